From an optimization exercise on the open Yosys and OpenROAD flow, aimed at small area and a short achievable clock period; shortcuts taken in it are not production practice.
Where RTL was checked, it was by simulation tests only, not by an equivalence proof against the original.
Order is by start time. A run may have started before the one above it ended, and the first run may already hold edits.
Not every run is shown, and edits may drop behaviour that the tests do not exercise.
Function not checked in runs 1 to 4: the RTL went through the layout flow alone.
Power figures rest on the tool's default switching activity, not on a simulated workload.

==> design.v <==
module dmem_sized #(
    parameter int DEPTH   = 64,
    parameter int LATENCY = 1,
    parameter int AW      = 32
) (
    input  logic          clk,
    input  logic          reset,
    input  logic          req,
    input  logic          we,
    input  logic [1:0]    size,
    input  logic          uns,
    input  logic [AW-1:0] addr,
    input  logic [31:0]   wd,
    output logic [31:0]   rd,
    output logic          stall,
    output logic          done,
    output logic          misalign
);
    localparam int IW = $clog2(DEPTH);
    logic             b1, b2, done_q, pw;
    logic             busy_q;      
    logic             open_q;      
    logic             idle;
    logic             legal;
    logic             accept;
    logic             l_we, l_uns;
    logic [1:0]       l_size;
    logic [IW+1:0]    l_addr;
    logic [31:0]      l_wd;
    logic [31:0]      rd_q;
    logic [3:0]       keep;
    logic [DEPTH-1:0] row;
    logic [DEPTH-1:0] wsel, whld;
    logic [31:0]      mem [0:DEPTH-1];
    logic [31:0]      mem_d [0:DEPTH-1];
    logic [31:0]      rword;
    logic [31:0]      ldata;
    logic             unused_addr_hi;
    assign unused_addr_hi = ^addr[AW-1:IW+2];
    assign legal  = (size == 2'b00) | ((size == 2'b01) & ~addr[0]) |
                    ((size == 2'b10) & (addr[1:0] == 2'b00));
    assign idle   = ~b1 & ~b2;
    assign accept = open_q & req & legal;
    assign rd       = rd_q;
    assign done     = done_q;
    assign stall    = busy_q | (open_q & req & legal);
    assign misalign = open_q & req & ~legal;
    always_ff @(posedge clk) begin
        if (reset) begin
            b1     <= 1'b0;
            b2     <= 1'b0;
            done_q <= 1'b0;
            pw     <= 1'b0;
            busy_q <= 1'b0;
            open_q <= 1'b1;
        end else begin
            b1     <= accept;
            b2     <= b1;
            done_q <= b2;
            pw     <= b2 & l_we;
            busy_q <= accept | b1;
            open_q <= ~accept & ~b1 & ~b2;
        end
    end
    always_comb begin
        keep = 4'b0000;
        if (l_we)
            case (l_size)
                2'b00:   keep = 4'b0001 << l_addr[1:0];
                2'b01:   keep = l_addr[1] ? 4'b1100 : 4'b0011;
                default: keep = 4'b1111;
            endcase
    end
    always_ff @(posedge clk) begin
        if (idle) begin
            l_we   <= we;
            l_uns  <= uns;
            l_size <= size;
            l_addr <= addr[IW+1:0];
            case (size)
                2'b00:   l_wd <= {4{wd[7:0]}};
                2'b01:   l_wd <= {2{wd[15:0]}};
                default: l_wd <= wd;
            endcase
        end else if (b1) begin
            for (int i = 0; i < 4; i++)
                if (!keep[i]) l_wd[8*i +: 8] <= rword[8*i +: 8];
        end
    end
    always_comb
        for (int w = 0; w < DEPTH; w++)
            row[w] = (l_addr[IW+1:2] == IW'(w));
    for (genvar i = 0; i < 32; i++) begin : g_rcol
        logic [DEPTH-1:0] col;
        for (genvar w = 0; w < DEPTH; w++) begin : g_c
            assign col[w] = mem[w][i];
        end
        dmem_sized_rcol #(.N(DEPTH)) u_rcol (.d(col), .s(row), .y(rword[i]));
    end
    always_comb begin
        logic [7:0]  b;
        logic [15:0] h;
        case (l_addr[1:0])
            2'd0:    b = l_wd[7:0];
            2'd1:    b = l_wd[15:8];
            2'd2:    b = l_wd[23:16];
            default: b = l_wd[31:24];
        endcase
        h = l_addr[1] ? l_wd[31:16] : l_wd[15:0];
        case (l_size)
            2'b00:   ldata = l_uns ? {24'd0, b} : {{24{b[7]}}, b};
            2'b01:   ldata = l_uns ? {16'd0, h} : {{16{h[15]}}, h};
            default: ldata = l_wd;
        endcase
    end
    always_ff @(posedge clk) begin
        if (reset)              rd_q <= 32'd0;
        else if (b2 && !l_we)   rd_q <= ldata;
    end
    assign wsel = row & {DEPTH{pw}};
    assign whld = ~wsel;
    for (genvar w = 0; w < DEPTH; w++) begin : g_word
        for (genvar i = 0; i < 32; i++) begin : g_bit
            dmem_sized_hold u_nx (.q(mem[w][i]), .h(whld[w]), .s(wsel[w]), .d(l_wd[i]),
                                  .y(mem_d[w][i]));
        end
        always_ff @(posedge clk) mem[w] <= mem_d[w];
    end
endmodule
module dmem_sized_hold (
    input  logic q,
    input  logic h,
    input  logic s,
    input  logic d,
    output logic y
);
    assign y = (q & h) | (d & s);
endmodule
module dmem_sized_rcol #(
    parameter int N = 64
) (
    input  logic [N-1:0] d,
    input  logic [N-1:0] s,
    output logic         y
);
    localparam int G3 = N / 3;             
    localparam int R  = N - 3 * G3;        
    localparam int G  = G3 + (R != 0);     
    localparam int G4 = (G + 3) / 4;       
    logic [4*G4-1:0] gn;                   
    logic [G4-1:0]   t;                    
    if (4 * G4 > G) begin : g_pad
        assign gn[4*G4-1:G] = '1;
    end
    for (genvar g = 0; g < G3; g++) begin : g_aoi
        dmem_sized_aoi3 u_aoi (.a(d[3*g]), .sa(s[3*g]), .b(d[3*g+1]), .sb(s[3*g+1]),
                               .c(d[3*g+2]), .sc(s[3*g+2]), .y(gn[g]));
    end
    if (R == 1) begin : g_r1
        assign gn[G3] = ~(d[N-1] & s[N-1]);
    end else if (R == 2) begin : g_r2
        assign gn[G3] = ~((d[N-2] & s[N-2]) | (d[N-1] & s[N-1]));
    end
    for (genvar k = 0; k < G4; k++) begin : g_nand
        assign t[k] = ~&gn[4*k +: 4];
    end
    assign y = |t;
endmodule
module dmem_sized_aoi3 (
    input  logic a,
    input  logic sa,
    input  logic b,
    input  logic sb,
    input  logic c,
    input  logic sc,
    output logic y
);
    assign y = ~((a & sa) | (b & sb) | (c & sc));
endmodule
==> run.sh <==
#!/bin/bash
# synth_recipe.tcl (not shown) runs the flow's synth.tcl, then flattens the netlist and writes it again
# the make line also repeats each setting of config.mk as NAME=value (left out here)
make -C /OpenROAD-flow-scripts/flow DESIGN_CONFIG=/design/flow/config.mk WORK_HOME=/design/flow/orfs CLKGATE_MAP_FILE= SYNTH_SCRIPT=/design/flow/synth_recipe.tcl finish
==> config.mk <==
export PLATFORM = sky130hd
export DESIGN_NAME = dmem_sized
export DESIGN_NICKNAME = dmem_sized
export VERILOG_FILES = /design/flow/design.v
export SDC_FILE = /design/flow/constraint.sdc
export NUM_CORES = 4
export LEC_CHECK = 0
export CAP_MARGIN = 20
export CORE_MARGIN = 2
export CORE_UTILIZATION = 40
export SLEW_MARGIN = 20
export SYNTH_HIERARCHICAL = 1
==> constraint.sdc <==
create_clock -name core_clock -period 4.5 [get_ports {clk}]
set_input_delay 0.9000 -clock core_clock [delete_from_list [all_inputs] [get_ports {clk}]]
set_output_delay 0.9000 -clock core_clock [all_outputs]
set_load 0.01 [all_outputs]
==> results.ini, run 1 <==
[flow_run]
drv_cap=0

[clock_network]
clockBufferDepth=3
post_cts_buffers=0
clkSlewWorstSetupHoldPaths_ns=0.06
cts_max_level=4
cts.hold.buffers_added=0
postCtsResizedCells=1
clk_latency_ns=0.86
cts_buffers=208
cts_tree=built
clkSinkCount=2130
cts_root_buf=clkbuf_16

[route]
drt_wl_total_um=285000
drtIter0Drc=10600
num_vias=61700
drt-wirelength-per-cell_um=32.2
ant_nets=0
drc=0
firstDrtPassIters=13
viasPerCell=6.97

[placement]
port_buffers=81
placed_cells=8475
hpwl_um=169000
gp_congestion=0.955

[die]
core_area_mm2=0.180
die-area_mm2=0.184
num_rows=156
initial_core_util=0.402
pin_count=106
die_w_um=429
die_h_um=429

[yosys]
syn-mean-instance-area_um2=12.6
yosysTopAreaCell=dfxtp_1
yosysMostFrequentCell=dfxtp_1
netlist_area_mm2=0.0723
seq_area_frac_synth=0.596
postSynthNetCount=5795
ys_top_cells_by_area=dfxtp_1, a22o_1, a222oi_1
ys_warn_count=10
syn_inst=5724
synth_common_cells=dfxtp_1, a22o_1, a222oi_1
synth_top_area_frac=0.577
synth_async_sr_flop_share=0
synthDistinctLibCells=41
synth_edf_count=44
ys.flop_type=dfxtp_1
yosys_register_bits=2130

[timing]
whs_ns=0.482
tightest_slew_ns=1.28
fin_skew_ns=0.0282
maxSlewViolCount=0
fmax_mhz=230
slew_headroom=0.143
finalHoldViolCount=0
period_minus_slack_ns=4.36
finalSetupViolCount=0
rsz0062_at_grt=false
timing.final.crit_share=0.968

[power]
p_sw_frac=0.235
intPower_mw=30.0
p_comb_frac=0.045
p_sw_mw=9.22
p_seq_frac=0.493
vdd_drop_max_mv=0.326
powerDensity_mw_per_mm2=455
p_leak_nw=33.0
clock_power_share=0.463

[critical_path]
crit_path_max_incr_delay_ns=0.90
cpMaxStageDelayCell=nor4_1
cp-end-kind=register
critPathTopFamily=simple AND/OR/NAND/NOR gates
worstSetupPathType=reg2reg
worstPathCellList=nor2b_1 > nand2_1 > nor2_2 > buf_4 > a222oi_1 > nand4_1 > nor4_1 > buf_4 > nand2_1 > nand2_1 > o21ai_0
start_kind=register
cpMostUsedCell=nand2_1
crit_required_ns=5.09
arrival_ns=4.95
worstPathMaxFanout=32
cp_num_buf_inv=2

[final_layout]
drive_gt1_frac=0.120
syn_to_final_growth_pct=19.0
final_nets=6387
final_cells=8861

[global_routing]
grt_pass1_vias=59400
grt_pass1_wl_um=412000
grt_max_degree=69
antenna_found_initial=16
grt_overflow=0
grt_use_total=0.295

[worst_hold_path]
hp-class=reg2reg

[outcome]
status=no timing/DRC/antenna violations

[per-module statistics from Yosys (local to each module, per instance), excerpt]
module	cells	flip-flops and latches	area (um^2)
dmem_sized_aoi3	1	0	10.0
dmem_sized	2716	2130	46000
dmem_sized_hold	1	0	8.76
[cells in the final DEF, fill, tap and decap left out, drive strengths merged, types with 2 or more instances in the layout]
cell,synthesis,routed
a222oi,672,672
clkinv,2,49
a221oi,8,8
a21oi,20,20
nand2,216,216
bufinv,0,16
edfxtp,44,44
or3,6,6
a311oi,6,6
mux2i,32,32
dfxtp,2086,2086
inv,67,74
nor4,33,33
o21ai,28,28
buf,13,351
a211oi,57,57
nor2b,11,11
nand2b,15,15
o221ai,2,2
or2,2,2
nor2,120,120
o32ai,6,6
clkbuf,36,309
clkinvlp,0,5
nor3,6,6
clkdlybuf4s50,0,80
nand3,39,39
a22o,2055,2055
a21o,3,3
and2,2,2
nand4,129,129
[per-layer routing]
metal | global-route usage | vias to the layer above | share of wire
li1 | - | 26100 | -
met1 | 0.390 | 31300 | 0.40
met2 | 0.445 | 3708 | 0.44
met3 | 0.0803 | 613 | 0.11
met4 | 0.137 | 26 | 0.048
met5 | 0 | - | 0.00054
[worst paths after layout]
kind	endpoint	from	cells past startpoint	slack [ns]
max	l_wd[14]	l_addr[3]	11	0.14
min	mem[3][31]	mem[3][31]	1	0.48
max reg2reg	l_wd[14]	l_addr[3]	11	0.14
min reg2reg	mem[3][31]	mem[3][31]	1	0.48
[cell type report]
| cell class | instances | area [um^2] |
|---|---|---|
| fillers | 15900 | 94100 |
| well taps | 2370 | 2970 |
| inverters | 69 | 259 |
| clock buffers | 309 | 6230 |
| multi-input cells | 3476 | 29100 |
| diodes | 1 | 2.50 |
| repair buffers | 431 | 3560 |
| flip-flops and latches | 2130 | 43100 |
| clock inverters | 75 | 885 |
[metrics by stage]
stage / cell area, um^2 / utilization / setup WS, ns / total power [mW] / TNS [ns]
after floorplan: 72300 / - / 1.63 / 20.5 / 0
after global placement: 78900 / 0.438 / -0.216 / 21.4 / -0.216
after detailed placement: 78900 / 0.438 / 0.0243 / 21.4 / 0
after CTS: 86100 / 0.478 / 0.327 / 39.3 / 0
after global routing: 86100 / 0.478 / 0.226 / 40.2 / 0
final: 86100 / 0.478 / 0.144 / 39.2 / 0
[power by group through the flow]
stage               clock network, mW  registers (mW)  logic (mW)
floorplan                           0            20.1       0.419
global placement                    0            19.7        1.67
finish                           18.1            19.3        1.76
global route                     19.1            19.3        1.80
detailed placement                  0            19.7        1.70
CTS                              18.3            19.3        1.70
[registers in the layout (all words and copies together), names as in the netlist]
register  cells
l_wd         32
l_addr        8
l_uns         1
open_q        1
b2            1
busy_q        1
b1            1
done_q        1
l_size        2
pw            1
rd_q         32
l_we          1
mem        2048
[logic make-up (layout without fill, tap and decap cells)]
family / after synthesis / in the layout / share of synthesized area
AO/OA/AOI/OAI: 2862 / 2862 / 0.355
flip-flops: 2130 / 2130 / 0.596
AND/OR/NAND/NOR: 581 / 581 / 0.0379
buffers and inverters: 118 / 884 / 0.00649
multiplexers: 33 / 33 / 0.00474
other: 0 / 1 / 0
==> inputs of run 2 (changes only) <==
--- a/config.mk
+++ b/config.mk
@@ -9,3 +9,6 @@
 export CORE_MARGIN = 2
-export CORE_UTILIZATION = 40
+export CORE_UTILIZATION = 60
+export CTS_BUF_LIST = sky130_fd_sc_hd__clkbuf_8
+export CTS_CLUSTER_SIZE = 30
+export SETUP_SLACK_MARGIN = 1.5
 export SLEW_MARGIN = 20
==> run 2 against run 1 <==
Against the previous run:
- synthesized cell count stayed put
- die area is 33% lower
- sequential share of layout area is 0.54 points lower
- area after synthesis stayed put
- non-clock buffer count is 104 higher
- worst setup slack better by 0.47 ns
- design area is 1.1% higher
- first-iteration DRC count is 14% higher
- global-route usage is 15 points higher
- sequential power hardly changed
- power is 3.9% lower
- largest cell class unchanged
==> results.ini, run 2 <==
[outcome]
status=no timing/DRC/antenna violations

[critical_path]
r2r_slack_ns=0.61
arrival_ns=4.66
cp-end-kind=register
start_kind=register
worstPathMaxFanout=7
crit_required_ns=5.27
worstSetupPathType=reg2reg

[power]
powerDensity_mw_per_mm2=433
p_comb_frac=0.053
intPower_mw=28.4
p_sw_frac=0.245
p_sw_mw=9.24
clock_power_share=0.434
p_seq_frac=0.513
vdd_drop_max_mv=0.414
p_leak_nw=34.0

[global_routing]
use_met3=0.170
use_met2=0.616
grt_overflow=0
grt_max_degree=69
grt_use_met1=0.585
grt_pass1_vias=60500
antenna_found_initial=6
grt_use_total=0.446
grt_pass1_wl_um=410000
top_usage_layer=met2

[yosys]
syn_inst=5724
ys_warn_count=10
yosysMostFrequentCell=dfxtp_1
synth_common_cells=dfxtp_1, a22o_1, a222oi_1
netlist_area_mm2=0.0723
ys_top_cells_by_area=dfxtp_1, a22o_1, a222oi_1
seq_area_frac_synth=0.596
synth_async_sr_flop_share=0
synth_edf_count=44
yosys_register_bits=2130
syn-mean-instance-area_um2=12.6
yosysTopAreaCell=dfxtp_1
synthDistinctLibCells=41
ys.flop_type=dfxtp_1
synth_top_area_frac=0.577
postSynthNetCount=5795

[timing]
maxSlewViolCount=0
rsz0062_at_grt=true
finalHoldViolCount=0
timing.final.crit_share=0.864
tightest_slew_ns=1.20
fin_skew_ns=0.0424
whs_ns=0.325
finalSetupViolCount=0
period_minus_slack_ns=3.89
tns_ns=0
fmax_mhz=257
slew_headroom=0.199

[route]
drtIter0Drc=12100
drc=0
firstDrtPassIters=11
drt_wl_total_um=287000
num_vias=64500
viasPerCell=7.66
ant_nets=0
drt-wirelength-per-cell_um=34.1

[worst_hold_path]
hp-class=in2reg

[final_layout]
largestRegisters=mem: 2048 flops, l_wd: 32 flops, rd_q: 32 flops
final_nets=6651
largest_register_ffs=2048
seqCellArea_mm2=0.0431
fillers=8599
final_common_cell=dfxtp_1
syn_to_final_growth_pct=20.3
regMostFlops=mem
final_cell_mix=dfxtp_1, a22o_1, a222oi_1, clkbuf_8, buf_4
fin_util=0.726
drive_gt1_frac=0.167
multi_input_area_mm2=0.0300

[placement]
port_buffers=81
gp_congestion=0.983
hpwl_um=160000

[clock_network]
clkSlewWorstSetupHoldPaths_ns=0.06
cts_tree=built
clkSinkCount=2130
clk_latency_ns=1.06
cts_buffers=341
cts_root_buf=clkbuf_8
cts.hold.buffers_added=0
clockBufferDepth=4
cts_max_level=5

[die]
pin_count=106
num_rows=127
core_area_mm2=0.120
die_w_um=351
initial_core_util=0.604
die_h_um=351
die-area_mm2=0.123

[flow_run]
drv_cap=0

==> run 2: changes by cell type in the layout (fill, tap and decap cells not counted), moves of 15 or more <==
cell / change
buf_12: +15
clkbuf_1: -43
inv_1: +88
clkinv_2: -19
nor2_4: +28
buf_4: +18
clkbuf_8: +366
nand2_1: -28
clkbuf_16: -213
clkinvlp_4: +24
buf_6: +50
nor4_1: -19
==> run 2: kinds of logic (layout without fill, tap and decap cells) <==
kind of cell           Yosys count  in the layout  share of synthesized area
multiplexers                    33             33                    0.00474
other                            0              5                          0
flip-flops                    2130           2130                      0.596
AO/OA/AOI/OAI                 2862           2862                      0.355
AND/OR/NAND/NOR                581            605                     0.0379
buffers and inverters          118           1173                    0.00649
==> run 2: area by class of cell <==
cell class,count,area share
Multi-Input combinational cell,3500,0.344
Inverter,69,0.00401
Timing Repair inverter,3,0.000230
Sequential cell,2130,0.495
Timing Repair Buffer,535,0.0576
Antenna cell,5,0.000144
Clock buffer,418,0.0661
Clock inverter,148,0.00959
Tap cell,1612,0.0232
==> run 2: what timing repair did <==
item	CTS	global route
setup buffers	88	38
setup endpoints to repair	342	839
gates resized for setup	218	79
pin swaps	143	62
gates cloned	28	7
==> run 2: power groups by stage <==
stage	clock, mW	sequential, mW	combinational, mW
after floorplan	0	20.1	0.419
after global placement	0	19.8	1.60
after detailed placement	0	19.7	1.65
after CTS	16.4	19.3	1.85
after global routing	17.2	19.3	2.01
final	16.3	19.3	2.01
==> run 2: worst max-delay path, stage by stage, from the launching register on <==
cell and delay (ns):
edfxtp_1 0.54, nand2_8 0.19, buf_6 0.12, nor2_4 0.08, buf_6 0.15, a222oi_1 0.62
nand4_1 0.70, nor4_4 0.72, buf_4 0.23, nand2_4 0.09, nand2_2 0.09, nand2_1 0.06
==> run 2: routing by layer <==
| layer | share of wire | vias to the layer above |
|---|---|---|
| li1 | - | 26700 |
| met2 | 0.41 | 4939 |
| met3 | 0.15 | 967 |
| met4 | 0.066 | 6 |
| met5 | 0.00039 | - |
| met1 | 0.37 | 32000 |
==> run 2: path summary, 6_finish.rpt <==
check	cells past startpoint	endpoint	startpoint
worst max register to register	11	l_wd[4]	l_addr[7]
worst min-delay path	1	l_addr[0]	addr[0]
worst max-delay path	11	l_wd[4]	l_addr[7]
worst min register to register	1	mem[63][23]	mem[63][23]
==> run 2: Yosys stat by module (local to each module, per instance), a selection <==
module	flip-flops and latches	area [um^2]	times used
dmem_sized_aoi3	0	10.0	672
dmem_sized	2130	46000	1
dmem_sized_hold	0	8.76	2048
==> run 2: through the flow <==
step / area, um^2 / setup WS, ns / std cells / power (mW)
finish: 87000 / 0.614 / 8420 / 37.7
global route: 87000 / 0.837 / 8416 / 38.5
CTS: 86300 / 1.20 / 8369 / 37.5
detailed placement: 77700 / 0.276 / 7687 / 21.4
global placement: 77600 / 0.250 / 7684 / 21.4
floorplan: 72300 / 1.63 / 5724 / 20.5
==> inputs of run 3 (changes only) <==
--- a/design.v
+++ b/design.v
@@ -27,3 +27,4 @@
     logic [1:0]       l_size;
-    logic [IW+1:0]    l_addr;
+    logic [1:0]       l_addr;      
+    logic [DEPTH-1:0] row;         
     logic [31:0]      l_wd;
@@ -31,3 +32,3 @@
     logic [3:0]       keep;
-    logic [DEPTH-1:0] row;
+    logic [DEPTH-1:0] row_d;
     logic [DEPTH-1:0] wsel, whld;
@@ -78,3 +79,4 @@
             l_size <= size;
-            l_addr <= addr[IW+1:0];
+            l_addr <= addr[1:0];
+            row    <= row_d;
             case (size)
@@ -91,3 +93,3 @@
         for (int w = 0; w < DEPTH; w++)
-            row[w] = (l_addr[IW+1:2] == IW'(w));
+            row_d[w] = (addr[IW+1:2] == IW'(w));
     for (genvar i = 0; i < 32; i++) begin : g_rcol
@@ -149,7 +151,6 @@
     localparam int G4 = (G + 3) / 4;       
-    logic [4*G4-1:0] gn;                   
-    logic [G4-1:0]   t;                    
-    if (4 * G4 > G) begin : g_pad
-        assign gn[4*G4-1:G] = '1;
-    end
+    localparam int G2 = (G4 + 1) / 2;      
+    logic [G-1:0]  gn;                     
+    logic [G4-1:0] t;                      
+    logic [G2-1:0] u;                      
     for (genvar g = 0; g < G3; g++) begin : g_aoi
@@ -159,3 +160,3 @@
     if (R == 1) begin : g_r1
-        assign gn[G3] = ~(d[N-1] & s[N-1]);
+        dmem_sized_nand #(.N(2)) u_r (.a({d[N-1], s[N-1]}), .y(gn[G3]));
     end else if (R == 2) begin : g_r2
@@ -164,5 +165,10 @@
     for (genvar k = 0; k < G4; k++) begin : g_nand
-        assign t[k] = ~&gn[4*k +: 4];
-    end
-    assign y = |t;
+        localparam int K = (G - 4 * k < 4) ? G - 4 * k : 4;
+        dmem_sized_nand #(.N(K)) u_n (.a(gn[4*k +: K]), .y(t[k]));
+    end
+    for (genvar k = 0; k < G2; k++) begin : g_nor
+        localparam int K = (G4 - 2 * k < 2) ? G4 - 2 * k : 2;
+        dmem_sized_nor #(.N(K)) u_n (.a(t[2*k +: K]), .y(u[k]));
+    end
+    dmem_sized_nand #(.N(G2)) u_y (.a(u), .y(y));
 endmodule
@@ -179 +185,17 @@
 endmodule
+module dmem_sized_nand #(
+    parameter int N = 2
+) (
+    input  logic [N-1:0] a,
+    output logic         y
+);
+    assign y = ~&a;
+endmodule
+module dmem_sized_nor #(
+    parameter int N = 2
+) (
+    input  logic [N-1:0] a,
+    output logic         y
+);
+    assign y = ~|a;
+endmodule
--- a/config.mk
+++ b/config.mk
@@ -9,6 +9,4 @@
 export CORE_MARGIN = 2
-export CORE_UTILIZATION = 60
-export CTS_BUF_LIST = sky130_fd_sc_hd__clkbuf_8
-export CTS_CLUSTER_SIZE = 30
-export SETUP_SLACK_MARGIN = 1.5
+export CORE_UTILIZATION = 55
+export SETUP_SLACK_MARGIN = 2.0
 export SLEW_MARGIN = 20
==> run 3 against run 2 <==
Against the previous run:
- clock power increased by 15%
- design area up 1.6%
- register-to-register slack better by 0.63 ns
- clock skew fell by 0.017 ns
- sequential power rose by about 10%
- non-clock buffer count shrank 2
==> results.ini, run 3 <==
[die]
initial_core_util=0.554
die_h_um=371
die_w_um=371
die-area_mm2=0.138
num_rows=134
pin_count=106
core_area_mm2=0.134

[clock_network]
clockBufferDepth=3
clkSlewWorstSetupHoldPaths_ns=0.07
cts_root_buf=clkbuf_16
cts_tree=built
cts_max_level=4
cts.hold.buffers_added=0
clk_latency_ns=0.83
cts_buffers=212
clkSinkCount=2188

[global_routing]
grt_use_total=0.399
grt_overflow=0
grt_pass1_wl_um=409000
antenna_found_initial=7
grt_pass1_vias=58000
grt_max_degree=66

[final_layout]
drive_gt1_frac=0.133
final_cell_mix=dfxtp_1, a22o_1, a222oi_1, buf_4, clkbuf_16
final_common_cell=dfxtp_1
syn_to_final_growth_pct=19.4
largest_register_ffs=2048
final_nets=6590
regMostFlops=mem
largestRegisters=mem: 2048 flops, row: 64 flops

[yosys]
syn_inst=5816
ys.flop_type=dfxtp_1
synth_async_sr_flop_share=0
synth_top_area_frac=0.564
yosys_register_bits=2188
ys_warn_count=10
yosysTopAreaCell=dfxtp_1
synth_common_cells=dfxtp_1, a22o_1, a222oi_1
yosysMostFrequentCell=dfxtp_1
seq_area_frac_synth=0.605
ys_top_cells_by_area=dfxtp_1, a22o_1, a222oi_1
postSynthNetCount=5887
syn-mean-instance-area_um2=12.7
netlist_area_mm2=0.0741
synthDistinctLibCells=38
synth_edf_count=102

[worst_hold_path]
hp-class=in2reg
whs_path_depth=1

[timing]
slew_headroom=0.230
period_minus_slack_ns=3.26
rsz0062_at_grt=true
finalHoldViolCount=0
tns_ns=0
tightest_slew_ns=1.16
finalSetupViolCount=0
timing.final.crit_share=0.724
maxSlewViolCount=0
fmax_mhz=307
fin_skew_ns=0.0257

[critical_path]
cp-end-kind=register
worstSetupPathType=reg2reg
arrival_ns=3.81
reg2reg_depth=8
worstPathMaxFanout=4
start_kind=register
crit_required_ns=5.05

[route]
drc=0
firstDrtPassIters=14
drt_wl_total_um=285000
drt-wirelength-per-cell_um=33.7
ant_nets=0
drtIter0Drc=11700
num_vias=62900
viasPerCell=7.43

[power]
p_leak_nw=34.7
powerDensity_mw_per_mm2=502
vdd_drop_max_mv=0.353
p_total_mw=44.4

[placement]
gp_congestion=0.962
hpwl_um=171000
port_buffers=81

[flow_run]
drv_cap=0

[outcome]
status=no timing/DRC/antenna violations

[run 3: cell count changes after synthesis, sizes merged, moves of 3 or more]
cell    change
nor2       +84
edfxtp     +58
nor4       -33
a211oi     -32
nand4      +32
nor3        -6
nand2b      -4
nand2       -3
[run 3: stage by stage]
step                 util  cell area (um^2)  cells  hold WS, ns  worst slack, ns
floorplan               -             74100   5816        0.455             1.95
global placement    0.591             79000   7892        0.465             1.14
detailed placement  0.593             79200   7901        0.470             1.14
CTS                 0.658             88000   8424        0.397             1.59
global route        0.662             88400   8462        0.240             1.37
finish              0.662             88400   8463        0.260             1.24
[run 3: path summary, 6_finish.rpt]
path | from | endpoint | slack [ns]
worst max-delay path | row[21] | l_wd[17] | 1.24
worst min-delay path | addr[1] | l_addr[1] | 0.26
worst max register to register | row[21] | l_wd[17] | 1.24
worst min register to register | mem[59][3] | mem[59][3] | 0.48
[run 3: where the power goes]
part | total, mW | switching (mW) | internal [mW] | leakage [nW]
Combinational | 4.31 | 2.82 | 1.49 | 13.0
Clock | 18.8 | 7.66 | 11.1 | 3.65
Sequential | 21.3 | 0.676 | 20.6 | 18.0
Total | 44.4 | 11.2 | 33.2 | 34.7
[run 3: routing by layer]
| layer | part of all wire | track usage | vias to the layer above |
|---|---|---|---|
| li1 | - | - | 26600 |
| met3 | 0.13 | 0.126 | 615 |
| met1 | 0.40 | 0.556 | 31700 |
| met4 | 0.049 | 0.182 | 4 |
| met5 | 0.000084 | 0 | - |
| met2 | 0.42 | 0.564 | 4060 |
[run 3: logic make-up (layout without fill, tap and decap cells)]
group / Yosys count / in the layout / share of synthesized area
AOI/OAI and AO/OA: 2830 / 2830 / 0.344
muxes: 33 / 33 / 0.00463
DFF: 2188 / 2188 / 0.605
buffers and inverters: 115 / 992 / 0.00615
and+or+nand+nor: 650 / 650 / 0.0402
other: 0 / 2 / 0
[run 3: what timing repair did]
action / 4_1_cts / 5_1_grt
pin swaps: 128 / 48
setup buffers: 131 / 31
setup endpoints to repair: 579 / 269
endpoints found under the hold margin: 0 / 0
gates cloned: 4 / 2
resized for setup: 164 / 44
[run 3: critical path, stage by stage (launching register included)]
cell and delay, ns:
edfxtp_1 0.41, buf_4 0.17, buf_6 0.13, a222oi_1 0.89, nand4_1 0.75, nor2_1 0.27, nand3_1 0.18, nand2_1 0.10
o21ai_0 0.08
[run 3: area by class of cell]
| class | instances | area (um^2) |
|---|---|---|
| inverters | 68 | 279 |
| clock buffers | 313 | 6350 |
| fillers | 10200 | 45200 |
| diodes | 2 | 5.00 |
| repair buffers | 533 | 4650 |
| flip-flops and latches | 2188 | 44800 |
| clock inverters | 75 | 1020 |
| repair inverters | 3 | 17.5 |
| well taps | 1768 | 2210 |
| multi-input cells | 3513 | 29100 |
[run 3: per-module statistics from Yosys (local to each module, per instance), a selection]
module           cell area (um^2)  flip-flops and latches  cells inside
dmem_sized_aoi3              10.0                       0             1
dmem_sized                  47600                    2188          2744
dmem_sized_hold              8.76                       0             1
==> inputs of run 4 (changes only) <==
==> flow/run.sh (new file) <==
#!/bin/bash
# The standard layout (standard.sh), except that the input and output ports are
# buffered with a plain buffer: left to itself, buffer_ports picks a delay cell
# (clkdlybuf4s50_1) on this platform, which puts about 0.5 ns on every port path.
set -euo pipefail
export BUFFER_PORTS_ARGS="-buffer_cell sky130_fd_sc_hd__buf_2"
bash standard.sh > standard.log 2>&1
==> standard.sh (new file) <==
#!/bin/bash
# synth_recipe.tcl (not shown) runs the flow's synth.tcl, then flattens the netlist and writes it again
# the make line also repeats each setting of config.mk as NAME=value (left out here)
make -C /OpenROAD-flow-scripts/flow DESIGN_CONFIG=/design/flow/config.mk WORK_HOME=/design/flow/orfs CLKGATE_MAP_FILE= SYNTH_SCRIPT=/design/flow/synth_recipe.tcl "${@:-finish}"
--- a/config.mk
+++ b/config.mk
@@ -10,2 +10,4 @@
 export CORE_UTILIZATION = 55
+export CTS_CLUSTER_DIAMETER = 60
+export CTS_CLUSTER_SIZE = 24
 export SETUP_SLACK_MARGIN = 2.0
removed: run.sh
==> run 4 against run 3 <==
Against the previous run:
- still clean on timing, DRC and antenna
- cell count fell by 2.1%
- flip-flop and latch count unchanged
- wire length down 2.0%
- critical path type unchanged
- largest cell class unchanged
==> results.ini, run 4 <==
[timing]
maxSlewViolCount=0
fin_skew_ns=0.0242
finalHoldViolCount=0
whs_ns=0.277
timing.final.crit_share=0.687
fmax_mhz=323
tns_ns=0
rsz0062_at_grt=true
tightest_slew_ns=1.05
finalSetupViolCount=0
period_minus_slack_ns=3.09
slew_headroom=0.294

[clock_network]
cts_root_buf=clkbuf_16
cts_buffers=145
clockBufferDepth=3
cts_max_level=4
clk_latency_ns=0.80
cts_tree=built
clkSlewWorstSetupHoldPaths_ns=0.08
cts.hold.buffers_added=0
clkSinkCount=2188

[power]
p_comb_frac=0.103
p_sw_mw=10.7
clock_power_share=0.360
p_seq_frac=0.537
vdd_drop_max_mv=0.334
p_sw_frac=0.270
p_total_mw=39.7
intPower_mw=29.0
powerDensity_mw_per_mm2=466
p_leak_nw=33.1

[global_routing]
grt_pass1_vias=56100
grt_overflow=0
grt_pass1_wl_um=399000
grt_max_degree=59
grt_use_total=0.390
antenna_found_initial=13

[placement]
gp_congestion=0.929
hpwl_um=171000
port_buffers=81

[final_layout]
regMostFlops=mem
final_nets=6484
largestRegisters=mem: 2048 flops, row: 64 flops
largest_register_ffs=2048
final_cell_mix=dfxtp_1, a22o_1, a222oi_1, buf_4, nand2_1
syn_to_final_growth_pct=15.1
drive_gt1_frac=0.126
final_common_cell=dfxtp_1

[critical_path]
cp-end-kind=register
arrival_ns=3.60
start_kind=register
cp_num_buf_inv=1
worstPathMaxFanout=5
worstSetupPathType=reg2reg
critPathTopFamily=simple AND/OR/NAND/NOR gates
r2r-end=l_wd[27]
crit_required_ns=5.01
worstPathCellList=buf_4 > a222oi_1 > nand4_1 > nor2_1 > nand3_1 > nand2_1 > o21ai_0
crit_path_max_incr_delay_ns=0.76
reg2reg_depth=7
cpMaxStageDelayCell=nand4_1
r2r_slack_ns=1.41
reg2reg_from=row[21]

[yosys]
yosys_register_bits=2188
synthDistinctLibCells=38
yosysMostFrequentCell=dfxtp_1
synth_top_area_frac=0.564
seq_area_frac_synth=0.605
ys.flop_type=dfxtp_1
ys_warn_count=10
synth_async_sr_flop_share=0
synth_common_cells=dfxtp_1, a22o_1, a222oi_1
yosysTopAreaCell=dfxtp_1
postSynthNetCount=5887
ys_top_cells_by_area=dfxtp_1, a22o_1, a222oi_1
synth_edf_count=102
netlist_area_mm2=0.0741
syn_inst=5816
syn-mean-instance-area_um2=12.7

[die]
pin_count=106
num_rows=134
die-area_mm2=0.138
die_w_um=371
initial_core_util=0.554
die_h_um=371
core_area_mm2=0.134

[flow_run]
drv_cap=0

[route]
viasPerCell=7.46
drc=0
drtIter0Drc=11100
drt-wirelength-per-cell_um=33.8
drt_wl_total_um=280000
num_vias=61900
ant_nets=0
firstDrtPassIters=15

[worst_hold_path]
hold_end=l_uns
whs_path_depth=1
hp-start=uns
hp-class=in2reg

[outcome]
status=no timing/DRC/antenna violations

==> run 4: cell types whose count changed in the layout (fill, tap and decap cells not counted), moves of 20 or more <==
cell	previous run	this run
clkbuf_8	45	9
clkbuf_16	223	147
buf_2	5	79
buf_6	42	22
clkdlybuf4s50_1	41	0
clkinv_2	41	15
dlygate4sd2_1	34	0
clkbuf_1	46	5
==> run 4: Yosys stat by module, one instance, submodules excluded, a selection <==
module           flip-flops and latches  copies in the design  area, um^2  cells
dmem_sized                         2188                     1       47600   2744
dmem_sized_aoi3                       0                   672        10.0      1
dmem_sized_hold                       0                  2048        8.76      1
==> run 4: cell families after synthesis <==
family / count (synthesis) / share of synthesized area
AOI/OAI and AO/OA: 2830 / 0.344
DFF: 2188 / 0.605
and+or+nand+nor: 650 / 0.0402
buffers and inverters: 115 / 0.00615
muxes: 33 / 0.00463
==> run 4: what timing repair did <==
item                       in CTS  in global routing
setup endpoints to repair     329                241
hold endpoints to repair        0                  0
resized for setup              81                 24
cloned                          6                  1
setup buffers                  92                 25
pin swaps                      53                 44
==> run 4: area by class of cell <==
class,count,area [um^2]
fillers,10400,48400
well taps,1768,2210
inverters,68,309
multi-input cells,3513,29000
diodes,4,10.0
flip-flops and latches,2188,44800
repair inverters,2,12.5
repair buffers,495,4020
clock buffers,159,3770
clock inverters,92,1090
==> run 4: worst max path at each step <==
| stage | startpoint | end | slack [ns] | depth (start not counted) |
|---|---|---|---|---|
| after CTS | row[21] | l_wd[2] | 1.62 | 7 |
| after global routing | row[15] | l_wd[0] | 1.41 | 8 |
| final | row[21] | l_wd[27] | 1.41 | 7 |
| after floorplan | l_wd[23] | rd_q[25] | 1.95 | 6 |
| after global placement | row[17] | l_wd[0] | 1.31 | 7 |
| after detailed placement | row[15] | l_wd[1] | 1.28 | 7 |
==> run 4: per-layer routing <==
layer,global-route usage,vias up,routed length [um]
li1,-,26300,-
met1,0.570,31100,116000
met2,0.548,3895,117000
met3,0.0938,503,34800
met4,0.165,14,12600
met5,0,-,73
==> run 4: metrics by stage <==
stage	util	setup slack, ns	cells	cell area (um^2)
global route	0.638	1.41	8288	85300
global placement	0.589	1.31	7903	78700
finish	0.638	1.41	8289	85300
CTS	0.635	1.62	8258	84900
detailed placement	0.590	1.28	7909	78800
floorplan	-	1.95	5816	74100
==> run 4: power by group through the flow <==
stage | logic [mW] | clock network, mW | registers [mW]
2_1_floorplan | 1.47 | 0 | 22.1
3_3_place_gp | 3.58 | 0 | 21.8
3_5_place_dp | 3.64 | 0 | 21.8
4_1_cts | 3.89 | 14.4 | 21.3
5_1_grt | 4.19 | 15.1 | 21.4
6_report | 4.11 | 14.3 | 21.3
==> inputs of run 5 (changes only) <==
--- a/design.v
+++ b/design.v
@@ -19,2 +19,4 @@
     localparam int IW = $clog2(DEPTH);
+    localparam int NG = 4;                 
+    localparam int GW = DEPTH / NG;        
     logic             b1, b2, done_q, pw;
@@ -37,2 +39,4 @@
     logic [31:0]      rword;
+    logic [31:0]      rp_d [0:NG-1];       
+    logic [31:0]      rp   [0:NG-1];
     logic [31:0]      ldata;
@@ -86,3 +90,3 @@
             endcase
-        end else if (b1) begin
+        end else if (b2) begin
             for (int i = 0; i < 4; i++)
@@ -94,8 +98,17 @@
             row_d[w] = (addr[IW+1:2] == IW'(w));
-    for (genvar i = 0; i < 32; i++) begin : g_rcol
-        logic [DEPTH-1:0] col;
-        for (genvar w = 0; w < DEPTH; w++) begin : g_c
-            assign col[w] = mem[w][i];
-        end
-        dmem_sized_rcol #(.N(DEPTH)) u_rcol (.d(col), .s(row), .y(rword[i]));
+    for (genvar g = 0; g < NG; g++) begin : g_grp
+        for (genvar i = 0; i < 32; i++) begin : g_rcol
+            logic [GW-1:0] col;
+            for (genvar w = 0; w < GW; w++) begin : g_c
+                assign col[w] = mem[g*GW+w][i];
+            end
+            dmem_sized_rcol #(.N(GW)) u_rcol (.d(col), .s(row[g*GW +: GW]), .yn(rp_d[g][i]));
+        end
+        always_ff @(posedge clk) rp[g] <= rp_d[g];
+    end
+    always_comb begin
+        rword = '1;
+        for (int g = 0; g < NG; g++)
+            rword = rword & rp[g];
+        rword = ~rword;
     end
@@ -105,8 +118,8 @@
         case (l_addr[1:0])
-            2'd0:    b = l_wd[7:0];
-            2'd1:    b = l_wd[15:8];
-            2'd2:    b = l_wd[23:16];
-            default: b = l_wd[31:24];
+            2'd0:    b = rword[7:0];
+            2'd1:    b = rword[15:8];
+            2'd2:    b = rword[23:16];
+            default: b = rword[31:24];
         endcase
-        h = l_addr[1] ? l_wd[31:16] : l_wd[15:0];
+        h = l_addr[1] ? rword[31:16] : rword[15:0];
         case (l_size)
@@ -114,3 +127,3 @@
             2'b01:   ldata = l_uns ? {16'd0, h} : {{16{h[15]}}, h};
-            default: ldata = l_wd;
+            default: ldata = rword;
         endcase
@@ -145,3 +158,3 @@
     input  logic [N-1:0] s,
-    output logic         y
+    output logic         yn
 );
@@ -151,6 +164,4 @@
     localparam int G4 = (G + 3) / 4;       
-    localparam int G2 = (G4 + 1) / 2;      
     logic [G-1:0]  gn;                     
     logic [G4-1:0] t;                      
-    logic [G2-1:0] u;                      
     for (genvar g = 0; g < G3; g++) begin : g_aoi
@@ -168,7 +179,3 @@
     end
-    for (genvar k = 0; k < G2; k++) begin : g_nor
-        localparam int K = (G4 - 2 * k < 2) ? G4 - 2 * k : 2;
-        dmem_sized_nor #(.N(K)) u_n (.a(t[2*k +: K]), .y(u[k]));
-    end
-    dmem_sized_nand #(.N(G2)) u_y (.a(u), .y(y));
+    dmem_sized_nor #(.N(G4)) u_y (.a(t), .y(yn));
 endmodule
==> run.sh (new file) <==
#!/bin/bash
# synth_recipe.tcl (not shown) runs the flow's synth.tcl, then flattens the netlist and writes it again
# the make line also repeats each setting of config.mk as NAME=value (left out here)
make -C /OpenROAD-flow-scripts/flow DESIGN_CONFIG=/design/flow/config.mk WORK_HOME=/design/flow/orfs CLKGATE_MAP_FILE= SYNTH_SCRIPT=/design/flow/synth_recipe.tcl finish
--- a/config.mk
+++ b/config.mk
@@ -10,4 +10,2 @@
 export CORE_UTILIZATION = 55
-export CTS_CLUSTER_DIAMETER = 60
-export CTS_CLUSTER_SIZE = 24
 export SETUP_SLACK_MARGIN = 2.0
removed: flow/run.sh
removed: standard.sh
==> run 5 against run 4 <==
Against the previous run:
- first-iteration DRC count is 3.4% lower
- global-route usage rose by 0.11 points
- sequential power increased by 8%
- via count is 2.8% higher
- power rose by 19%
- worst setup slack improved by 0.53 ns
- fmax up 21%
- still clean
- largest cell class unchanged
==> results.ini, run 5 <==
[route]
firstDrtPassIters=11
drt-wirelength-per-cell_um=33.3
drc=0
drtIter0Drc=10700
ant_nets=0
viasPerCell=7.28
drt_wl_total_um=291000
num_vias=63600

[yosys]
netlist_area_mm2=0.0771
synth_top_area_frac=0.575
ys_warn_count=13
yosysMostFrequentCell=dfxtp_1
syn_inst=6098
synth_common_cells=dfxtp_1, a22o_1, a222oi_1
postSynthNetCount=6169
yosys_register_bits=2316
syn-mean-instance-area_um2=12.6
synth_async_sr_flop_share=0
seq_area_frac_synth=0.615
synthDistinctLibCells=44
yosysTopAreaCell=dfxtp_1
ys_top_cells_by_area=dfxtp_1, a22o_1, a222oi_1
ys.flop_type=dfxtp_1
synth_edf_count=102

[die]
pin_count=106
die-area_mm2=0.143
core_area_mm2=0.139
num_rows=137
die_h_um=378
initial_core_util=0.553
die_w_um=378

[clock_network]
clk_latency_ns=0.84
clkSinkCount=2316
clockBufferDepth=3
cts_buffers=223
cts_max_level=4
cts_tree=built
cts_root_buf=clkbuf_16
clkSlewWorstSetupHoldPaths_ns=0.06

[critical_path]
cpMaxStageDelayCell=clkinvlp_2
cp-end-kind=register
arrival_ns=3.29
critPathTopFamily=buffers and inverters
worstSetupPathType=reg2reg
worstPathCellList=buf_12 > nand2_1 > buf_4 > clkinvlp_2 > a22o_1
crit_path_max_incr_delay_ns=0.71
crit_required_ns=5.23
cp_num_buf_inv=3
start_kind=register
worstPathMaxFanout=34

[final_layout]
final_nets=6738
antenna_cells=0
largestRegisters=mem: 2048 flops, rp: 128 flops, row: 64 flops
final_cells=8739
final_common_cell=dfxtp_1
final_cell_mix=dfxtp_1, a22o_1, a222oi_1, nand2_1, buf_4
fin_util=0.648
drive_gt1_frac=0.109
syn_to_final_growth_pct=17.2
regMostFlops=mem
largest_register_ffs=2048

[timing]
period_minus_slack_ns=2.56
tns_ns=0
finalHoldViolCount=0
slew_headroom=0.213
timing.final.crit_share=0.569
maxSlewViolCount=0
whs_ns=0.317
tightest_slew_ns=1.18
fin_skew_ns=0.0263
fmax_mhz=390
rsz0062_at_grt=true
finalSetupViolCount=0

[global_routing]
grt_pass1_vias=58700
grt_overflow=0
grt_pass1_wl_um=415000
grt_use_total=0.391
grt_max_degree=65
antenna_found_initial=6

[outcome]
status=no timing/DRC/antenna violations

[power]
vdd_drop_max_mv=0.408
powerDensity_mw_per_mm2=522
p_total_mw=47.1
p_leak_nw=35.5

[flow_run]
drv_cap=0

[placement]
port_buffers=81
hpwl_um=175000
placed_cells=8286
gp_congestion=0.966

[worst_hold_path]
hp-class=in2reg

==> run 5: cell types whose count changed in the layout (fill, tap and decap cells not counted), sizes merged, moves of 31 or more <==
| cell | change |
|---|---|
| clkbuf | +195 |
| nand2 | +144 |
| a21oi | +33 |
| clkdlybuf4s50 | +41 |
| nor2 | +35 |
| nand3 | -32 |
| inv | -31 |
| dfxtp | +128 |
| buf | -183 |
| a222oi | -32 |
==> run 5: power breakdown <==
group	internal (mW)	leakage, nW	switching (mW)	total (mW)
registers	22.0	19.1	1.01	23.0
logic	1.45	12.6	3.08	4.54
clock network	11.5	3.84	8.09	19.6
total	34.9	35.5	12.2	47.1
==> run 5: cell type report <==
type / count / area [um^2]
fill: 10700 / 49100
sequential: 2316 / 47400
multi-input combinational: 3666 / 29300
clock buffer: 352 / 6920
timing repair buffer: 387 / 3220
tap: 1876 / 2350
clock inverter: 69 / 798
inverter: 69 / 312
timing repair inverter: 4 / 25.0
==> run 5: Yosys stat by module (local to each module, per instance), excerpt <==
| module | flops+latches | cells | area (um^2) |
|---|---|---|---|
| dmem_sized_aoi3 | 0 | 1 | 10.0 |
| dmem_sized | 2316 | 2898 | 50500 |
| dmem_sized_hold | 0 | 1 | 8.76 |
==> run 5: per-layer routing <==
metal  share of wire  wire [um]  GRT usage
met1            0.41     118000      0.544
met2            0.43     124000      0.568
met3            0.12      34300      0.101
met4           0.050      14600      0.182
met5        0.000096         28          0
==> run 5: worst paths after layout <==
check,endpoint,depth (start not counted),slack (ns),start
setup / recovery,mem[32][16],5,1.94,pw
hold / removal,l_addr[1],1,0.32,addr[1]
hold reg to reg,mem[63][21],1,0.48,mem[63][21]
setup reg to reg,mem[32][16],5,1.94,pw
==> run 5: metrics by stage <==
| stage | area [um^2] | setup slack, ns |
|---|---|---|
| 3_3_place_gp | 82200 | 1.20 |
| 3_5_place_dp | 82300 | 1.25 |
| 4_1_cts | 90100 | 1.90 |
| 6_report | 90300 | 1.94 |
| 5_1_grt | 90300 | 2.00 |
| 2_1_floorplan | 77100 | 2.06 |
==> run 5: logic make-up after synthesis <==
logic type | count (synthesis) | synth area share
AOI/OAI and AO/OA | 2844 | 0.329
buffers and inverters | 116 | 0.00604
DFF | 2316 | 0.615
muxes | 33 | 0.00467
and+or+nand+nor | 789 | 0.0451
==> run 5: worst reg2reg max path, cell delays in order, from the launching register on <==
cell and delay (ns):
dfxtp_4 0.51, buf_12 0.27, nand2_1 0.10, buf_4 0.47, clkinvlp_2 0.74, a22o_1 0.37
==> run 5: what timing repair did <==
action                                  4_1_cts  5_1_grt
gates resized for setup                      73       20
setup buffers                                11       16
hold buffers                                  0        0
endpoints found under the setup margin      282       99
gates cloned                                  3        1
pin swaps                                     4        8
==> inputs of run 6 (changes only) <==
==> flow/run.sh (new file) <==
#!/bin/bash
# The standard layout (standard.sh), except that the input and output ports are
# buffered with a plain buffer: left to itself, buffer_ports picks a delay cell
# (clkdlybuf4s50_1) on this platform, which puts about 0.5 ns on every port path.
set -euo pipefail
export BUFFER_PORTS_ARGS="-buffer_cell sky130_fd_sc_hd__buf_2"
bash standard.sh > standard.log 2>&1
==> standard.sh (new file) <==
#!/bin/bash
# synth_recipe.tcl (not shown) runs the flow's synth.tcl, then flattens the netlist and writes it again
# the make line also repeats each setting of config.mk as NAME=value (left out here)
make -C /OpenROAD-flow-scripts/flow DESIGN_CONFIG=/design/flow/config.mk WORK_HOME=/design/flow/orfs CLKGATE_MAP_FILE= SYNTH_SCRIPT=/design/flow/synth_recipe.tcl "${@:-finish}"
--- a/config.mk
+++ b/config.mk
@@ -10,3 +10,5 @@
 export CORE_UTILIZATION = 55
-export SETUP_SLACK_MARGIN = 2.0
+export CTS_CLUSTER_DIAMETER = 60
+export CTS_CLUSTER_SIZE = 24
+export SETUP_SLACK_MARGIN = 2.2
 export SLEW_MARGIN = 20
removed: run.sh
==> run 6 against run 5 <==
Against the previous run:
- still clean
- wire length is 0.83% higher
- fmax is 0.58% lower
- worst setup slack worse by 0.015 ns
- clock skew is 0.0049 ns higher
- sequential share of layout area is 1.2 points higher
- die area stayed put
- sequential power hardly changed
- critical path depth is 1 higher
- hold slack worse by 0.017 ns
- flip-flop and latch count stayed put
- power is 9.4% lower
==> results.ini, run 6 <==
[global_routing]
grt_overflow=0
antenna_found_initial=20
grt_max_degree=65
grt_pass1_wl_um=415000
grt_use_total=0.393
grt_pass1_vias=57300

[timing]
finalSetupViolCount=0
fmax_mhz=388
fin_skew_ns=0.0312
tightest_slew_ns=1.20
timing.final.crit_share=0.573
rsz0062_at_grt=true
tns_ns=0
period_minus_slack_ns=2.58
slew_headroom=0.199
finalHoldViolCount=0
maxSlewViolCount=0

[power]
p_total_mw=42.7
vdd_drop_max_mv=0.398
p_leak_nw=34.1
powerDensity_mw_per_mm2=483

[critical_path]
worstSetupPathType=reg2reg
r2r_slack_ns=1.92
start_kind=register
crit_required_ns=5.19
cp-end-kind=register
crit_start=row[25]
arrival_ns=3.26
reg2reg_from=row[25]
worstPathMaxFanout=6
reg2reg_depth=6
r2r-end=rp[1][14]
cp-endpoint=rp[1][14]

[outcome]
status=no timing/DRC/antenna violations

[worst_hold_path]
hp-class=in2reg

[die]
die_h_um=378
initial_core_util=0.553
core_area_mm2=0.139
pin_count=106
die-area_mm2=0.143
num_rows=137
die_w_um=378

[yosys]
netlist_area_mm2=0.0771
syn-mean-instance-area_um2=12.6
syn_inst=6098
yosys_register_bits=2316
synth_edf_count=102
seq_area_frac_synth=0.615
postSynthNetCount=6169
synth_async_sr_flop_share=0
synth_common_cells=dfxtp_1, a22o_1, a222oi_1
yosysTopAreaCell=dfxtp_1
yosysMostFrequentCell=dfxtp_1
synthDistinctLibCells=44
synth_top_area_frac=0.575
ys.flop_type=dfxtp_1
ys_top_cells_by_area=dfxtp_1, a22o_1, a222oi_1
ys_warn_count=13

[route]
drt_wl_total_um=293000
drc=0
viasPerCell=7.41
drtIter0Drc=11000
firstDrtPassIters=11
num_vias=63900
drt-wirelength-per-cell_um=34.0
ant_nets=0

[clock_network]
cts_tree=built
clk_latency_ns=0.80
clockBufferDepth=3
cts_buffers=145
cts_max_level=4
clkSlewWorstSetupHoldPaths_ns=0.09
cts_root_buf=clkbuf_16
clkSinkCount=2316

[placement]
hpwl_um=171000
port_buffers=81
gp_congestion=1.04

[final_layout]
final_cell_mix=dfxtp_1, a22o_1, a222oi_1, nand2_1, buf_4
largest_register_ffs=2048
syn_to_final_growth_pct=14.7
final_nets=6696
drive_gt1_frac=0.127
final_common_cell=dfxtp_1
largestRegisters=mem: 2048 flops, rp: 128 flops, row: 64 flops
regMostFlops=mem

[flow_run]
drv_cap=0

==> run 6: cell counts after synthesis <==
No cell type changed its count.
==> run 6: worst min path at each step <==
| stage | from | end | slack (ns) | cells after the start |
|---|---|---|---|---|
| finish | we | l_we | 0.30 | 1 |
| floorplan | b1 | b2 | 0.45 | 2 |
| CTS | we | l_we | 0.26 | 1 |
| global route | uns | l_uns | 0.28 | 1 |
| detailed placement | mem[28][19] | mem[28][19] | 0.47 | 1 |
| global placement | mem[38][12] | mem[38][12] | 0.46 | 1 |
==> run 6: critical path, stage by stage (launching register included) <==
cell and delay (ns):
edfxtp_1 0.44, buf_6 0.15, buf_6 0.12, buf_6 0.13, a222oi_1 0.92, nand4_1 0.40, nor2_4 0.31
==> run 6: Yosys stat by module (local to each module, per instance), excerpt <==
module	cell area, um^2	flip-flops and latches	times used
dmem_sized_aoi3	10.0	0	640
dmem_sized	50500	2316	1
dmem_sized_hold	8.76	0	2048
==> run 6: logic make-up (layout without fill, tap and decap cells) <==
logic type | count (synthesis) | after routing | synth area share
other | 0 | 3 | 0
buffers and inverters | 116 | 761 | 0.00604
and+or+nand+nor | 789 | 790 | 0.0451
AOI/OAI and AO/OA | 2844 | 2844 | 0.329
DFF | 2316 | 2316 | 0.615
muxes | 33 | 33 | 0.00467
==> run 6: layout make-up <==
type	count	area, um^2
antenna	3	7.51
clock buffer	170	4010
clock inverter	96	1150
fill	11100	51000
inverter	69	450
multi-input combinational	3667	29600
sequential	2316	47400
tap	1876	2350
timing repair buffer	410	3310
timing repair inverter	16	120
==> run 6: power by group <==
group | internal (mW) | switching (mW) | leakage [nW]
clock network | 7.47 | 7.65 | 2.50
logic | 1.50 | 3.13 | 12.5
registers | 22.0 | 0.968 | 19.1
total | 30.9 | 11.7 | 34.1
==> run 6: per-stage QoR <==
| stage | setup slack (ns) | cell area (um^2) | cells | utilization | hold WS (ns) |
|---|---|---|---|---|---|
| 5_1_grt | 1.98 | 88400 | 8622 | 0.634 | 0.280 |
| 6_report | 1.92 | 88400 | 8623 | 0.634 | 0.301 |
| 2_1_floorplan | 2.13 | 77300 | 6098 | - | 0.451 |
| 4_1_cts | 2.01 | 87800 | 8586 | 0.630 | 0.260 |
| 3_5_place_dp | 1.52 | 81600 | 8232 | 0.586 | 0.470 |
| 3_3_place_gp | 1.52 | 81600 | 8231 | 0.585 | 0.465 |
==> run 6: what timing repair did <==
item,4_1_cts,5_1_grt
pin swaps,67,50
cloned,15,4
resized for setup,105,47
setup buffers,73,27
setup endpoints to repair,948,459
hold buffers,0,0
==> run 6: metal layers <==
metal,vias up,part of all wire,track usage
met2,4116,0.41,0.541
met1,32300,0.42,0.578
met3,495,0.13,0.104
li1,27000,-,-
met4,12,0.044,0.160
met5,-,0.00095,0.0113
==> inputs of run 7 (changes only) <==
--- a/config.mk
+++ b/config.mk
@@ -10,5 +10,6 @@
 export CORE_UTILIZATION = 55
-export CTS_CLUSTER_DIAMETER = 60
-export CTS_CLUSTER_SIZE = 24
-export SETUP_SLACK_MARGIN = 2.2
+export CTS_BUF_LIST = sky130_fd_sc_hd__clkbuf_8
+export CTS_CLUSTER_DIAMETER = 50
+export CTS_CLUSTER_SIZE = 16
+export SETUP_SLACK_MARGIN = 2.3
 export SLEW_MARGIN = 20
==> run 7 against run 6 <==
Against the previous run:
- sequential share of layout area grew 0.35 points
- core utilization shrank 0.32 points
- area after synthesis is the same
- flip-flop and latch count is the same
- die area is the same
- design area shrank 0.51%
- count of clock-buffer cells in the layout grew 41
- sequential power is essentially flat
- worst setup slack lost 0.078 ns
- still clean
- combinational power shrank 3%
- critical path depth shrank 1
- highest routed layer unchanged
==> results.ini, run 7 <==
[route]
drt-wirelength-per-cell_um=34.0
met2_wirelength_um=123000
viasPerCell=7.34
firstDrtPassIters=13
drc=0
wirelength_met1_um=121000
ant_nets=0
num_vias=63900
drt_wl_total_um=296000
top_layer=met5
wl_met3_um=36500
drtIter0Drc=11100

[flow_run]
drv_cap=0

[yosys]
synth_edf_count=102
ys_warn_count=13
synth_top_area_frac=0.575
seq_area_frac_synth=0.615
yosysMostFrequentCell=dfxtp_1
synth_common_cells=dfxtp_1, a22o_1, a222oi_1
postSynthNetCount=6169
yosysTopAreaCell=dfxtp_1
ys.flop_type=dfxtp_1
yosys_register_bits=2316
synth_async_sr_flop_share=0
syn-mean-instance-area_um2=12.6
synthDistinctLibCells=44
netlist_area_mm2=0.0771
ys_top_cells_by_area=dfxtp_1, a22o_1, a222oi_1
syn_inst=6098

[critical_path]
crit_required_ns=3.60
arrival_ns=1.75
cp-end-kind=output pin
critPathTopFamily=simple AND/OR/NAND/NOR gates
worstPathCellList=buf_4 > nor3_4 > o21bai_4 > nand2b_1 > buf_2
crit_path_max_incr_delay_ns=0.32
worstPathMaxFanout=13
worstSetupPathType=in2out
cpMaxStageDelayCell=nor3_4
cp_num_buf_inv=2
start_kind=primary input

[final_layout]
final_nets=6761
final_cell_mix=dfxtp_1, a22o_1, a222oi_1, nand2_1, buf_4
syn_to_final_growth_pct=14.1
largestRegisters=mem: 2048 flops, rp: 128 flops, row: 64 flops
drive_gt1_frac=0.138
largest_register_ffs=2048
final_common_cell=dfxtp_1
regMostFlops=mem
fillers=11000
finalInstanceArea_mm2=0.0879

[timing]
slew_headroom=0.209
period_minus_slack_ns=2.65
rsz0062_at_grt=true
tns_ns=0
maxSlewViolCount=0
tightest_slew_ns=1.19
fmax_mhz=377
final.setup.worst_slack_ns=1.85
timing.final.crit_share=0.590
finalHoldViolCount=0
fin_skew_ns=0.0355
finalSetupViolCount=0

[die]
die_w_um=378
core_area_mm2=0.139
num_rows=137
initial_core_util=0.553
die_h_um=378
die-area_mm2=0.143
pin_count=106

[clock_network]
clockBufferDepth=3
cts_tree=built
cts_root_buf=clkbuf_8
clk_latency_ns=0.98
cts_max_level=4
clkSinkCount=2316
cts_buffers=190
clkSlewWorstSetupHoldPaths_ns=0.10

[global_routing]
grt_use_total=0.397
antenna_found_initial=14
grt_max_degree=65
grt_pass1_wl_um=420000
grt_overflow=0
grt_pass1_vias=58500

[placement]
hpwl_um=171000
place_ws_ns=1.67
placed_cell_area_mm2=0.0817
port_buffers=81
gp_congestion=0.970

[power]
powerDensity_mw_per_mm2=463
intPower_mw=29.4
p_sw_frac=0.278
p_comb_frac=0.110
vdd_drop_max_mv=0.429
p_leak_nw=33.9
clock_power_share=0.326
p_sw_mw=11.3
p_seq_frac=0.564

[worst_hold_path]
hp-class=in2reg

[outcome]
status=no timing/DRC/antenna violations

[run 7: cell counts after synthesis]
No cell type changed its count.
[run 7: worst register-to-register path: cells and delay by family (launching register included)]
kind | cells | cell delay (ns)
AO/OA/AOI/OAI | 1 | 1.01
buffers and inverters | 2 | 0.31
flip-flops | 1 | 0.42
AND/OR/NAND/NOR | 2 | 0.71
[run 7: power by group through the flow]
stage	logic [mW]	clock network [mW]	registers (mW)
finish	4.47	13.3	23.0
global route	4.55	14.1	23.1
detailed placement	4.05	0	23.5
CTS	4.27	13.3	22.9
global placement	3.98	0	23.4
floorplan	1.69	0	23.6
[run 7: final cells by class]
type | count | area (um^2) | area share
inverter | 69 | 450 | 0.00512
clock buffer | 211 | 2900 | 0.0330
antenna | 7 | 17.5 | 0.000199
clock inverter | 117 | 1380 | 0.0157
sequential | 2316 | 47500 | 0.540
timing repair inverter | 20 | 148 | 0.00168
timing repair buffer | 426 | 3690 | 0.0419
multi-input combinational | 3667 | 29500 | 0.336
tap | 1876 | 2350 | 0.0267
[run 7: kinds of logic (layout without fill, tap and decap cells)]
| logic type | Yosys count | after routing | synth area share |
|---|---|---|---|
| simple gates | 789 | 790 | 0.0451 |
| other cells | 0 | 7 | 0 |
| buf+inv | 116 | 843 | 0.00604 |
| mux | 33 | 33 | 0.00467 |
| flops | 2316 | 2316 | 0.615 |
| compound gates | 2844 | 2844 | 0.329 |
[run 7: modules after synthesis (local to each module, per instance), excerpt]
| module | flip-flops and latches | cells | area, um^2 | times used |
|---|---|---|---|---|
| dmem_sized_aoi3 | 0 | 1 | 10.0 | 640 |
| dmem_sized_hold | 0 | 1 | 8.76 | 2048 |
| dmem_sized | 2316 | 2898 | 50500 | 1 |
[run 7: through the flow]
stage               utilization  std cells  total power [mW]  hold slack (ns)
floorplan                     -       6098              25.3            0.451
global placement          0.586       8235              27.4            0.465
detailed placement        0.586       8239              27.5            0.470
CTS                       0.628       8672              40.5           0.0487
global route              0.631       8704              41.8           0.0795
finish                    0.631       8709              40.7           0.0988
[run 7: path summary, 6_finish.rpt]
kind	startpoint	endpoint	slack (ns)	depth (start not counted)
max reg2reg	row[51]	rp[3][24]	1.99	5
min	uns	l_uns	0.1	1
max	size[0]	stall	1.85	5
min reg2reg	mem[31][4]	rp[1][4]	0.48	3
[run 7: routing by layer]
metal  track usage  vias up
li1              -    27000
met1         0.564    32100
met2         0.563     4076
met3         0.106      609
met4         0.181       10
met5             0        -
[run 7: what timing repair did]
action | 4_1_cts | 5_1_grt
gates resized for setup | 166 | 41
pin swaps | 51 | 51
setup buffers | 89 | 21
cloned | 16 | 7
hold buffers | 0 | 0
endpoints found under the setup margin | 1553 | 374
==> inputs of run 8 (changes only) <==
--- a/design.v
+++ b/design.v
@@ -39,2 +39,3 @@
     logic [31:0]      rword;
+    logic [31:0]      wrep;                
     logic [31:0]      rp_d [0:NG-1];       
@@ -50,4 +51,4 @@
     assign done     = done_q;
-    assign stall    = busy_q | (open_q & req & legal);
-    assign misalign = open_q & req & ~legal;
+    dmem_sized_outs u_outs (.req(req), .size(size), .a(addr[1:0]), .open_q(open_q),
+                            .busy_q(busy_q), .stall(stall), .misalign(misalign));
     always_ff @(posedge clk) begin
@@ -78,2 +79,8 @@
     end
+    always_comb
+        case (l_size)
+            2'b00:   wrep = {4{l_wd[7:0]}};
+            2'b01:   wrep = {2{l_wd[15:0]}};
+            default: wrep = l_wd;
+        endcase
     always_ff @(posedge clk) begin
@@ -84,13 +91,15 @@
             l_addr <= addr[1:0];
-            row    <= row_d;
-            case (size)
-                2'b00:   l_wd <= {4{wd[7:0]}};
-                2'b01:   l_wd <= {2{wd[15:0]}};
-                default: l_wd <= wd;
-            endcase
+            l_wd   <= wd;
         end else if (b2) begin
             for (int i = 0; i < 4; i++)
-                if (!keep[i]) l_wd[8*i +: 8] <= rword[8*i +: 8];
-        end
-    end
+                l_wd[8*i +: 8] <= keep[i] ? wrep[8*i +: 8] : rword[8*i +: 8];
+        end
+    end
+    logic [DEPTH-1:0] row_n;
+    logic             busy_c;
+    assign busy_c = ~idle;
+    for (genvar w = 0; w < DEPTH; w++) begin : g_row
+        dmem_sized_hold u_rh (.q(row[w]), .h(busy_c), .s(idle), .d(row_d[w]), .y(row_n[w]));
+    end
+    always_ff @(posedge clk) row <= row_n;
     always_comb
@@ -208 +217,16 @@
 endmodule
+module dmem_sized_outs (
+    input  logic       req,
+    input  logic [1:0] size,
+    input  logic [1:0] a,
+    input  logic       open_q,
+    input  logic       busy_q,
+    output logic       stall,
+    output logic       misalign
+);
+    logic go;
+    assign go       = open_q & req;
+    assign stall    = busy_q | (go & ~size[1] & ~size[0]) | (go & ~size[1] & ~a[0]) |
+                      (go & size[1] & ~size[0] & ~a[1] & ~a[0]);
+    assign misalign = (go & size[1] & (size[0] | a[1] | a[0])) | (go & size[0] & a[0]);
+endmodule
--- a/config.mk
+++ b/config.mk
@@ -10,6 +10,5 @@
 export CORE_UTILIZATION = 55
-export CTS_BUF_LIST = sky130_fd_sc_hd__clkbuf_8
-export CTS_CLUSTER_DIAMETER = 50
-export CTS_CLUSTER_SIZE = 16
-export SETUP_SLACK_MARGIN = 2.3
+export CTS_CLUSTER_DIAMETER = 60
+export CTS_CLUSTER_SIZE = 24
+export SETUP_SLACK_MARGIN = 2.2
 export SLEW_MARGIN = 20
==> run 8 against run 7 <==
Against the previous run:
- fmax is 4.7% higher
- highest routed layer unchanged
- first-iteration DRC count down 4.1%
- critical path type is now reg2reg
- worst setup slack better by 0.12 ns
==> results.ini, run 8 <==
[outcome]
status=no timing/DRC/antenna violations

[global_routing]
grt_max_degree=97
grt_overflow=0
grt_use_total=0.408
antenna_found_initial=16
grt_pass1_vias=59600
grt_pass1_wl_um=430000

[route]
ant_nets=0
firstDrtPassIters=17
drt-wirelength-per-cell_um=34.9
drt_wl_total_um=305000
drtIter0Drc=10600
viasPerCell=7.46
drc=0
num_vias=65200

[critical_path]
r2r-end=mem[33][3]
arrival_ns=3.24
r2r_slack_ns=1.97
reg2reg_depth=4
cp_num_buf_inv=2
crit_start=pw
start_kind=register
critPathTopFamily=buffers and inverters
worstPathCellList=nand2_1 > buf_4 > clkinvlp_2 > a22o_1
worstSetupPathType=reg2reg
reg2reg_from=pw
crit_required_ns=5.20
crit_cells=4
cp-endpoint=mem[33][3]
cpMaxStageDelayCell=clkinvlp_2
worstPathMaxFanout=33
cp-end-kind=register
crit_path_max_incr_delay_ns=0.91

[yosys]
postSynthNetCount=6279
seq_area_frac_synth=0.604
synth_common_cells=dfxtp_1, a22o_1, a222oi_1
netlist_area_mm2=0.0773
synth_async_sr_flop_share=0
yosysMostFrequentCell=dfxtp_1
yosys_register_bits=2316
synthDistinctLibCells=54
synth_edf_count=38
ys.flop_type=dfxtp_1
ys_warn_count=13
syn-mean-instance-area_um2=12.5
synth_top_area_frac=0.590
yosysTopAreaCell=dfxtp_1
syn_inst=6208
ys_top_cells_by_area=dfxtp_1, a22o_1, a222oi_1

[final_layout]
largestRegisters=mem: 2048 flops, rp: 128 flops, row: 64 flops
multi_input_area_mm2=0.0301
drive_gt1_frac=0.123
fillers=11100
regMostFlops=mem
final_nets=6804
final_cell_mix=dfxtp_1, a22o_1, a222oi_1, nand2_1, buf_4
seqCellArea_mm2=0.0468
fin_util=0.633
final_common_cell=dfxtp_1
largest_register_ffs=2048
syn_to_final_growth_pct=14.2

[power]
p_total_mw=37.8
vdd_drop_max_mv=0.374
powerDensity_mw_per_mm2=428
p_leak_nw=33.5

[clock_network]
cts_root_buf=clkbuf_16
clkSlewWorstSetupHoldPaths_ns=0.09
cts_max_level=4
cts_buffers=145
clk_latency_ns=0.82
clkSinkCount=2316
clockBufferDepth=3
cts_tree=built

[placement]
gp_congestion=0.995
hpwl_um=164000
place_ws_ns=1.59
port_buffers=81

[timing]
tns_ns=0
rsz0062_at_grt=true
finalHoldViolCount=0
slew_headroom=0.181
tightest_slew_ns=1.23
final.setup.worst_slack_ns=1.97
maxSlewViolCount=0
timing.final.crit_share=0.563
period_minus_slack_ns=2.53
fin_skew_ns=0.0349
fmax_mhz=395
whs_ns=0.359
finalSetupViolCount=0

[die]
die_h_um=379
num_rows=137
core_area_mm2=0.140
pin_count=106
die-area_mm2=0.144
die_w_um=379
initial_core_util=0.554

[worst_hold_path]
hp-start=addr[0]
hp-class=in2reg

[flow_run]
drv_cap=0

==> run 8: cell types whose count changed after synthesis, moves of 13 or more <==
cell	before	now
a211oi_1	15	0
a21oi_1	53	30
a22o_1	2048	2113
clkbuf_1	34	21
dfxtp_1	2214	2278
edfxtp_1	102	38
nor3_1	2	29
o221ai_1	2	16
o31ai_1	0	14
==> run 8: report_power, final <==
part / leakage [nW] / internal (mW) / switching (mW)
Combinational: 12.2 / 0.328 / 1.34
Sequential: 18.8 / 20.7 / 0.235
Clock: 2.53 / 7.42 / 7.74
Total: 33.5 / 28.5 / 9.31
==> run 8: cell type report <==
cell class / instances / area share
sequential: 2316 / 0.530
multi-input combinational: 3770 / 0.341
clock buffer: 175 / 0.0464
timing repair buffer: 384 / 0.0338
tap: 1876 / 0.0266
clock inverter: 91 / 0.0122
inverter: 72 / 0.00583
timing repair inverter: 44 / 0.00371
antenna: 5 / 0.000142
==> run 8: through the flow <==
step | cells | cell area (um^2)
2_1_floorplan | 6208 | 77600
3_3_place_gp | 8314 | 81500
3_5_place_dp | 8315 | 81600
4_1_cts | 8709 | 88100
5_1_grt | 8729 | 88300
6_report | 8733 | 88300
==> run 8: worst min path at each step <==
stage | end | cells after the start
final | l_addr[0] | 1
after global routing | l_addr[0] | 1
after CTS | l_addr[0] | 1
after detailed placement | mem[16][24] | 1
after global placement | mem[0][27] | 1
after floorplan | b2 | 2
==> run 8: kinds of logic (layout without fill, tap and decap cells) <==
logic type,after synthesis,after routing,share of synthesized area
and+or+nand+nor,857,857,0.0500
muxes,16,16,0.00220
DFF,2316,2316,0.604
other,0,5,0
buffers and inverters,122,766,0.00714
AOI/OAI and AO/OA,2897,2897,0.336
==> run 8: per-module statistics from Yosys, one instance, submodules excluded, a selection <==
module	flops+latches	area [um^2]
dmem_sized	2316	50100
dmem_sized_outs	0	57.6
dmem_sized_hold	0	8.76
dmem_sized_aoi3	0	10.0
==> run 8: layer usage <==
metal,up-vias,global-route usage,part of all wire
li1,27400,-,-
met1,32600,0.568,0.40
met2,4481,0.575,0.41
met3,675,0.119,0.13
met4,12,0.199,0.053
met5,-,0,0.00026
==> run 8: what timing repair did <==
action	in CTS	in global routing
pin swaps	3	6
endpoints found under the setup margin	1451	241
gates resized for setup	118	22
hold buffers	0	0
setup buffers	87	15
cloned	41	3
==> inputs of run 9 (changes only) <==
--- a/design.v
+++ b/design.v
@@ -91,2 +91,3 @@
             l_addr <= addr[1:0];
+            row    <= row_d;
             l_wd   <= wd;
@@ -97,9 +98,2 @@
     end
-    logic [DEPTH-1:0] row_n;
-    logic             busy_c;
-    assign busy_c = ~idle;
-    for (genvar w = 0; w < DEPTH; w++) begin : g_row
-        dmem_sized_hold u_rh (.q(row[w]), .h(busy_c), .s(idle), .d(row_d[w]), .y(row_n[w]));
-    end
-    always_ff @(posedge clk) row <= row_n;
     always_comb
==> run 9 against run 8 <==
Against the previous run:
- area after synthesis rose by 0.11%
- combinational power rose to 2.5 times the previous value
- hold slack improved by 0.029 ns
- cell count fell by 0.86%
- register-to-register slack improved by 0.09 ns
- synthesized cell count fell by 1.0%
- global-route usage fell by 1.7 points
- power rose by 11%
- critical path type is now reg2out
- largest power group unchanged
- highest routed layer unchanged
==> results.ini, run 9 <==
[outcome]
status=no timing/DRC/antenna violations

[critical_path]
crit_required_ns=3.60
cp-end-kind=output pin
r2r_slack_ns=2.06
cpMaxStageDelayCell=dfxtp_2
worstPathMaxFanout=3
start_kind=register
worstPathCellList=nand2_2 > o311ai_2 > buf_2
arrival_ns=1.60
crit_path_max_incr_delay_ns=0.36
worstSetupPathType=reg2out

[clock_network]
clk_latency_ns=0.80
clkSinkCount=2316
cts_root_buf=clkbuf_16
clkSlewWorstSetupHoldPaths_ns=0.08
cts_max_level=4
cts_tree=built
clockBufferDepth=3
cts.hold.buffers_added=0
cts_buffers=144

[timing]
maxSlewViolCount=0
tightest_slew_ns=1.19
final.setup.worst_slack_ns=2.00
whs_ns=0.388
fmax_mhz=399
finalSetupViolCount=0
fin_skew_ns=0.0311
timing.final.crit_share=0.556
tns_ns=0
period_minus_slack_ns=2.50
finalHoldViolCount=0
slew_headroom=0.205
rsz0062_at_grt=true

[final_layout]
fillers=11100
fin_util=0.632
final_common_cell=dfxtp_1
drive_gt1_frac=0.120
final_cells=8658
syn_to_final_growth_pct=14.0
regMostFlops=mem
final_cell_mix=dfxtp_1, a22o_1, a222oi_1, nand2_1, buf_4
largestRegisters=mem: 2048 flops, rp: 128 flops, row: 64 flops
largest_register_ffs=2048
final_nets=6732

[global_routing]
antenna_found_initial=10
grt_use_total=0.390
grt_pass1_vias=57400
grt_overflow=0
grt_pass1_wl_um=415000
grt_max_degree=88

[yosys]
yosysTopAreaCell=dfxtp_1
yosysMostFrequentCell=dfxtp_1
netlist_area_mm2=0.0774
ys_warn_count=13
yosys_register_bits=2316
synthDistinctLibCells=59
ys.flop_type=dfxtp_1
synth_edf_count=102
seq_area_frac_synth=0.612
syn-mean-instance-area_um2=12.6
postSynthNetCount=6216
synth_top_area_frac=0.573
synth_common_cells=dfxtp_1, a22o_1, a222oi_1
ys_top_cells_by_area=dfxtp_1, a22o_1, a222oi_1
synth_async_sr_flop_share=0
syn_inst=6145

[power]
p_sw_mw=11.5
p_sw_frac=0.272
p_seq_frac=0.543
intPower_mw=30.7
vdd_drop_max_mv=0.395
clock_power_share=0.357
p_comb_frac=0.100
p_leak_nw=34.0
powerDensity_mw_per_mm2=477

[worst_hold_path]
hp-class=in2reg

[route]
ant_nets=0
drt_wl_total_um=292000
num_vias=63900
drt-wirelength-per-cell_um=33.8
drtIter0Drc=11400
drc=0
viasPerCell=7.38
firstDrtPassIters=13

[die]
core_area_mm2=0.140
die_h_um=379
die-area_mm2=0.144
num_rows=137
pin_count=106
die_w_um=379
initial_core_util=0.555

[placement]
gp_congestion=1.02
placed_cells=8285
hpwl_um=173000
place_ws_ns=1.65
port_buffers=81

[flow_run]
drv_cap=0

## run 9: Yosys stat by module, one instance, submodules excluded, excerpt
| module | cell area (um^2) | cells |
|---|---|---|
| dmem_sized_outs | 57.6 | 8 |
| dmem_sized_aoi3 | 10.0 | 1 |
| dmem_sized | 50800 | 2937 |
| dmem_sized_hold | 8.76 | 1 |
## run 9: through the flow
| step | total power [mW] | cell area, um^2 |
|---|---|---|
| after global routing | 43.1 | 88200 |
| after CTS | 41.9 | 87900 |
| after floorplan | 25.2 | 77600 |
| after detailed placement | 27.2 | 81900 |
| final | 42.1 | 88300 |
| after global placement | 27.1 | 81900 |
## run 9: layout make-up
cell class / count / area [um^2] / share of cell area
Timing Repair inverter: 16 / 120 / 0.00136
Sequential cell: 2316 / 47500 / 0.538
Inverter: 72 / 469 / 0.00532
Tap cell: 1876 / 2350 / 0.0266
Clock buffer: 173 / 4070 / 0.0461
Clock inverter: 90 / 1070 / 0.0121
Antenna cell: 4 / 10.0 / 0.000113
Timing Repair Buffer: 404 / 3090 / 0.0350
Multi-Input combinational cell: 3707 / 29600 / 0.336
## run 9: cells by family after synthesis
| logic type | after synthesis | share of synthesized area |
|---|---|---|
| buf+inv | 122 | 0.00688 |
| flops | 2316 | 0.612 |
| mux | 17 | 0.00233 |
| simple gates | 860 | 0.0501 |
| compound gates | 2830 | 0.329 |
## run 9: repair_timing
item                       in CTS  in global routing
gates cloned                   12                  4
setup endpoints to repair    1016                308
resized for setup              77                 21
pin swaps                      18                  5
setup buffers                  62                 26
## run 9: path summary, 6_finish.rpt
kind / start / to / depth (start not counted)
min reg2reg: b1 / b2 / 2
min: size[1] / l_size[1] / 1
max: open_q / stall / 3
max reg2reg: row[5] / rp[0][14] / 4
## run 9: critical path: cells and delay by family, from the launching register on
family,cells,cell delay (ns)
DFF,1,0.36
AOI/OAI and AO/OA,1,0.21
buffers and inverters,1,0.17
and+or+nand+nor,1,0.07
## run 9: power groups by stage
| stage | clock network (mW) | logic (mW) | registers [mW] |
|---|---|---|---|
| final | 15.0 | 4.20 | 22.9 |
| after global routing | 15.9 | 4.29 | 23.0 |
| after CTS | 15.1 | 3.94 | 22.9 |
| after detailed placement | 0 | 3.83 | 23.4 |
| after global placement | 0 | 3.76 | 23.3 |
| after floorplan | 0 | 1.70 | 23.5 |
## run 9: metal layers
| metal | GRT usage | wire (um) |
|---|---|---|
| met1 | 0.562 | 121000 |
| met2 | 0.564 | 125000 |
| met3 | 0.0865 | 33600 |
| met4 | 0.162 | 13600 |
| met5 | 0 | 23 |
==> inputs of run 10 (changes only) <==
--- a/config.mk
+++ b/config.mk
@@ -12,3 +12,3 @@
 export CTS_CLUSTER_SIZE = 24
-export SETUP_SLACK_MARGIN = 2.2
+export SETUP_SLACK_MARGIN = 2.0
 export SLEW_MARGIN = 20
==> run 10 against run 9 <==
Against the previous run:
- die area unchanged
- via count decreased by 0.82%
- cell count shrank 0.29%
- critical endpoint is now rp[0][10]
- highest routed layer unchanged
- worst setup slack lost 0.091 ns
- hold slack got worse by 0.086 ns
- synthesized cell count unchanged
- power is 0.98% lower
- global-route usage shrank 0.82 points
- first-iteration DRC count down 10%
- critical path depth is the same
- fmax shrank 3.5%
- clock skew grew 0.0017 ns
==> results.ini, run 10 <==
[die]
die_h_um=379
core_area_mm2=0.140
die-area_mm2=0.144
die_w_um=379
pin_count=106
initial_core_util=0.555
num_rows=137

[yosys]
synthDistinctLibCells=59
synth_xor_area_frac=0
synthMuxAreaShare=0.00233
yosys_register_bits=2316
yosysTopAreaCell=dfxtp_1
netlist_area_mm2=0.0774
syn-mean-instance-area_um2=12.6
synth_comb_area_leader=compound AO/OA/AOI/OAI gates
postSynthNetCount=6216
seq_area_frac_synth=0.612
synth_top_area_frac=0.573
ys_top_cells_by_area=dfxtp_1, a22o_1, a222oi_1
ys_warn_count=13
synth_async_sr_flop_share=0
synth_fa_ha_area_frac=0
yosysMostFrequentCell=dfxtp_1
ys.flop_type=dfxtp_1
synth-compound-area-share=0.329
synthSimpleGateAreaFrac=0.0501
synth_common_cells=dfxtp_1, a22o_1, a222oi_1
synth_edf_count=102
syn_inst=6145

[critical_path]
cp-end-kind=register
worstSetupPathType=reg2reg
arrival_ns=3.26
worstPathMaxFanout=14
start_kind=register
crit_required_ns=5.16

[power]
vdd_drop_max_mv=0.392
p_leak_nw=34.2
p_total_mw=41.7
powerDensity_mw_per_mm2=476

[timing]
slew_headroom=0.195
rsz0062_at_grt=true
tns_ns=0
whs_ns=0.301
fmax_mhz=386
tightest_slew_ns=1.21
timing.final.crit_share=0.576
final.setup.worst_slack_ns=1.91
finalSetupViolCount=0
period_minus_slack_ns=2.59
maxSlewViolCount=0
fin_skew_ns=0.0327
finalHoldViolCount=0

[final_layout]
regMostFlops=mem
final_common_cell=dfxtp_1
drive_gt1_frac=0.103
fillers=11300
final_nets=6705
seqCellArea_mm2=0.0474
finalInstanceArea_mm2=0.0876
final_cell_mix=dfxtp_1, a22o_1, a222oi_1, nand2_1, buf_4
syn_to_final_growth_pct=13.2
largestRegisters=mem: 2048 flops, rp: 128 flops, row: 64 flops
multi_input_area_mm2=0.0295
largest_register_ffs=2048

[route]
drt-wirelength-per-cell_um=33.2
drt_wl_total_um=286000
viasPerCell=7.34
ant_nets=0
firstDrtPassIters=13
drtIter0Drc=10200
num_vias=63400
drc=0

[clock_network]
cts_root_buf=clkbuf_16
clkSlewWorstSetupHoldPaths_ns=0.10
clk_latency_ns=0.81
clockBufferDepth=3
cts_max_level=4
cts_tree=built
cts.hold.buffers_added=0
clkSinkCount=2316
cts_buffers=144

[placement]
placed_cell_area_mm2=0.0822
hpwl_um=178000
gp_congestion=0.981
place_ws_ns=1.80
port_buffers=81

[worst_hold_path]
hp-class=in2reg

[outcome]
status=no timing/DRC/antenna violations

[global_routing]
grt_pass1_wl_um=408000
antenna_found_initial=12
grt_pass1_vias=57600
grt_use_total=0.382
grt_max_degree=92
grt_overflow=0

[flow_run]
drv_cap=0

run 10: cell count changes in the layout (fill, tap and decap cells not counted), sizes merged:
cell      change
bufinv        -8
inv          +24
clkinvlp     -49
diode         -1
clkinv        +8
buf          -12
clkbuf       +13
run 10: area by class of cell:
type / count / share of cell area
antenna: 3 / 0.0000857
clock buffer: 186 / 0.0481
clock inverter: 80 / 0.00927
inverter: 72 / 0.00343
multi-input combinational: 3707 / 0.337
sequential: 2316 / 0.541
tap: 1876 / 0.0268
timing repair buffer: 392 / 0.0344
timing repair inverter: 1 / 0.0000857
run 10: path summary, 6_finish.rpt:
| check | from | endpoint | slack [ns] | cells past startpoint |
|---|---|---|---|---|
| max reg2reg | row[3] | rp[0][10] | 1.91 | 3 |
| min | we | l_we | 0.30 | 1 |
| min reg2reg | mem[63][0] | mem[63][0] | 0.49 | 1 |
| max | row[3] | rp[0][10] | 1.91 | 3 |
run 10: per-module statistics from Yosys, one instance, submodules excluded, a selection:
module | area (um^2) | flip-flops and latches | copies in the design | cells
dmem_sized_hold | 8.76 | 0 | 2048 | 1
dmem_sized_aoi3 | 10.0 | 0 | 640 | 1
dmem_sized_outs | 57.6 | 0 | 1 | 8
dmem_sized | 50800 | 2316 | 1 | 2937
run 10: worst max-delay path: stages (launching register included):
cell	delay, ns
edfxtp_1	0.74
a222oi_1	0.86
nand4_1	0.44
nor2_1	0.41
run 10: metal layers:
layer	vias up	GRT usage	wire length (um)
li1	27000	-	-
met1	32100	0.538	118000
met2	3727	0.560	124000
met3	489	0.0891	31200
met4	4	0.165	13000
met5	-	0	132
run 10: report_power, final:
group | switching (mW) | internal (mW) | total, mW | leakage (nW)
combinational | 2.65 | 1.44 | 4.08 | 12.7
sequential | 1.06 | 21.9 | 23.0 | 19.1
clock | 7.62 | 7.03 | 14.7 | 2.43
total | 11.3 | 30.4 | 41.7 | 34.2
run 10: repair_timing:
action	in CTS	in global routing
setup buffers	6	18
hold endpoints to repair	0	0
setup endpoints to repair	132	158
resized for setup	14	4
pin swaps	9	3
gates cloned	1	0
run 10: logic make-up after synthesis:
group           after synthesis
mux                          17
flops                      2316
simple gates                860
buf+inv                     122
compound gates             2830
run 10: per-stage QoR:
step                      cells  utilization
after CTS                  8609        0.626
after global routing       8633        0.628
final                      8633        0.628
after global placement     8327        0.588
after floorplan            6145            -
after detailed placement   8336        0.589

[static timing again, ports no longer ideal]
Ports are ideal in the flow. The routed layouts listed here were re-timed in OpenROAD.
Step 1: set_driving_cell puts a clkbuf_16 on clk and a buf_2 on each other input, an assumption about the parent block.
Step 2 also shifts input and output timing later by t, the mid clock arrival at the registers, as if the neighbouring blocks saw the same clock.
Three values: ideal, step 1, step 2; two values: the first two.
| run | t, ns | slack for setup (ns) | worst slew at a driven data input, ns |
|---|---|---|---|
| run 1 | 0.938 | 0.144 / 0.144 / 0.144 | 0.05 |
| run 2 | 1.121 | 0.614 / 0.614 / 0.614 | 0.06 |
| run 3 | 0.901 | 1.244 / 1.244 / 1.244 | 0.19 |
| run 4 | 0.879 | 1.407 / 1.407 / 1.125 | 0.25 |
| run 5 | 0.911 | 1.939 / 1.939 / 1.568 | 0.16 |
| run 6 | 0.869 | 1.924 / 1.855 / 1.855 | 0.28 |
| run 7 | 1.054 | 1.845 / 1.759 / 1.821 | 0.21 |
| run 8 | 0.885 | 1.966 / 1.925 / 1.835 | 0.15 |
| run 9 | 0.871 | 1.997 / 1.917 / 1.872 | 0.22 |
| run 10 | 0.876 | 1.906 / 1.899 / 1.906 | 0.16 |
After both steps every run listed still meets setup and hold. The setup slack of run 5, which loses most, moves by 0.000 ns with the drivers and by -0.371 ns with both steps.
